Source: an optimization exercise on an open RTL-to-GDS flow (aim: small area). Production flows keep margins and buffers that such runs may drop.
Where RTL was checked, it was by simulation tests only, not by an equivalence proof against the original.
Runs are listed by start time; runs that overlapped did not see each other's results, and the first one shown may already differ from the original design.
Some runs may be left out. An edit can pass the tests and still lose a function that they never use.
Only the layout flow was run in run 5; the RTL was not checked for function there.
No driver is modelled on the clock port, so clocking that relies on it looks cheaper here than on a real chip.
No activity file was given, so power comes from the tool's default toggle rates.

File: constraint.sdc
create_clock -name core_clock -period 8.0 [get_ports {CLK}]
set_input_delay 1.6000 -clock core_clock [delete_from_list [all_inputs] [get_ports {CLK}]]
set_output_delay 1.6000 -clock core_clock [all_outputs]
set_load 0.01 [all_outputs]
File: run.sh
#!/bin/bash
# synth_recipe.tcl (not shown) runs the flow's synth.tcl, then flattens the netlist and writes it again
# the make line also repeats each setting of config.mk as NAME=value (left out here)
make -C /OpenROAD-flow-scripts/flow DESIGN_CONFIG=/design/flow/config.mk WORK_HOME=/design/flow/orfs CLKGATE_MAP_FILE= SYNTH_SCRIPT=/design/flow/synth_recipe.tcl finish
File: config.mk
export PLATFORM = sky130hd
export DESIGN_NAME = systolic_ctrl
export DESIGN_NICKNAME = systolic_ctrl
export VERILOG_FILES = /design/flow/design.v
export SDC_FILE = /design/flow/constraint.sdc
export NUM_CORES = 4
export LEC_CHECK = 0
export CAP_MARGIN = 20
export CORE_MARGIN = 2
export CORE_UTILIZATION = 40
export SLEW_MARGIN = 20
File: design.v
package sa_ctrl_pkg;
    localparam int PE_ROW = 4;
    localparam int PE_COL = 4;
    localparam int DATA_W   = 8;
    localparam int ADDR_W   = 10;
    localparam int SEL_W    = 2;
    localparam int FIELD_W  = 12;
    localparam int OPC_W    = 3;
    localparam int PRM_ID_W = 4;
    localparam int PARAM_W  = 16;
    localparam int PSUM_W   = 16;
    localparam int RUN_W    = $clog2(PE_ROW) + 1;  
    localparam int ROW_ID_W = $clog2(PE_ROW);
    localparam logic [OPC_W-1:0] OPC_NOP     = 3'd0;
    localparam logic [OPC_W-1:0] OPC_PARAM   = 3'd1;
    localparam logic [OPC_W-1:0] OPC_LDSRAM  = 3'd2;
    localparam logic [OPC_W-1:0] OPC_STSRAM  = 3'd3;  
    localparam logic [OPC_W-1:0] OPC_EX      = 3'd4;
    localparam logic [OPC_W-1:0] OPC_WBPARAM = 3'd6;
    localparam logic [PRM_ID_W-1:0] PRM_S     = 4'd0;
    localparam logic [PRM_ID_W-1:0] PRM_OC    = 4'd1;
    localparam logic [PRM_ID_W-1:0] PRM_IC    = 4'd2;
    localparam logic [PRM_ID_W-1:0] PRM_TRG   = 4'd3;
    localparam logic [PRM_ID_W-1:0] PRM_IC_WH = 4'd4;  
    localparam logic [DATA_W-1:0] TRG_ISRAM = 8'd0;
    localparam logic [DATA_W-1:0] TRG_WSRAM = 8'd1;
    localparam logic [DATA_W-1:0] TRG_PSRAM = 8'd2;
    localparam int DRAIN_CYCLES = PE_ROW + PE_COL;  
    typedef union packed {
        struct packed {
            logic [FIELD_W-PRM_ID_W-1:0] pad;
            logic [PRM_ID_W-1:0]         id;
        } prm;
        struct packed {
            logic [SEL_W-1:0]  sel;
            logic [ADDR_W-1:0] addr;
        } loc;
    } instr_field_u;
    typedef struct packed {
        logic              valid;
        logic [OPC_W-1:0]  opc;
        instr_field_u      fld;
        logic [DATA_W-1:0] data;
    } instr_t;
    typedef struct packed {
        logic   valid;
        instr_t instr;
    } cmd_t;
    typedef struct packed {
        logic              valid;
        logic [RUN_W-1:0]  run_ic;
        logic [RUN_W-1:0]  run_oc;
        logic [ADDR_W-1:0] base_i;
        logic [ADDR_W-1:0] base_w;
        logic              last;
    } tile_t;
    typedef struct packed {
        logic [PE_ROW-1:0]        we;
        logic [PE_ROW-1:0]        en;
        logic [PE_ROW*ADDR_W-1:0] addr;
        logic [PE_ROW*DATA_W-1:0] din;
    } sram_wr_t;
    typedef struct packed {
        logic [PARAM_W-1:0] s;
        logic [PARAM_W-1:0] oc;
        logic [PARAM_W-1:0] ic;
    } layer_prm_t;
endpackage
`timescale 1ns/1ps
module instr_fetch (
    input  logic                CLK,
    input  logic                RST,
    input  sa_ctrl_pkg::instr_t instr_in,
    input  logic                busy,
    output logic                instr_stall,
    output sa_ctrl_pkg::cmd_t   cmd
);
    logic                cmd_vld;   
    sa_ctrl_pkg::instr_t cmd_word;  
    assign instr_stall = cmd_vld || busy;
    always_ff @(posedge CLK or posedge RST) begin
        if (RST) begin
            cmd_vld <= 1'b0;
        end else begin
            cmd_vld <= !instr_stall && instr_in.valid;  
        end
    end
    always_ff @(posedge CLK) begin
        if (!instr_stall) begin
            cmd_word <= instr_in;
        end
    end
    assign cmd = {cmd_vld, cmd_word};
endmodule
`timescale 1ns/1ps
module cmd_dispatch (
    input  logic                                CLK,
    input  logic                                RST,
    input  sa_ctrl_pkg::cmd_t                   cmd,
    input  logic                                seq_done,
    output logic                                busy,
    output logic                                ex_start,
    output sa_ctrl_pkg::layer_prm_t             layer_prm,
    output sa_ctrl_pkg::sram_wr_t               sram_input,
    output sa_ctrl_pkg::sram_wr_t               sram_weight,
    output logic                                wb_valid,
    output logic [sa_ctrl_pkg::PSUM_W-1:0]      wb_data
);
    sa_ctrl_pkg::instr_field_u             fld;
    logic [sa_ctrl_pkg::DATA_W-1:0]        data;
    logic [sa_ctrl_pkg::DATA_W-1:0]        trg;      
    logic                                  is_prm, is_ld, is_ex, is_wb;
    logic [sa_ctrl_pkg::PSUM_W-1:0]        rd_val;   
    logic                                  rd_hit;   
    sa_ctrl_pkg::sram_wr_t                 wr_lane;  
    assign fld  = cmd.instr.fld;
    assign data = cmd.instr.data;
    assign is_prm = cmd.valid && (cmd.instr.opc == sa_ctrl_pkg::OPC_PARAM);
    assign is_ld  = cmd.valid && (cmd.instr.opc == sa_ctrl_pkg::OPC_LDSRAM);
    assign is_ex  = cmd.valid && (cmd.instr.opc == sa_ctrl_pkg::OPC_EX);
    assign is_wb  = cmd.valid && (cmd.instr.opc == sa_ctrl_pkg::OPC_WBPARAM);
    always_comb begin
        rd_hit = 1'b1;
        case (fld.prm.id)
            sa_ctrl_pkg::PRM_S:   rd_val = layer_prm.s;
            sa_ctrl_pkg::PRM_OC:  rd_val = layer_prm.oc;
            sa_ctrl_pkg::PRM_IC:  rd_val = layer_prm.ic;
            sa_ctrl_pkg::PRM_TRG: rd_val = sa_ctrl_pkg::PSUM_W'(trg);
            default: begin
                rd_hit = 1'b0;  
                rd_val = '0;
            end
        endcase
    end
    always_comb begin
        wr_lane = '0;
        wr_lane.we[fld.loc.sel] = 1'b1;
        wr_lane.en[fld.loc.sel] = 1'b1;
        wr_lane.addr[fld.loc.sel*sa_ctrl_pkg::ADDR_W +: sa_ctrl_pkg::ADDR_W] = fld.loc.addr;
        wr_lane.din[fld.loc.sel*sa_ctrl_pkg::DATA_W +: sa_ctrl_pkg::DATA_W]  = data;
    end
    always_ff @(posedge CLK or posedge RST) begin
        if (RST) begin
            busy        <= 1'b0;
            ex_start    <= 1'b0;
            wb_valid    <= 1'b0;
            sram_input  <= '0;
            sram_weight <= '0;
            layer_prm   <= '0;
            trg         <= sa_ctrl_pkg::TRG_ISRAM;
        end else begin
            sram_input  <= (is_ld && trg == sa_ctrl_pkg::TRG_ISRAM) ? wr_lane : '0;
            sram_weight <= (is_ld && trg == sa_ctrl_pkg::TRG_WSRAM) ? wr_lane : '0;
            wb_valid    <= is_wb && rd_hit;
            ex_start    <= is_ex;
            if (is_ex) begin
                busy <= 1'b1;
            end else if (seq_done) begin
                busy <= 1'b0;  
            end
            if (is_prm) begin
                case (fld.prm.id)
                    sa_ctrl_pkg::PRM_S:   layer_prm.s  <= sa_ctrl_pkg::PARAM_W'(data);
                    sa_ctrl_pkg::PRM_OC:  layer_prm.oc <= sa_ctrl_pkg::PARAM_W'(data);
                    sa_ctrl_pkg::PRM_IC:  layer_prm.ic <= sa_ctrl_pkg::PARAM_W'(data);
                    sa_ctrl_pkg::PRM_TRG: trg <= data;
                    sa_ctrl_pkg::PRM_IC_WH: begin
                        layer_prm.ic[sa_ctrl_pkg::PARAM_W-1:sa_ctrl_pkg::DATA_W] <= data;
                    end
                    default: ;
                endcase
            end
        end
    end
    always_ff @(posedge CLK) begin
        if (is_wb) begin
            wb_data <= rd_val;
        end
    end
endmodule
`timescale 1ns/1ps
module tile_sequencer (
    input  logic                    CLK,
    input  logic                    RST,
    input  logic                    ex_start,
    input  sa_ctrl_pkg::layer_prm_t layer_prm,
    input  logic                    tile_done,
    output sa_ctrl_pkg::tile_t      tile,
    output logic                    seq_done
);
    logic [sa_ctrl_pkg::PARAM_W-1:0] nxt_ic, nxt_oc;    
    logic [sa_ctrl_pkg::PARAM_W-1:0] ic_idx, oc_idx;    
    logic [sa_ctrl_pkg::PARAM_W-1:0] ic_rem, oc_rem;
    logic [sa_ctrl_pkg::PARAM_W-1:0] bi_full, bw_full;
    logic                            ic_more, oc_more;  
    logic                            issue;
    logic                            tile_vld;
    logic                            outstanding;       
    sa_ctrl_pkg::tile_t              tile_d, tile_q;
    assign issue  = ex_start || (tile_done && !tile_q.last);
    assign ic_idx = ex_start ? '0 : nxt_ic;  
    assign oc_idx = ex_start ? '0 : nxt_oc;
    assign ic_rem  = layer_prm.ic - ic_idx;
    assign oc_rem  = layer_prm.oc - oc_idx;
    assign ic_more = ic_rem > sa_ctrl_pkg::PARAM_W'(sa_ctrl_pkg::PE_ROW);
    assign oc_more = oc_rem > sa_ctrl_pkg::PARAM_W'(sa_ctrl_pkg::PE_COL);
    assign bi_full = layer_prm.s * (ic_idx >> $clog2(sa_ctrl_pkg::PE_ROW));
    assign bw_full = ic_idx + layer_prm.ic * (oc_idx >> $clog2(sa_ctrl_pkg::PE_COL));
    always_comb begin
        tile_d.valid  = 1'b1;
        tile_d.run_ic = ic_more ? sa_ctrl_pkg::RUN_W'(sa_ctrl_pkg::PE_ROW)
                                : ic_rem[sa_ctrl_pkg::RUN_W-1:0];
        tile_d.run_oc = oc_more ? sa_ctrl_pkg::RUN_W'(sa_ctrl_pkg::PE_COL)
                                : oc_rem[sa_ctrl_pkg::RUN_W-1:0];
        tile_d.base_i = bi_full[sa_ctrl_pkg::ADDR_W-1:0];
        tile_d.base_w = bw_full[sa_ctrl_pkg::ADDR_W-1:0];
        tile_d.last   = (!ic_more && !oc_more) || (ic_rem == '0) || (oc_rem == '0);
    end
    always_ff @(posedge CLK or posedge RST) begin
        if (RST) begin
            tile_vld    <= 1'b0;
            outstanding <= 1'b0;
            nxt_ic      <= '0;
            nxt_oc      <= '0;
        end else begin
            tile_vld <= issue;
            if (tile_vld) begin
                outstanding <= 1'b1;
            end else if (tile_done) begin
                outstanding <= 1'b0;
            end
            if (issue) begin
                if (ic_more) begin
                    nxt_ic <= ic_idx + sa_ctrl_pkg::PARAM_W'(sa_ctrl_pkg::PE_ROW);  
                    nxt_oc <= oc_idx;
                end else begin
                    nxt_ic <= '0;
                    nxt_oc <= oc_idx + sa_ctrl_pkg::PARAM_W'(sa_ctrl_pkg::PE_COL);
                end
            end
        end
    end
    always_ff @(posedge CLK) begin
        if (issue) begin
            tile_q <= tile_d;
        end
    end
    always_comb begin
        tile       = tile_q;
        tile.valid = tile_vld;
    end
    assign seq_done = tile_done && tile_q.last;
endmodule
`timescale 1ns/1ps
module array_feeder (
    input  logic                                              CLK,
    input  logic                                              RST,
    input  sa_ctrl_pkg::tile_t                                tile,
    input  logic [sa_ctrl_pkg::PARAM_W-1:0]                   s_len,
    output logic [sa_ctrl_pkg::PE_COL-1:0]                    weight_rd_en,
    output logic [sa_ctrl_pkg::PE_COL*sa_ctrl_pkg::ADDR_W-1:0] weight_rd_addr,
    output logic [sa_ctrl_pkg::PE_ROW-1:0]                    input_rd_en,
    output logic [sa_ctrl_pkg::PE_ROW*sa_ctrl_pkg::ADDR_W-1:0] input_rd_addr,
    output logic [sa_ctrl_pkg::ROW_ID_W-1:0]                  systolic_en_row_id,
    output logic [sa_ctrl_pkg::PE_COL-1:0]                    systolic_en_w,
    output logic                                              tile_done,
    output logic                                              flag_finish
);
    enum logic [2:0] {F_IDLE, F_PRE, F_LOAD, F_RUN, F_DRAIN, F_DONE} phase;
    sa_ctrl_pkg::tile_t                   cur;       
    logic [sa_ctrl_pkg::ROW_ID_W-1:0]     load_cnt;  
    logic [sa_ctrl_pkg::PARAM_W-1:0]      run_cnt;   
    logic [sa_ctrl_pkg::PE_COL-1:0]       oc_mask;
    logic [sa_ctrl_pkg::PE_ROW-1:0]       ic_mask;
    logic [sa_ctrl_pkg::ADDR_W-1:0]       w_addr, i_addr;
    always_ff @(posedge CLK) begin
        if (phase == F_IDLE && tile.valid) begin
            cur <= tile;
        end
    end
    always_ff @(posedge CLK or posedge RST) begin
        if (RST) begin
            phase    <= F_IDLE;
            load_cnt <= '0;
            run_cnt  <= '0;
        end else begin
            case (phase)
                F_IDLE: begin
                    load_cnt <= '0;
                    if (tile.valid) begin
                        phase <= (tile.run_ic == '0 || tile.run_oc == '0) ? F_DONE : F_PRE;
                    end
                end
                F_PRE: phase <= F_LOAD;
                F_LOAD: begin
                    run_cnt <= '0;
                    if (&load_cnt) begin
                        phase <= (s_len == '0) ? F_DRAIN : F_RUN;
                    end else begin
                        load_cnt <= load_cnt + 1'b1;
                        phase    <= F_PRE;
                    end
                end
                F_RUN: begin
                    if (run_cnt == s_len - 1'b1) begin
                        run_cnt <= '0;
                        phase   <= F_DRAIN;
                    end else begin
                        run_cnt <= run_cnt + 1'b1;
                    end
                end
                F_DRAIN: begin
                    if (run_cnt == sa_ctrl_pkg::PARAM_W'(sa_ctrl_pkg::DRAIN_CYCLES - 1)) begin
                        phase <= F_DONE;
                    end else begin
                        run_cnt <= run_cnt + 1'b1;
                    end
                end
                default: phase <= F_IDLE;  
            endcase
        end
    end
    assign oc_mask = ~({sa_ctrl_pkg::PE_COL{1'b1}} << cur.run_oc);
    assign ic_mask = ~({sa_ctrl_pkg::PE_ROW{1'b1}} << cur.run_ic);
    assign w_addr  = cur.base_w + sa_ctrl_pkg::ADDR_W'(load_cnt);
    assign i_addr  = cur.base_i + run_cnt[sa_ctrl_pkg::ADDR_W-1:0];
    assign weight_rd_en = (phase == F_PRE) ? oc_mask : '0;
    assign input_rd_en  = (phase == F_RUN) ? ic_mask : '0;
    always_comb begin
        for (int i = 0; i < sa_ctrl_pkg::PE_COL; i++) begin
            weight_rd_addr[i*sa_ctrl_pkg::ADDR_W +: sa_ctrl_pkg::ADDR_W] =
                weight_rd_en[i] ? w_addr : '0;
        end
        for (int i = 0; i < sa_ctrl_pkg::PE_ROW; i++) begin
            input_rd_addr[i*sa_ctrl_pkg::ADDR_W +: sa_ctrl_pkg::ADDR_W] =
                input_rd_en[i] ? i_addr : '0;
        end
    end
    assign systolic_en_row_id = (phase == F_LOAD) ? load_cnt : '0;
    assign systolic_en_w      = {sa_ctrl_pkg::PE_COL{phase == F_LOAD}};
    assign tile_done   = (phase == F_DONE);
    assign flag_finish = tile_done && cur.last;
endmodule
`timescale 1ns/1ps
module systolic_ctrl (
    input  logic                                  CLK,
    input  logic                                  RST,
    input  logic [23:0]                            instr_in,
    output logic                                  instr_stall,
    output logic [79:0]                            sram_input,
    output logic [79:0]                            sram_weight,
    output logic [sa_ctrl_pkg::ROW_ID_W-1:0]      systolic_en_row_id,
    output logic [sa_ctrl_pkg::PE_COL-1:0]        systolic_en_w,
    output logic                                  wb_valid,
    output logic [sa_ctrl_pkg::PSUM_W-1:0]        wb_data,
    output logic                                  flag_finish
);
    logic                                              busy;
    sa_ctrl_pkg::cmd_t                                 cmd;
    logic                                              ex_start;
    sa_ctrl_pkg::layer_prm_t                           layer_prm;
    sa_ctrl_pkg::sram_wr_t                             wr_input, wr_weight;  
    logic                                              seq_done;
    sa_ctrl_pkg::tile_t                                tile;
    logic                                              tile_done;
    logic [sa_ctrl_pkg::PE_COL-1:0]                    w_rd_en;
    logic [sa_ctrl_pkg::PE_COL*sa_ctrl_pkg::ADDR_W-1:0] w_rd_addr;
    logic [sa_ctrl_pkg::PE_ROW-1:0]                    i_rd_en;
    logic [sa_ctrl_pkg::PE_ROW*sa_ctrl_pkg::ADDR_W-1:0] i_rd_addr;
    instr_fetch u_fetch (
        .CLK(CLK), .RST(RST),
        .instr_in(sa_ctrl_pkg::instr_t'(instr_in)), .busy(busy),
        .instr_stall(instr_stall), .cmd(cmd)
    );
    cmd_dispatch u_dispatch (
        .CLK(CLK), .RST(RST),
        .cmd(cmd), .seq_done(seq_done),
        .busy(busy), .ex_start(ex_start), .layer_prm(layer_prm),
        .sram_input(wr_input), .sram_weight(wr_weight),
        .wb_valid(wb_valid), .wb_data(wb_data)
    );
    tile_sequencer u_seq (
        .CLK(CLK), .RST(RST),
        .ex_start(ex_start), .layer_prm(layer_prm), .tile_done(tile_done),
        .tile(tile), .seq_done(seq_done)
    );
    array_feeder u_feed (
        .CLK(CLK), .RST(RST),
        .tile(tile), .s_len(layer_prm.s),
        .weight_rd_en(w_rd_en), .weight_rd_addr(w_rd_addr),
        .input_rd_en(i_rd_en), .input_rd_addr(i_rd_addr),
        .systolic_en_row_id(systolic_en_row_id), .systolic_en_w(systolic_en_w),
        .tile_done(tile_done), .flag_finish(flag_finish)
    );
    assign sram_input  = {wr_input.we, wr_input.en | i_rd_en,
                          wr_input.addr | i_rd_addr, wr_input.din};
    assign sram_weight = {wr_weight.we, wr_weight.en | w_rd_en,
                          wr_weight.addr | w_rd_addr, wr_weight.din};
endmodule
==> impl_metrics.env, run 1 <==
export IMPL_min_period_over_period=0.734
export IMPL_finClkSkew_ns=0.0247
export IMPL_vias=14408
export IMPL_cts_sinks=343
export IMPL_io_pins=211
export IMPL_path_clk_slew_ns=0.06
export IMPL_synth_seq_cells=343
export IMPL_ir_drop_mv=0.170
export IMPL_yosysWarnings=4
export IMPL_antenna_left=0
export IMPL_ys_seq_area_frac=0.454
export IMPL_wl_um=57600
export IMPL_worstPathArrival_ns=4.27
export IMPL_synthCells=1937
export IMPL_cp_max_fo=11
export IMPL_grtUsageMet1=0.314
export IMPL_antenna_found_initial=5
export IMPL_fill_cells=4537
export IMPL_die_width_um=227
export IMPL_relSlewSlack=0.264
export IMPL_post_cts_setup_buffers=0
export IMPL_initial_core_util=0.406
export IMPL_leakagePower_nw=10.8
export IMPL_ys_top_cells_by_area="dfrtp_1, edfxtp_1, fa_1, ha_1, nor2_1"
export IMPL_status="finished clean"
export IMPL_ctsResizeCount=0
export IMPL_cp_slowest_stage_delay_ns=0.87
export IMPL_grt_pass1_wl_um=87100
export IMPL_setup_viol=0
export IMPL_grt_pass1_vias=14251
export IMPL_period_needed_ns=5.87
export IMPL_busiest_layer="met2"
export IMPL_grtUsageMet3=0.0319
export IMPL_clock_fmax_mhz=170
export IMPL_std_cell_rows=81
export IMPL_synth_distinct_cells=78
export IMPL_avgSynthCellArea_um2=10.3
export IMPL_critPathLaunchType="flip-flop"
export IMPL_power_mw=5.99
export IMPL_hold_buffers=0
export IMPL_async_flop_share=0.729
export IMPL_cts_tree="done"
export IMPL_gp_congestion=0.921
export IMPL_synth_top_area_frac=0.314
export IMPL_synth_net_count=2113
export IMPL_final_area_um2=23400
export IMPL_worst_slew_pin_slew_ns=1.10
export IMPL_final_nets=2229
export IMPL_drt_iter0_drc=1183
export IMPL_powerDensity_nw_per_um2=256
export IMPL_grt_max_degree=144
export IMPL_max_cap_violations=0
export IMPL_grtUsageTotal=0.226
export IMPL_crit_chain="inv_1 -> nor2_1 -> nand2_1 -> nor2_1 -> inv_1 -> nor2_1 -> inv_1 -> o21bai_1 -> clkdlybuf4s50_1"
export IMPL_path_class="flip-flop to output pin"
export IMPL_vias_per_cell=5.24
export IMPL_synth_enable_flop_cells=93
export IMPL_synth_area_um2=19900
export IMPL_port_buffers=210
export IMPL_hpwl_um=43700
export IMPL_overflow=0
export IMPL_clk_latency_ns=0.58
export IMPL_root_buffer="clkbuf_16"
export IMPL_end_kind="output pin"
export IMPL_avgRoutedWirePerCell_um=20.9
export IMPL_clockBufferDepth=3
export IMPL_fp_dieArea_um2=51600
export IMPL_synthToLayoutAreaGrowth_pct=17.6
export IMPL_placed_area_um2=22100
export IMPL_yosysTopAreaCell="dfrtp_1"
export IMPL_slew_violations=0
export IMPL_synthFlopType="dfrtp_1"
export IMPL_die_y_um=227
export IMPL_rsz0062_at_grt="false"
export IMPL_seq_area_um2=9050
export IMPL_final_core_util=0.478
export IMPL_drt_pass1_iterations=5
export IMPL_core_area_um2=49100
export IMPL_cts_htree_levels=2
export IMPL_numCtsBuffers=40
export IMPL_cp_slowest_cell="nor2_1"
export IMPL_crit_required_ns=6.40
export IMPL_holdCritPathClass="flip-flop to flip-flop"
export IMPL_use_met2=0.363
export IMPL_multi_input_area_um2=9520
export IMPL_drc=0
export IMPL_setup_tns_ns=0
export IMPL_drive_gt1_frac=0.0691
export IMPL_hold_viol_final=0
[placed cells by master, fill, tap and decap left out, drive strengths merged, types with 34 or more instances in the layout]
master and instances:
a21o 61, ha 92, clkdlybuf4s50 210, edfxtp 93, clkbuf 54, and3 34, fa 58, nor2 203
o21bai 43, nand2 126, o21ai 65, a21oi 54, xnor2 72, dfrtp 250, and2 119, inv 142
nor2b 38
[flip-flops by register name, summed over array words and instances (netlist names)]
signal / flops
u_dispatch.busy: 1
u_dispatch.ex_start: 1
u_dispatch.layer_prm: 32
u_dispatch.sram_input: 76
u_dispatch.sram_weight: 76
u_dispatch.trg: 8
u_dispatch.wb_data: 16
u_dispatch.wb_valid: 1
u_feed.cur: 27
u_feed.load_cnt: 2
u_feed.phase: 3
u_feed.run_cnt: 16
u_fetch.cmd_vld: 1
u_fetch.cmd_word: 23
u_seq.nxt_ic: 16
u_seq.nxt_oc: 16
u_seq.tile_q: 27
u_seq.tile_vld: 1
[cells in the mapped netlist (all sizes together) (8+ instances only)]
| library cell | n |
|---|---|
| fa | 58 |
| nand4 | 15 |
| dfrtp | 250 |
| buf | 83 |
| xor2 | 23 |
| or3 | 9 |
| or2 | 16 |
| o21bai | 43 |
| o21a | 13 |
| o21ai | 65 |
| xnor2 | 72 |
| and3 | 34 |
| a21o | 61 |
| mux2i | 13 |
| edfxtp | 93 |
| a22o | 13 |
| clkbuf | 65 |
| mux2 | 33 |
| a22oi | 14 |
| nor3 | 32 |
| inv | 142 |
| nand2b | 23 |
| ha | 92 |
| nor2 | 203 |
| nor2b | 38 |
| mux4 | 9 |
| a21oi | 54 |
| and2 | 119 |
| nand2 | 126 |
| nand3 | 29 |
| a31oi | 8 |
[path summary, 6_finish.rpt]
kind	slack, ns	startpoint	cells past startpoint	to
max in group asynchronous	5.32	RST	3	u_seq.nxt_ic[10]
max	2.13	u_feed.phase[1]	9	sram_input[61]
min in group asynchronous	1.47	RST	2	u_dispatch.sram_weight[67]
min reg2reg	0.41	u_seq.tile_q[13]	0	u_feed.cur[13]
max reg2reg	2.73	u_dispatch.ex_start	18	u_seq.tile_q[10]
min	0.41	u_seq.tile_q[13]	0	u_feed.cur[13]
[where the power goes]
group | total [mW] | internal (mW) | switching (mW)
clock network | 1.77 | 1.02 | 0.753
registers | 2.25 | 1.97 | 0.279
logic | 1.97 | 0.785 | 1.18
total | 5.99 | 3.77 | 2.22
[final cells by class]
class | count | share of cell area
well taps | 664 | 0.0355
multi-input cells | 1302 | 0.406
inverters | 144 | 0.0232
diodes | 2 | 0.000214
clock buffers | 54 | 0.0476
repair buffers | 222 | 0.0943
flip-flops and latches | 343 | 0.386
clock inverters | 18 | 0.00673
[per-layer routing]
layer / vias up / routed length (µm)
li1: 6743 / -
met1: 7147 / 26200
met2: 415 / 26600
met3: 101 / 2950
met4: 2 / 1790
met5: - / 13
[per-stage QoR]
stage | hold WS [ns] | setup slack (ns) | instances
finish | 0.413 | 2.13 | 2749
CTS | 0.417 | 2.10 | 2747
detailed placement | 0.405 | 2.73 | 2675
global placement | 0.402 | 2.81 | 2675
floorplan | 0.400 | 3.08 | 1937
global route | 0.424 | 1.84 | 2748
[cells by family (layout without fill, tap and decap cells)]
kind of cell    after synthesis  in the layout  synth area share
simple gates                674            674             0.171
flops                       343            343             0.454
compound gates              327            327             0.112
buf+inv                     292            438            0.0698
fa+ha+maj                   151            151             0.117
xor+xnor                     95             95            0.0417
mux                          55             55            0.0355
other cells                   0              2                 0
[critical path, delay by kind of cell, from the launching register on]
family	cells	cell delay, ns
AOI/OAI and AO/OA	1	0.16
buffers and inverters	4	0.99
DFF	1	0.47
and+or+nand+nor	4	2.08
==> run 2: changes to the inputs <==
==> design.v (replaced) <==
package sa_ctrl_pkg;
    localparam int PE_ROW = 4;
    localparam int PE_COL = 4;
    localparam int DATA_W   = 8;
    localparam int ADDR_W   = 10;
    localparam int SEL_W    = 2;
    localparam int FIELD_W  = 12;
    localparam int OPC_W    = 3;
    localparam int PRM_ID_W = 4;
    localparam int PARAM_W  = 16;
    localparam int PSUM_W   = 16;
    localparam int RUN_W    = $clog2(PE_ROW) + 1;  
    localparam int ROW_ID_W = $clog2(PE_ROW);
    localparam logic [OPC_W-1:0] OPC_NOP     = 3'd0;
    localparam logic [OPC_W-1:0] OPC_PARAM   = 3'd1;
    localparam logic [OPC_W-1:0] OPC_LDSRAM  = 3'd2;
    localparam logic [OPC_W-1:0] OPC_STSRAM  = 3'd3;  
    localparam logic [OPC_W-1:0] OPC_EX      = 3'd4;
    localparam logic [OPC_W-1:0] OPC_WBPARAM = 3'd6;
    localparam logic [PRM_ID_W-1:0] PRM_S     = 4'd0;
    localparam logic [PRM_ID_W-1:0] PRM_OC    = 4'd1;
    localparam logic [PRM_ID_W-1:0] PRM_IC    = 4'd2;
    localparam logic [PRM_ID_W-1:0] PRM_TRG   = 4'd3;
    localparam logic [PRM_ID_W-1:0] PRM_IC_WH = 4'd4;  
    localparam logic [DATA_W-1:0] TRG_ISRAM = 8'd0;
    localparam logic [DATA_W-1:0] TRG_WSRAM = 8'd1;
    localparam logic [DATA_W-1:0] TRG_PSRAM = 8'd2;
    localparam int DRAIN_CYCLES = PE_ROW + PE_COL;  
    typedef union packed {
        struct packed {
            logic [FIELD_W-PRM_ID_W-1:0] pad;
            logic [PRM_ID_W-1:0]         id;
        } prm;
        struct packed {
            logic [SEL_W-1:0]  sel;
            logic [ADDR_W-1:0] addr;
        } loc;
    } instr_field_u;
    typedef struct packed {
        logic              valid;
        logic [OPC_W-1:0]  opc;
        instr_field_u      fld;
        logic [DATA_W-1:0] data;
    } instr_t;
    typedef struct packed {
        logic   valid;
        instr_t instr;
    } cmd_t;
    typedef struct packed {
        logic              valid;
        logic [RUN_W-1:0]  run_ic;
        logic [RUN_W-1:0]  run_oc;
        logic [ADDR_W-1:0] base_i;
        logic [ADDR_W-1:0] base_w;
        logic              last;
    } tile_t;
    typedef struct packed {
        logic [PE_ROW-1:0]        we;
        logic [PE_ROW-1:0]        en;
        logic [PE_ROW*ADDR_W-1:0] addr;
        logic [PE_ROW*DATA_W-1:0] din;
    } sram_wr_t;
    typedef struct packed {
        logic [PARAM_W-1:0] s;
        logic [PARAM_W-1:0] oc;
        logic [PARAM_W-1:0] ic;
    } layer_prm_t;
endpackage
`timescale 1ns/1ps
module systolic_ctrl (
    input  logic        CLK,
    input  logic        RST,
    input  logic [23:0] instr_in,
    output logic        instr_stall,
    output logic [79:0] sram_input,
    output logic [79:0] sram_weight,
    output logic [1:0]  systolic_en_row_id,
    output logic [3:0]  systolic_en_w,
    output logic        wb_valid,
    output logic [15:0] wb_data,
    output logic        flag_finish
);
    localparam logic [2:0] S_IDLE  = 3'd0,  
                           S_START = 3'd1,  
                           S_WAIT  = 3'd2,  
                           S_PL    = 3'd3,  
                           S_RUN   = 3'd4,  
                           S_DRAIN = 3'd5,  
                           S_DONE  = 3'd6;  
    logic        cmd_vld;    
    logic        post;       
    logic [2:0]  opc;
    logic [11:0] fld;        
    logic [7:0]  dat;        
    logic [7:0]  trg;
    logic [7:0]  prm_s, prm_oc;
    logic [15:0] prm_ic;
    logic [2:0]  st;
    logic [7:0]  cnt;
    logic [13:0] d_ic;       
    logic [5:0]  d_oc;       
    logic busy;
    assign busy        = (st != S_IDLE);
    assign instr_stall = cmd_vld | busy;
    logic exe_prm, exe_ex;
    assign exe_prm = cmd_vld && (opc == 3'd1);
    assign exe_ex  = cmd_vld && (opc == 3'd4);
    logic [9:0] base_i, base_w;
    assign base_i = fld[9:0];
    assign base_w = {fld[11:10], dat};
    logic ic_nz, oc_nz, ic_more, oc_more, ic_zero, oc_zero, last;
    assign ic_nz   = |d_ic;
    assign oc_nz   = |d_oc;
    assign ic_more = (|d_ic[13:1]) || (d_ic[0] && |prm_ic[1:0]);
    assign oc_more = (|d_oc[5:1])  || (d_oc[0] && |prm_oc[1:0]);
    assign ic_zero = !ic_nz && (prm_ic[1:0] == 2'd0);
    assign oc_zero = !oc_nz && (prm_oc[1:0] == 2'd0);
    assign last    = (!ic_more && !oc_more) || ic_zero || oc_zero;
    logic [2:0] run_ic;
    logic [3:0] ic_mask, oc_mask;
    assign run_ic  = ic_nz ? 3'd4 : {1'b0, prm_ic[1:0]};
    assign ic_mask = ic_nz ? 4'hf : ~(4'hf << prm_ic[1:0]);
    assign oc_mask = oc_nz ? 4'hf : ~(4'hf << prm_oc[1:0]);
    logic pre, load, run;
    assign pre  = (st == S_PL) && !cnt[0];
    assign load = (st == S_PL) &&  cnt[0];
    assign run  = (st == S_RUN);
    logic [7:0] cnt_inc;
    assign cnt_inc = cnt + 8'd1;
    always_ff @(posedge CLK or posedge RST) begin
        if (RST) begin
            cmd_vld <= 1'b0;
            post    <= 1'b0;
            st      <= S_IDLE;
        end else begin
            cmd_vld <= !instr_stall && instr_in[23];
            post    <= cmd_vld;
            case (st)
                S_IDLE:  if (exe_ex) st <= S_START;
                S_START: st <= S_WAIT;
                S_WAIT:  st <= (ic_zero || oc_zero) ? S_DONE : S_PL;
                S_PL:    if (cnt[2:0] == 3'd7) st <= (prm_s == 8'd0) ? S_DRAIN : S_RUN;
                S_RUN:   if (cnt_inc == prm_s) st <= S_DRAIN;
                S_DRAIN: if (cnt[2:0] == 3'd7) st <= S_DONE;
                default: st <= last ? S_IDLE : S_WAIT;
            endcase
        end
    end
    always_ff @(posedge CLK) begin
        if (st == S_WAIT || (st == S_PL && cnt[2:0] == 3'd7) || (run && cnt_inc == prm_s)) begin
            cnt <= '0;
        end else begin
            cnt <= cnt_inc;
        end
    end
    always_ff @(posedge CLK or posedge RST) begin
        if (RST) begin
            prm_s  <= '0;
            prm_oc <= '0;
            prm_ic <= '0;
            trg    <= '0;
        end else if (exe_prm) begin
            case (fld[3:0])
                4'd0: prm_s  <= dat;
                4'd1: prm_oc <= dat;
                4'd2: prm_ic <= {8'd0, dat};
                4'd3: trg    <= dat;
                4'd4: prm_ic[15:8] <= dat;
                default: ;
            endcase
        end
    end
    always_ff @(posedge CLK) begin
        if (!instr_stall) begin
            {opc, fld, dat} <= instr_in[22:0];
        end else if (st == S_START) begin
            fld <= '0;
            dat <= '0;
        end else if (run) begin
            fld[9:0] <= base_i + 10'd1;
        end else if (st == S_DONE) begin
            if (!ic_more) fld[9:0] <= '0;
            {fld[11:10], dat} <= base_w + {7'd0, run_ic};
        end
    end
    always_ff @(posedge CLK) begin
        if (st == S_START) begin
            d_ic <= prm_ic[15:2];
            d_oc <= prm_oc[7:2];
        end else if (st == S_DONE) begin
            if (ic_more) begin
                d_ic <= d_ic - 14'd1;
            end else begin
                d_ic <= prm_ic[15:2];
                d_oc <= d_oc - 6'd1;
            end
        end
    end
    logic       ld, ld_i, ld_w;
    logic [3:0] sel, we_i, we_w, en_i, rd_w;
    logic [9:0] w_addr;
    assign ld     = post && (opc == 3'd2);
    assign ld_i   = ld && (trg == 8'd0);
    assign ld_w   = ld && (trg == 8'd1);
    assign sel    = 4'b0001 << fld[11:10];
    assign we_i   = {4{ld_i}} & sel;
    assign we_w   = {4{ld_w}} & sel;
    assign en_i   = we_i | ({4{run}} & ic_mask);
    assign rd_w   = {4{pre}} & oc_mask;
    assign w_addr = base_w + {8'd0, cnt[2:1]};
    always_comb begin
        sram_input[79:76]  = we_i;
        sram_input[75:72]  = en_i;
        sram_weight[79:76] = we_w;
        sram_weight[75:72] = we_w | rd_w;
        for (int i = 0; i < 4; i++) begin
            sram_input[32 + i*10 +: 10]  = en_i[i] ? fld[9:0] : 10'd0;
            sram_weight[32 + i*10 +: 10] = we_w[i] ? fld[9:0] : (rd_w[i] ? w_addr : 10'd0);
            sram_input[i*8 +: 8]         = we_i[i] ? dat : 8'd0;
            sram_weight[i*8 +: 8]        = we_w[i] ? dat : 8'd0;
        end
    end
    assign systolic_en_w      = {4{load}};
    assign systolic_en_row_id = load ? cnt[2:1] : 2'd0;
    assign wb_valid = post && (opc == 3'd6) && (fld[3:2] == 2'd0);
    always_comb begin
        case (fld[1:0])
            2'd0:    wb_data = {8'd0, prm_s};
            2'd1:    wb_data = {8'd0, prm_oc};
            2'd2:    wb_data = prm_ic;
            default: wb_data = {8'd0, trg};
        endcase
    end
    assign flag_finish = (st == S_DONE) && last;
endmodule
==> impl_metrics.env, run 2 <==
export IMPL_cts_tree="done"
export IMPL_ctsResizeCount=0
export IMPL_synth_distinct_cells=57
export IMPL_vias=6548
export IMPL_critPathLaunchType="flip-flop"
export IMPL_crit_required_ns=6.40
export IMPL_yosysWarnings=1
export IMPL_cp_slowest_cell="nor3_1"
export IMPL_synth_top_area_frac=0.189
export IMPL_power_mw=2.04
export IMPL_std_cell_rows=47
export IMPL_antenna_left=0
export IMPL_synth_seq_cells=96
export IMPL_ir_drop_mv=0.152
export IMPL_rsz0062_at_grt="false"
export IMPL_async_flop_share=0.469
export IMPL_wl_um=23900
export IMPL_final_nets=999
export IMPL_setup_tns_ns=0
export IMPL_fp_dieArea_um2=18100
export IMPL_avgRoutedWirePerCell_um=20.2
export IMPL_grt_pass1_wl_um=35500
export IMPL_powerDensity_nw_per_um2=219
export IMPL_yosysTopAreaCell="edfxtp_1"
export IMPL_status="finished clean"
export IMPL_top_regs="prm_ic: 16 flops, d_ic: 14 flops, fld: 12 flops"
export IMPL_post_cts_setup_buffers=0
export IMPL_worst_slew_pin_slew_ns=1.18
export IMPL_cts_htree_levels=3
export IMPL_finClkSkew_ns=0.0111
export IMPL_synth_net_count=833
export IMPL_grt_max_degree=46
export IMPL_largest_reg_flops=16
export IMPL_clock_fmax_mhz=185
export IMPL_antenna_diode_count=0
export IMPL_max_cap_violations=0
export IMPL_fill_cells=1506
export IMPL_drt_iter0_drc=558
export IMPL_drc=0
export IMPL_numCtsBuffers=9
export IMPL_ys_seq_area_frac=0.377
export IMPL_setup_viol=0
export IMPL_root_buffer="clkbuf_16"
export IMPL_cp_slowest_stage_delay_ns=0.99
export IMPL_core_area_um2=16600
export IMPL_synth_most_common_cell="nand2_1"
export IMPL_grtUsageTotal=0.258
export IMPL_holdCritPathClass="flip-flop to flip-flop"
export IMPL_path_clk_slew_ns=0.07
export IMPL_drive_gt1_frac=0.0810
export IMPL_synthCells=792
export IMPL_synth_enable_flop_cells=43
export IMPL_cts_sinks=96
export IMPL_synth_area_um2=6830
export IMPL_die_width_um=135
export IMPL_period_needed_ns=5.41
export IMPL_drt_pass1_iterations=5
export IMPL_final_core_util=0.560
export IMPL_relSlewSlack=0.209
export IMPL_clk_latency_ns=0.36
export IMPL_initial_core_util=0.411
export IMPL_slew_violations=0
export IMPL_leakagePower_nw=3.50
export IMPL_hold_viol_final=0
export IMPL_clockBufferDepth=2
export IMPL_io_pins=211
export IMPL_crit_chain="nor4_1 -> nand4_1 -> nor3_1 -> nor2_1 -> nor2b_1 -> clkdlybuf4s50_1"
export IMPL_worstPathArrival_ns=3.81
export IMPL_grt_pass1_vias=5968
export IMPL_gp_congestion=0.877
export IMPL_vias_per_cell=5.54
export IMPL_port_buffers=210
export IMPL_layout_common_cells="clkdlybuf4s50_1, nand2_1, and2_1, nor2_1, o21ai_0"
export IMPL_path_class="flip-flop to output pin"
export IMPL_final_common_cell="clkdlybuf4s50_1"
export IMPL_hpwl_um=17500
export IMPL_max_flop_register="prm_ic"
export IMPL_end_kind="output pin"
export IMPL_hold_buffers=0
export IMPL_synthTopCellsByCount="nand2_1, and2_1, nor2_1, o21ai_0, clkbuf_1"
export IMPL_synthFlopType="dfrtp_1"
export IMPL_cp_max_fo=11
export IMPL_min_period_over_period=0.677
export IMPL_die_y_um=135
export IMPL_overflow=0
export IMPL_synthToLayoutAreaGrowth_pct=36.3
export IMPL_antenna_found_initial=0
export IMPL_avgSynthCellArea_um2=8.63
export IMPL_ys_top_cells_by_area="edfxtp_1, dfrtp_1, and2_1, nand2_1, mux2_2"
export IMPL_hold_slack_ns=0.421
## run 2: critical path, delay by kind of cell, from the launching register on
family                 cells  cell delay [ns]
buffers and inverters      1             0.55
DFF                        1             0.40
and+or+nand+nor            5             2.50
## run 2: cell type report
class | count | area [µm²] | area share
multi-input combinational | 597 | 3860 | 0.414
sequential | 96 | 2580 | 0.277
timing repair buffer | 220 | 2180 | 0.234
tap | 220 | 275 | 0.0296
clock buffer | 11 | 254 | 0.0273
inverter | 34 | 128 | 0.0137
clock inverter | 5 | 45.0 | 0.00484
## run 2: path summary, 6_finish.rpt
path / slack, ns / from / depth (start not counted) / end
setup / recovery: 2.59 / trg[6] / 6 / sram_input[37]
setup reg to reg: 4.31 / d_ic[0] / 11 / dat[7]
hold reg to reg: 0.42 / cmd_vld / 0 / post
min in group asynchronous: 1.72 / RST / 3 / prm_ic[2]
hold / removal: 0.42 / cmd_vld / 0 / post
max in group asynchronous: 5.87 / RST / 3 / post
## run 2: kinds of logic after synthesis
kind of cell               count (synthesis)  share of synthesized area
adders and majority gates                 15                     0.0297
DFF                                       96                      0.377
buffers and inverters                     99                     0.0593
and+or+nand+nor                          352                      0.271
muxes                                     40                     0.0645
xor gates and xnor gates                  53                     0.0679
AOI/OAI and AO/OA                        137                      0.130
## run 2: layer usage
layer	up-vias	track usage	routed length, µm
met5	-	0	0
met2	270	0.424	11400
li1	3057	-	-
met3	41	0.0390	1410
met4	0	0.0795	612
met1	3180	0.351	10500
## run 2: through the flow
stage	worst slack, ns	cells	area (µm²)
finish	2.59	1183	9320
global route	2.36	1183	9320
CTS	2.61	1183	9320
detailed placement	3.02	1167	9020
global placement	3.15	1167	9010
floorplan	4.22	792	6830
## run 2: power by group
group / internal, mW / switching [mW] / leakage [nW]
Sequential: 0.600 / 0.143 / 1.08
Combinational: 0.398 / 0.457 / 2.28
Clock: 0.236 / 0.206 / 0.149
Total: 1.23 / 0.806 / 3.50
==> run 3: changes to the inputs <==
==> flow/run.sh (new file) <==
#!/bin/bash
# Standard ORFS layout with two changes: ABC's area script replaced by an amap-based one
# (flow/abc_area.script), and the smallest buffer cell on every port.
set -euo pipefail
W=$PWD
rm -rf "$W/scripts_local"
cp -r "$FLOW_HOME/scripts" "$W/scripts_local"
cp "$W/flow/abc_area.script" "$W/scripts_local/abc_area.script"
export SCRIPTS_DIR="$W/scripts_local"
export BUFFER_PORTS_ARGS="-buffer_cell sky130_fd_sc_hd__buf_1"
bash standard.sh > standard.log 2>&1
==> flow/abc_area.script (new file) <==
strash
dc2
dch -f
amap -m
topo
==> standard.sh (new file) <==
#!/bin/bash
# synth_recipe.tcl (not shown) runs the flow's synth.tcl, then flattens the netlist and writes it again
# the make line also repeats each setting of config.mk as NAME=value (left out here)
make -C /OpenROAD-flow-scripts/flow DESIGN_CONFIG=/design/flow/config.mk WORK_HOME=/design/flow/orfs CLKGATE_MAP_FILE= SYNTH_SCRIPT=/design/flow/synth_recipe.tcl "${@:-finish}"
--- a/config.mk
+++ b/config.mk
@@ -7,2 +7,3 @@
 export LEC_CHECK = 0
+export ABC_AREA = 1
 export CAP_MARGIN = 20
@@ -10,2 +11,3 @@
 export CORE_UTILIZATION = 40
+export CTS_BUF_LIST = sky130_fd_sc_hd__clkbuf_8
 export SLEW_MARGIN = 20
removed: run.sh
==> impl_metrics.env, run 3 <==
export IMPL_synthTopCellsByCount="nor2_1, clkinv_1, o22ai_1, dfrtp_1, edfxtp_1"
export IMPL_relSlewSlack=0.327
export IMPL_grt_pass1_vias=5988
export IMPL_power_mw=2.59
export IMPL_overflow=0
export IMPL_powerDensity_nw_per_um2=364
export IMPL_drc=0
export IMPL_final_nets=1007
export IMPL_core_area_um2=14500
export IMPL_cts_tree="done"
export IMPL_gp_congestion=0.897
export IMPL_hpwl_um=17100
export IMPL_synth_area_um2=5890
export IMPL_die_width_um=125
export IMPL_ys_seq_area_frac=0.437
export IMPL_cts_sinks=96
export IMPL_post_cts_setup_buffers=0
export IMPL_vias_per_cell=5.78
export IMPL_end_kind="output pin"
export IMPL_worst_slew_pin_slew_ns=1.01
export IMPL_rsz0062_at_grt="false"
export IMPL_initial_core_util=0.407
export IMPL_reg2reg_slack_ns=4.22
export IMPL_crit_reg2reg_launch="fld[0]"
export IMPL_worstPathArrival_ns=3.85
export IMPL_fp_dieArea_um2=15700
export IMPL_drive_gt1_frac=0.0216
export IMPL_cts_htree_levels=3
export IMPL_hold_viol_final=0
export IMPL_yosysTopAreaCell="edfxtp_1"
export IMPL_drt_pass1_iterations=7
export IMPL_max_cap_violations=0
export IMPL_cp_max_fo=19
export IMPL_ir_drop_mv=0.189
export IMPL_die_y_um=125
export IMPL_synth_seq_cells=96
export IMPL_yosysWarnings=1
export IMPL_ys_top_cells_by_area="edfxtp_1, dfrtp_1, nor2_1, o22ai_1, clkinv_1"
export IMPL_clock_fmax_mhz=183
export IMPL_synth_most_common_cell="nor2_1"
export IMPL_leakagePower_nw=2.53
export IMPL_status="finished clean"
export IMPL_clockBufferDepth=2
export IMPL_r2r_end="prm_ic[12]"
export IMPL_antenna_diode_count=0
export IMPL_synth_net_count=785
export IMPL_antenna_found_initial=0
export IMPL_synth_distinct_cells=42
export IMPL_crit_required_ns=6.40
export IMPL_period_needed_ns=5.45
export IMPL_synth_top_area_frac=0.219
export IMPL_grtUsageTotal=0.290
export IMPL_holdCritPathClass="flip-flop to flip-flop"
export IMPL_synthCells=744
export IMPL_slew_violations=0
export IMPL_path_clk_slew_ns=0.10
export IMPL_path_class="flip-flop to output pin"
export IMPL_synth_enable_flop_cells=43
export IMPL_final_common_cell="buf_1"
export IMPL_avgRoutedWirePerCell_um=20.1
export IMPL_synthFlopType="dfrtp_1"
export IMPL_holdPathEnd="post"
export IMPL_avgSynthCellArea_um2=7.92
export IMPL_antenna_left=0
export IMPL_clk_latency_ns=0.39
export IMPL_hold_buffers=0
export IMPL_io_pins=211
export IMPL_whs_path_depth=0
export IMPL_port_buffers=210
export IMPL_layout_common_cells="buf_1, nor2_1, clkinv_1, o22ai_1, dfrtp_1"
export IMPL_top_regs="prm_ic: 16 flops, d_ic: 14 flops, fld: 12 flops"
export IMPL_grt_pass1_wl_um=34800
export IMPL_reg2reg_depth=9
export IMPL_ctsResizeCount=0
export IMPL_wl_um=23300
export IMPL_drt_iter0_drc=569
export IMPL_std_cell_rows=44
export IMPL_synthToLayoutAreaGrowth_pct=20.7
export IMPL_numCtsBuffers=9
export IMPL_async_flop_share=0.469
export IMPL_root_buffer="clkbuf_8"
export IMPL_min_period_over_period=0.681
export IMPL_finClkSkew_ns=0.00970
export IMPL_max_flop_register="prm_ic"
export IMPL_grt_max_degree=46
export IMPL_setup_tns_ns=0
export IMPL_setup_viol=0
export IMPL_critPathLaunchType="flip-flop"
export IMPL_largest_reg_flops=16
export IMPL_hold_start="cmd_vld"
export IMPL_vias=6678
run 3: final cells by class:
type / instances / area [µm²]
multi-input combinational: 511 / 2800
clock buffer: 9 / 124
clock inverter: 7 / 65.1
inverter: 133 / 499
fill: 1508 / 7360
sequential: 96 / 2580
timing repair buffer: 215 / 823
tap: 184 / 230
run 3: how the worst max path moves through the flow:
stage	startpoint	end	slack (ns)	cells after the start
finish	opc[0]	sram_weight[50]	2.55	10
CTS	opc[0]	sram_weight[50]	2.67	10
global route	opc[0]	sram_weight[48]	2.42	10
floorplan	opc[0]	sram_input[32]	3.97	10
global placement	opc[0]	sram_weight[50]	3.03	10
detailed placement	opc[0]	sram_weight[47]	3.10	10
run 3: report_power, final:
| group | switching, mW | internal, mW |
|---|---|---|
| logic | 0.981 | 0.373 |
| registers | 0.159 | 0.753 |
| clock network | 0.184 | 0.143 |
| total | 1.32 | 1.27 |
run 3: metrics by stage:
step | setup slack, ns | util | cell area (µm²) | hold slack, ns | instances
final | 2.55 | 0.492 | 7120 | 0.467 | 1155
after global routing | 2.42 | 0.492 | 7120 | 0.492 | 1155
after CTS | 2.67 | 0.491 | 7110 | 0.465 | 1154
after detailed placement | 3.10 | 0.478 | 6920 | 0.453 | 1138
after global placement | 3.03 | 0.478 | 6920 | 0.453 | 1138
after floorplan | 3.97 | - | 5890 | 0.395 | 744
run 3: logic make-up after synthesis:
family	count (synthesis)	share of synthesized area
and+or+nand+nor	281	0.200
DFF	96	0.437
buffers and inverters	137	0.0898
adders and majority gates	15	0.0344
xor gates and xnor gates	3	0.00446
AOI/OAI and AO/OA	212	0.234
run 3: worst max-delay path: stages, from the launching register on:
cell,delay (ns)
edfxtp_1,0.42
nor2_1,0.12
nand2_1,0.08
nor3_1,0.18
nand4_1,0.20
or2_0,0.31
nor3_1,0.42
clkinv_1,0.74
nand2_1,0.67
o22ai_1,0.16
buf_1,0.16
run 3: layer usage:
layer	up-vias	wire (µm)	track usage	share of wire
met5	-	0	0	0
met4	0	995	0.140	0.043
met3	59	1640	0.0368	0.071
met2	367	11300	0.490	0.49
met1	3115	9320	0.368	0.40
li1	3137	-	-	-
==> run 4: changes to the inputs <==
==> flow/run.sh (replaced) <==
#!/bin/bash
# Standard ORFS layout with three changes: ABC's area script replaced by a deeper one
# (flow/abc_area.script), the smallest buffer cell on every port, and no dummy clock loads.
set -euo pipefail
W=$PWD
rm -rf "$W/scripts_local"
cp -r "$FLOW_HOME/scripts" "$W/scripts_local"
cp "$W/flow/abc_area.script" "$W/scripts_local/abc_area.script"
export SCRIPTS_DIR="$W/scripts_local"
export BUFFER_PORTS_ARGS="-buffer_cell sky130_fd_sc_hd__buf_1"
export CTS_ARGS="-sink_clustering_enable -repair_clock_nets -dont_use_dummy_load -buf_list sky130_fd_sc_hd__clkbuf_8"
bash standard.sh > standard.log 2>&1
==> flow/abc_area.script (replaced) <==
strash
&get -n
&deepsyn -T 120
&put
balance -l
resub -K 6 -l
rewrite -l
resub -K 6 -N 2 -l
refactor -l
resub -K 8 -l
balance -l
resub -K 8 -N 2 -l
rewrite -l
resub -K 10 -l
rewrite -z -l
resub -K 10 -N 2 -l
balance -l
resub -K 12 -l
refactor -z -l
resub -K 12 -N 2 -l
rewrite -z -l
balance -l
dch -f
amap
topo
==> impl_metrics.env, run 4 <==
export IMPL_status="finished clean"
export IMPL_yosysTopAreaCell="edfxtp_1"
export IMPL_root_buffer="clkbuf_8"
export IMPL_hold_slack_ns=0.413
export IMPL_antenna_left=0
export IMPL_synth_most_common_cell="nor2_1"
export IMPL_p_switching_mw=0.926
export IMPL_die_width_um=125
export IMPL_io_pins=211
export IMPL_final_nets=1021
export IMPL_synth_compound_area_frac=0.221
export IMPL_cp_max_fo=10
export IMPL_rsz0062_at_grt="false"
export IMPL_cts_sinks=96
export IMPL_synth_net_count=800
export IMPL_crit_required_ns=6.40
export IMPL_clk_latency_ns=0.38
export IMPL_internal_power_mw=1.01
export IMPL_cp_slowest_stage_delay_ns=0.65
export IMPL_finClkSkew_ns=0.0289
export IMPL_critPathLaunchType="flip-flop"
export IMPL_synthTopCellsByCount="nor2_1, clkinv_1, o22ai_1, nand2_1, dfrtp_1"
export IMPL_switching_share=0.478
export IMPL_vias=6503
export IMPL_hpwl_um=16400
export IMPL_path_clk_slew_ns=0.10
export IMPL_final_area_um2=7010
export IMPL_holdCritPathClass="flip-flop to flip-flop"
export IMPL_max_cap_violations=0
export IMPL_pwr_share_clk=0.134
export IMPL_fp_dieArea_um2=15600
export IMPL_whs_path_depth=0
export IMPL_synthCells=759
export IMPL_synth_seq_cells=96
export IMPL_setup_viol=0
export IMPL_max_flop_register="prm_ic"
export IMPL_antenna_found_initial=0
export IMPL_drt_iter0_drc=526
export IMPL_initial_core_util=0.407
export IMPL_final_common_cell="buf_1"
export IMPL_avgSynthCellArea_um2=7.73
export IMPL_crit_cells=9
export IMPL_synthMuxAreaShare=0
export IMPL_largest_reg_flops=16
export IMPL_ys_top_cells_by_area="edfxtp_1, dfrtp_1, nor2_1, o22ai_1, clkinv_1"
export IMPL_layout_common_cells="buf_1, nor2_1, clkinv_1, o22ai_1, nand2_1"
export IMPL_wl_um=22400
export IMPL_synth_fa_ha_area_frac=0.0346
export IMPL_path_class="flip-flop to output pin"
export IMPL_combPwrFrac=0.488
export IMPL_gp_congestion=0.945
export IMPL_std_cell_rows=44
export IMPL_antenna_diode_count=0
export IMPL_grt_pass1_vias=5968
export IMPL_synth_xor_area_share=0.00149
export IMPL_core_area_um2=14400
export IMPL_ys_seq_area_frac=0.439
export IMPL_vias_per_cell=5.60
export IMPL_synth_area_um2=5870
export IMPL_crit_chain="or4_1 -> or3_1 -> nor3_1 -> clkinv_1 -> nor3_1 -> o21ai_0 -> clkinv_1 -> nor2_1 -> buf_1"
export IMPL_synth_distinct_cells=38
export IMPL_top_regs="prm_ic: 16 flops, d_ic: 14 flops, fld: 12 flops"
export IMPL_grt_max_degree=46
export IMPL_crit_buf_inv=3
export IMPL_cts_htree_levels=3
export IMPL_relSlewSlack=0.430
export IMPL_grtUsageTotal=0.277
export IMPL_numCtsBuffers=9
export IMPL_clock_fmax_mhz=186
export IMPL_worst_slew_pin_slew_ns=0.851
export IMPL_synth_top_area_frac=0.220
export IMPL_yosysWarnings=1
export IMPL_cts_tree="done"
export IMPL_post_cts_setup_buffers=0
export IMPL_die_y_um=125
export IMPL_synth_enable_flop_cells=43
export IMPL_avgRoutedWirePerCell_um=19.3
export IMPL_drt_pass1_iterations=5
export IMPL_fill_cells=1483
export IMPL_place_inst=1153
export IMPL_crit_family="simple AND/OR/NAND/NOR gates"
export IMPL_synth_comb_area_leader="simple AND/OR/NAND/NOR gates"
export IMPL_synthFlopType="dfrtp_1"
export IMPL_port_buffers=210
export IMPL_seqPwrFrac=0.378
export IMPL_min_period_over_period=0.671
export IMPL_drc=0
export IMPL_grt_pass1_wl_um=33600
export IMPL_drive_gt1_frac=0.0143
export IMPL_powerDensity_nw_per_um2=276
export IMPL_synth_simple_area_share=0.222
export IMPL_leakagePower_nw=2.54
export IMPL_setup_tns_ns=0
export IMPL_slew_violations=0
export IMPL_period_needed_ns=5.37
export IMPL_overflow=0
export IMPL_reg2reg_depth=13
export IMPL_hold_viol_final=0
export IMPL_placed_area_um2=6880
export IMPL_hold_buffers=0
export IMPL_async_flop_share=0.469
export IMPL_final_cells=1162
export IMPL_worstPathArrival_ns=3.77
export IMPL_clockBufferDepth=2
export IMPL_synthToLayoutAreaGrowth_pct=19.6
export IMPL_cp_slowest_cell="nor3_1"
export IMPL_end_kind="output pin"
export IMPL_ir_drop_mv=0.185
export IMPL_ctsResizeCount=0
run 4: final timing paths:
| path | from | end | slack (ns) |
|---|---|---|---|
| max in group asynchronous | RST | trg[6] | 6.22 |
| min | cmd_vld | post | 0.41 |
| max reg2reg | d_ic[7] | fld[10] | 3.96 |
| min in group asynchronous | RST | prm_ic[3] | 1.35 |
| min reg2reg | cmd_vld | post | 0.41 |
| max | d_ic[7] | sram_input[40] | 2.63 |
run 4: final cells by class:
type,count,area [µm²],share of cell area
clock buffers,9,124,0.0177
inverters,119,447,0.0637
multi-input cells,540,2820,0.402
flip-flops and latches,96,2580,0.368
well taps,184,230,0.0328
repair buffers,214,818,0.117
run 4: stage by stage:
| stage | power, mW | setup slack [ns] | utilization |
|---|---|---|---|
| after floorplan | 1.32 | 3.71 | - |
| after global placement | 1.67 | 3.20 | 0.477 |
| after detailed placement | 1.67 | 3.15 | 0.477 |
| after CTS | 1.93 | 2.70 | 0.486 |
| after global routing | 2.05 | 2.45 | 0.486 |
| final | 1.94 | 2.63 | 0.486 |
run 4: cells by family after synthesis:
kind of cell             Yosys count
AND/OR/NAND/NOR                  314
AO/OA/AOI/OAI                    210
buffers and inverters            123
flip-flops                        96
adder cells (fa/ha/maj)           15
XOR/XNOR                           1
run 4: power by group through the flow:
stage	logic, mW	registers [mW]	clock network (mW)
global route	1.02	0.746	0.280
global placement	0.930	0.739	0
finish	0.945	0.732	0.259
CTS	0.933	0.730	0.265
floorplan	0.613	0.711	0
detailed placement	0.929	0.740	0
run 4: metal layers:
metal / routed length (µm) / track usage
met1: 9090 / 0.353
met5: 0 / 0
met4: 713 / 0.0967
met3: 1630 / 0.0518
met2: 11000 / 0.474
==> run 5: changes to the inputs <==
--- a/design.v
+++ b/design.v
@@ -92,4 +92,4 @@
     logic [2:0]  opc;
-    logic [11:0] fld;        
-    logic [7:0]  dat;        
+    logic [11:0] fld;
+    logic [7:0]  dat;
     logic [7:0]  trg;
@@ -107,5 +107,5 @@
     assign exe_ex  = cmd_vld && (opc == 3'd4);
-    logic [9:0] base_i, base_w;
-    assign base_i = fld[9:0];
-    assign base_w = {fld[11:10], dat};
+    logic [9:0] a_addr, p_base;
+    assign a_addr = fld[9:0];
+    assign p_base = {fld[11:10], dat};
     logic ic_nz, oc_nz, ic_more, oc_more, ic_zero, oc_zero, last;
@@ -172,2 +172,6 @@
     end
+    logic [9:0] delta;       
+    logic       neg;
+    assign neg   = !ic_nz && (prm_ic[1:0] != 2'd3);
+    assign delta = ic_nz ? 10'd1 : {{8{neg}}, prm_ic[1] ^ prm_ic[0], ~prm_ic[0]};
     always_ff @(posedge CLK) begin
@@ -178,7 +182,10 @@
             dat <= '0;
-        end else if (run) begin
-            fld[9:0] <= base_i + 10'd1;
+        end else if (load && cnt[2:1] == 2'd3) begin
+            fld[9:0]          <= p_base;
+            {fld[11:10], dat} <= a_addr + delta;
+        end else if (load || run) begin
+            fld[9:0] <= a_addr + 10'd1;
         end else if (st == S_DONE) begin
-            if (!ic_more) fld[9:0] <= '0;
-            {fld[11:10], dat} <= base_w + {7'd0, run_ic};
+            fld[9:0]          <= p_base;
+            {fld[11:10], dat} <= ic_more ? a_addr : 10'd0;
         end
@@ -199,4 +206,3 @@
     logic       ld, ld_i, ld_w;
-    logic [3:0] sel, we_i, we_w, en_i, rd_w;
-    logic [9:0] w_addr;
+    logic [3:0] sel, we_i, we_w, en_i, en_w;
     assign ld     = post && (opc == 3'd2);
@@ -208,4 +214,3 @@
     assign en_i   = we_i | ({4{run}} & ic_mask);
-    assign rd_w   = {4{pre}} & oc_mask;
-    assign w_addr = base_w + {8'd0, cnt[2:1]};
+    assign en_w   = we_w | ({4{pre}} & oc_mask);
     always_comb begin
@@ -214,6 +219,6 @@
         sram_weight[79:76] = we_w;
-        sram_weight[75:72] = we_w | rd_w;
+        sram_weight[75:72] = en_w;
         for (int i = 0; i < 4; i++) begin
-            sram_input[32 + i*10 +: 10]  = en_i[i] ? fld[9:0] : 10'd0;
-            sram_weight[32 + i*10 +: 10] = we_w[i] ? fld[9:0] : (rd_w[i] ? w_addr : 10'd0);
+            sram_input[32 + i*10 +: 10]  = en_i[i] ? a_addr : 10'd0;
+            sram_weight[32 + i*10 +: 10] = en_w[i] ? a_addr : 10'd0;
             sram_input[i*8 +: 8]         = we_i[i] ? dat : 8'd0;
==> impl_metrics.env, run 5 <==
export IMPL_worst_slack_ns=2.99
export IMPL_grtUsageTotal=0.266
export IMPL_path_clk_slew_ns=0.10
export IMPL_end_kind="output pin"
export IMPL_initial_core_util=0.414
export IMPL_place_ws_ns=3.46
export IMPL_max_cap_violations=0
export IMPL_min_period_over_period=0.626
export IMPL_clk_latency_ns=0.39
export IMPL_ys_seq_area_frac=0.445
export IMPL_synth_distinct_cells=37
export IMPL_synth_seq_cells=96
export IMPL_worst_slew_pin_slew_ns=0.725
export IMPL_synth_top_area_frac=0.223
export IMPL_antenna_diode_count=0
export IMPL_ctsResizeCount=0
export IMPL_period_needed_ns=5.01
export IMPL_hpwl_um=16000
export IMPL_cts_sinks=96
export IMPL_post_cts_setup_buffers=0
export IMPL_ir_drop_mv=0.168
export IMPL_combPwrFrac=0.520
export IMPL_die_y_um=124
export IMPL_fill_cells=1447
export IMPL_synthTopCellsByCount="nor2_1, clkinv_1, o22ai_1, dfrtp_1, nand2_1"
export IMPL_synthCells=761
export IMPL_vias=6308
export IMPL_final_cells=1164
export IMPL_wl_um=21200
export IMPL_max_flop_register="prm_ic"
export IMPL_layout_common_cells="nor2_1, buf_1, clkinv_1, o22ai_1"
export IMPL_slew_violations=0
export IMPL_internal_power_mw=1.09
export IMPL_place_inst=1155
export IMPL_grt_max_degree=46
export IMPL_final_common_cell="nor2_1"
export IMPL_fp_dieArea_um2=15500
export IMPL_r2r_end="fld[11]"
export IMPL_yosysTopAreaCell="edfxtp_1"
export IMPL_vias_per_cell=5.42
export IMPL_crit_buf_inv=3
export IMPL_die_width_um=124
export IMPL_largest_reg_flops=16
export IMPL_drt_iter0_drc=431
export IMPL_finClkSkew_ns=0.0329
export IMPL_critPathLaunchType="flip-flop"
export IMPL_crit_chain="or4_1 -> nor4_1 -> nand4_1 -> or2_0 -> nor2_1 -> clkinv_1 -> o21ai_0 -> clkinv_1 -> nor2_1 -> buf_1"
export IMPL_core_area_um2=14000
export IMPL_crit_family="simple AND/OR/NAND/NOR gates"
export IMPL_cp_slowest_stage_delay_ns=0.53
export IMPL_ys_top_cells_by_area="edfxtp_1, dfrtp_1, nor2_1, clkinv_1, o22ai_1"
export IMPL_path_class="flip-flop to output pin"
export IMPL_avgRoutedWirePerCell_um=18.2
export IMPL_final_nets=1027
export IMPL_reg2reg_depth=14
export IMPL_cts_htree_levels=3
export IMPL_worstPathArrival_ns=3.41
export IMPL_io_pins=211
export IMPL_root_buffer="clkbuf_8"
export IMPL_crit_required_ns=6.40
export IMPL_antenna_left=0
export IMPL_overflow=0
export IMPL_leakagePower_nw=2.58
export IMPL_power_mw=2.18
export IMPL_holdCritPathClass="flip-flop to flip-flop"
export IMPL_endpoint="sram_input[38]"
export IMPL_synth_most_common_cell="nor2_1"
export IMPL_multi_input_area_um2=2680
export IMPL_port_buffers=210
export IMPL_hold_slack_ns=0.438
export IMPL_clock_fmax_mhz=200
export IMPL_hold_buffers=0
export IMPL_std_cell_rows=43
export IMPL_hold_start="cmd_vld"
export IMPL_drc=0
export IMPL_synth_area_um2=5790
export IMPL_grt_pass1_wl_um=32400
export IMPL_grt_pass1_vias=5772
export IMPL_relSlewSlack=0.515
export IMPL_cp_slowest_cell="or4_1"
export IMPL_pwr_share_clk=0.118
export IMPL_clockBufferDepth=2
export IMPL_crit_reg2reg_launch="d_ic[10]"
export IMPL_switching_share=0.501
export IMPL_synthToLayoutAreaGrowth_pct=20.2
export IMPL_reg2reg_slack_ns=3.86
export IMPL_setup_viol=0
export IMPL_top_regs="prm_ic: 16 flops, d_ic: 14 flops, fld: 12 flops"
export IMPL_hold_viol_final=0
export IMPL_crit_cells=10
export IMPL_avgSynthCellArea_um2=7.61
export IMPL_yosysWarnings=1
export IMPL_seq_area_um2=2580
export IMPL_status="finished clean"
export IMPL_rsz0062_at_grt="false"
export IMPL_synthFlopType="dfrtp_1"
export IMPL_synth_net_count=802
export IMPL_gp_congestion=0.952
export IMPL_async_flop_share=0.469
export IMPL_startpoint="trg[3]"
export IMPL_powerDensity_nw_per_um2=313
export IMPL_p_switching_mw=1.09
export IMPL_antenna_found_initial=0
export IMPL_drive_gt1_frac=0.0183
export IMPL_seqPwrFrac=0.362
export IMPL_synth_enable_flop_cells=43
export IMPL_drt_pass1_iterations=5
export IMPL_numCtsBuffers=9
export IMPL_cp_max_fo=10
export IMPL_cts_tree="done"
export IMPL_setup_tns_ns=0
==> run 5: cell types whose count changed in the layout (fill, tap and decap cells not counted), moves of 3 or more <==
cell / change
o211ai_1: -4
a21oi_1: -14
o221ai_1: +10
nor2_1: +35
a22o_1: -7
clkinv_1: +17
nand2_1: -4
nor3_1: -5
or2_0: -4
o31ai_1: -5
buf_4: +4
o22ai_1: -33
nor4_1: +3
a22oi_1: +8
==> run 5: per-stage QoR <==
| stage | utilization | cell area [µm²] |
|---|---|---|
| detailed placement | 0.489 | 6830 |
| finish | 0.498 | 6960 |
| global route | 0.498 | 6960 |
| global placement | 0.489 | 6830 |
| floorplan | - | 5790 |
| CTS | 0.497 | 6960 |
==> run 5: cell families (layout without fill, tap and decap cells) <==
| family | after synthesis | in the layout | synth area share |
|---|---|---|---|
| and+or+nand+nor | 337 | 337 | 0.237 |
| xor gates and xnor gates | 1 | 1 | 0.00151 |
| buffers and inverters | 140 | 363 | 0.0933 |
| DFF | 96 | 96 | 0.445 |
| adders and majority gates | 15 | 15 | 0.0337 |
| AOI/OAI and AO/OA | 172 | 172 | 0.189 |
==> run 5: worst min path at each step <==
stage / to / slack, ns / cells after the start
after floorplan: post / 0.37 / 0
after global placement: post / 0.43 / 0
after detailed placement: post / 0.43 / 0
after CTS: post / 0.45 / 0
after global routing: post / 0.45 / 0
final: post / 0.44 / 0
==> run 5: worst reg2reg max path, stage by stage, from the launching register on <==
cell	delay, ns
edfxtp_1	0.46
or3_1	0.41
nor4_1	0.37
nand3_1	0.32
nor2b_1	0.29
ha_1	0.27
a21oi_1	0.25
clkinv_1	0.13
nor2_1	0.10
o221ai_1	0.18
nor2_1	0.31
o221ai_1	0.22
clkinv_1	0.09
o21ai_0	0.12
a221o_1	0.33
==> run 5: final cells by class <==
class,count,area share
multi-input cells,525,0.384
flip-flops and latches,96,0.370
repair buffers,218,0.122
inverters,136,0.0733
well taps,180,0.0324
clock buffers,9,0.0178
==> run 5: power by group through the flow <==
stage	sequential [mW]	clock [mW]	combinational, mW
floorplan	0.769	0	0.730
global placement	0.798	0	1.12
detailed placement	0.799	0	1.12
CTS	0.789	0.262	1.12
global route	0.806	0.279	1.24
finish	0.790	0.259	1.13
==> run 5: layer usage <==
layer | up-vias | wire [µm] | track usage | part of all wire
met2 | 306 | 10300 | 0.452 | 0.49
met4 | 0 | 591 | 0.0866 | 0.028
met5 | - | 0 | 0 | 0
met1 | 2900 | 8830 | 0.340 | 0.42
met3 | 48 | 1500 | 0.0541 | 0.071
li1 | 3054 | - | - | -
==> run 6: changes to the inputs <==
--- a/design.v
+++ b/design.v
@@ -176,2 +176,10 @@
     assign delta = ic_nz ? 10'd1 : {{8{neg}}, prm_ic[1] ^ prm_ic[0], ~prm_ic[0]};
+    logic       last_ld, swap, inc, keep;
+    logic [9:0] dsel, sum;
+    assign last_ld = load && (cnt[2:1] == 2'd3);
+    assign swap    = exe_ex || (st == S_START) || last_ld || (st == S_DONE);
+    assign inc     = (load && !last_ld) || run;
+    assign keep    = last_ld || ((st == S_DONE) && ic_more);
+    assign dsel    = last_ld ? delta : {9'd0, inc};
+    assign sum     = a_addr + dsel;
     always_ff @(posedge CLK) begin
@@ -179,13 +187,7 @@
             {opc, fld, dat} <= instr_in[22:0];
-        end else if (st == S_START) begin
-            fld <= '0;
-            dat <= '0;
-        end else if (load && cnt[2:1] == 2'd3) begin
+        end else if (swap) begin
             fld[9:0]          <= p_base;
-            {fld[11:10], dat} <= a_addr + delta;
-        end else if (load || run) begin
-            fld[9:0] <= a_addr + 10'd1;
-        end else if (st == S_DONE) begin
-            fld[9:0]          <= p_base;
-            {fld[11:10], dat} <= ic_more ? a_addr : 10'd0;
+            {fld[11:10], dat} <= keep ? sum : 10'd0;
+        end else if (inc) begin
+            fld[9:0] <= sum;
         end
==> impl_metrics.env, run 6 <==
export IMPL_status="finished clean"
export IMPL_synthCells=734
export IMPL_min_period_over_period=0.618
export IMPL_synth_distinct_cells=39
export IMPL_combPwrFrac=0.479
export IMPL_io_pins=211
export IMPL_path_clk_slew_ns=0.10
export IMPL_top_regs="prm_ic: 16 flops, d_ic: 14 flops, fld: 12 flops"
export IMPL_drc=0
export IMPL_seq_area_um2=2580
export IMPL_final_common_cell="nor2_1"
export IMPL_synthTopCellsByCount="nor2_1, clkinv_1, o22ai_1, dfrtp_1"
export IMPL_holdCritPathClass="flip-flop to flip-flop"
export IMPL_relSlewSlack=0.463
export IMPL_rsz0062_at_grt="false"
export IMPL_cts_htree_levels=3
export IMPL_p_switching_mw=0.909
export IMPL_grt_pass1_wl_um=30000
export IMPL_hold_start="cmd_vld"
export IMPL_drt_pass1_iterations=5
export IMPL_antenna_found_initial=0
export IMPL_synth_most_common_cell="nor2_1"
export IMPL_place_ws_ns=3.54
export IMPL_worst_slack_ns=3.06
export IMPL_grt_max_degree=46
export IMPL_largest_reg_flops=16
export IMPL_multi_input_area_um2=2550
export IMPL_ys_seq_area_frac=0.461
export IMPL_cp_slowest_cell="or4_1"
export IMPL_hpwl_um=15100
export IMPL_post_cts_setup_buffers=0
export IMPL_crit_chain="or4_1 -> nor4_1 -> nand3_1 -> or2_0 -> nor2_1 -> clkinv_1 -> o21ai_0 -> clkinv_1 -> nor2_1 -> buf_1"
export IMPL_vias=6105
export IMPL_r2r_end="fld[9]"
export IMPL_synthToLayoutAreaGrowth_pct=20.7
export IMPL_slew_violations=0
export IMPL_holdPathEnd="post"
export IMPL_die_width_um=122
export IMPL_setup_viol=0
export IMPL_period_needed_ns=4.94
export IMPL_internal_power_mw=0.977
export IMPL_finClkSkew_ns=0.0263
export IMPL_setup_tns_ns=0
export IMPL_clock_fmax_mhz=202
export IMPL_path_class="flip-flop to output pin"
export IMPL_ctsResizeCount=0
export IMPL_wl_um=20000
export IMPL_synth_enable_flop_cells=43
export IMPL_synth_area_um2=5590
export IMPL_synthFlopType="dfrtp_1"
export IMPL_hold_viol_final=0
export IMPL_grtUsageTotal=0.265
export IMPL_avgRoutedWirePerCell_um=17.6
export IMPL_final_nets=992
export IMPL_reg2reg_slack_ns=3.71
export IMPL_yosysWarnings=1
export IMPL_worstPathArrival_ns=3.34
export IMPL_fp_dieArea_um2=14900
export IMPL_crit_required_ns=6.40
export IMPL_crit_reg2reg_launch="st[1]"
export IMPL_antenna_left=0
export IMPL_initial_core_util=0.406
export IMPL_synth_top_area_frac=0.231
export IMPL_switching_share=0.482
export IMPL_powerDensity_nw_per_um2=279
export IMPL_layout_common_cells="nor2_1, buf_1, clkinv_1, o22ai_1, dfrtp_1"
export IMPL_hold_buffers=0
export IMPL_grt_pass1_vias=5357
export IMPL_pwr_share_clk=0.137
export IMPL_max_cap_violations=0
export IMPL_clockBufferDepth=2
export IMPL_die_y_um=122
export IMPL_yosysTopAreaCell="edfxtp_1"
export IMPL_clk_latency_ns=0.38
export IMPL_whs_path_depth=0
export IMPL_synth_net_count=769
export IMPL_gp_congestion=0.996
export IMPL_vias_per_cell=5.38
export IMPL_cp_max_fo=10
export IMPL_place_inst=1126
export IMPL_overflow=0
export IMPL_root_buffer="clkbuf_8"
export IMPL_grtUsageMet1=0.352
export IMPL_std_cell_rows=43
export IMPL_critPathLaunchType="flip-flop"
export IMPL_drt_iter0_drc=444
export IMPL_max_flop_register="prm_ic"
export IMPL_busiest_layer="met2"
export IMPL_numCtsBuffers=9
export IMPL_antenna_diode_count=0
export IMPL_ys_top_cells_by_area="edfxtp_1, dfrtp_1, nor2_1, clkinv_1, o22ai_1"
export IMPL_async_flop_share=0.469
export IMPL_leakagePower_nw=2.51
export IMPL_reg2reg_depth=19
export IMPL_grtUsageMet3=0.0586
export IMPL_final_cells=1135
export IMPL_avgSynthCellArea_um2=7.62
export IMPL_fill_cells=1472
export IMPL_port_buffers=210
export IMPL_synth_seq_cells=96
export IMPL_drive_gt1_frac=0.0178
export IMPL_cts_tree="done"
export IMPL_cts_sinks=96
export IMPL_worst_slew_pin_slew_ns=0.805
export IMPL_end_kind="output pin"
export IMPL_cp_slowest_stage_delay_ns=0.51
export IMPL_use_met2=0.439
export IMPL_ir_drop_mv=0.154
export IMPL_seqPwrFrac=0.384
export IMPL_core_area_um2=13800
-- run 6: cell count changes in the layout (fill, tap and decap cells not counted), moves of 3 or more --
| cell | delta |
|---|---|
| o221ai_1 | -8 |
| nor2_1 | +4 |
| nor4_1 | -5 |
| a22oi_1 | -3 |
| o21ai_0 | +6 |
| ha_1 | -6 |
| nand3_1 | -5 |
| a31oi_1 | +5 |
| or2_0 | +4 |
| clkinv_1 | -20 |
| o21a_1 | -3 |
-- run 6: cells by family after synthesis --
group,Yosys count,synth area share
xor gates and xnor gates,1,0.00157
AOI/OAI and AO/OA,170,0.186
adders and majority gates,9,0.0215
buffers and inverters,121,0.0839
DFF,96,0.461
and+or+nand+nor,337,0.246
-- run 6: metrics by stage --
| step | total power, mW | utilization | cell area (µm²) | hold WS, ns |
|---|---|---|---|---|
| 2_1_floorplan | 1.29 | - | 5590 | 0.376 |
| 3_3_place_gp | 1.63 | 0.481 | 6630 | 0.425 |
| 3_5_place_dp | 1.63 | 0.481 | 6630 | 0.441 |
| 4_1_cts | 1.88 | 0.490 | 6750 | 0.485 |
| 5_1_grt | 2.00 | 0.490 | 6750 | 0.516 |
| 6_report | 1.89 | 0.490 | 6750 | 0.487 |
-- run 6: area by class of cell --
class,instances,area share
inverters,117,0.0652
repair buffers,216,0.123
multi-input cells,517,0.378
well taps,180,0.0334
clock buffers,9,0.0183
flip-flops and latches,96,0.382
-- run 6: critical path, delay by kind of cell (launching register included) --
kind | cells | cell delay (ns)
AND/OR/NAND/NOR | 6 | 1.50
buffers and inverters | 3 | 0.82
AO/OA/AOI/OAI | 1 | 0.28
flip-flops | 1 | 0.39
-- run 6: power by group through the flow --
stage	sequential, mW	clock, mW	combinational (mW)
2_1_floorplan	0.706	0	0.584
3_3_place_gp	0.733	0	0.896
3_5_place_dp	0.733	0	0.896
4_1_cts	0.723	0.261	0.897
5_1_grt	0.739	0.277	0.988
6_report	0.724	0.258	0.904
-- run 6: worst max path at each step --
stage	from	endpoint	slack, ns
floorplan	st[0]	instr_stall	3.66
global placement	trg[6]	sram_input[38]	3.60
detailed placement	trg[6]	sram_input[35]	3.54
CTS	trg[6]	sram_input[35]	3.12
global route	trg[6]	sram_input[35]	2.79
finish	trg[7]	sram_input[33]	3.06
-- run 6: metal layers --
metal | vias to the layer above | part of all wire
li1 | 2958 | -
met1 | 2840 | 0.43
met2 | 283 | 0.49
met3 | 24 | 0.073
met4 | 0 | 0.012
met5 | - | 0
==> run 7: changes to the inputs <==
--- a/flow/run.sh
+++ b/flow/run.sh
@@ -10,3 +10,3 @@
 export BUFFER_PORTS_ARGS="-buffer_cell sky130_fd_sc_hd__buf_1"
-export CTS_ARGS="-sink_clustering_enable -repair_clock_nets -dont_use_dummy_load -buf_list sky130_fd_sc_hd__clkbuf_8"
+export CTS_ARGS="-sink_clustering_enable -repair_clock_nets -dont_use_dummy_load -buf_list sky130_fd_sc_hd__clkbuf_8 -sink_clustering_size 24 -sink_clustering_max_diameter 200"
 bash standard.sh > standard.log 2>&1
==> impl_metrics.env, run 7 <==
export IMPL_seqPwrFrac=0.384
export IMPL_hold_start="cmd_vld"
export IMPL_wl_met1_um=8590
export IMPL_overflow=0
export IMPL_synth_distinct_cells=39
export IMPL_leakagePower_nw=2.51
export IMPL_io_pins=211
export IMPL_cts_htree_levels=3
export IMPL_crit_required_ns=6.40
export IMPL_numCtsBuffers=9
export IMPL_core_area_um2=13800
export IMPL_port_buffers=210
export IMPL_holdPathEnd="post"
export IMPL_worst_slew_pin_slew_ns=0.805
export IMPL_max_cap_violations=0
export IMPL_avgSynthCellArea_um2=7.62
export IMPL_dr_max_layer_used="met4"
export IMPL_hold_slack_ns=0.487
export IMPL_synth_seq_cells=96
export IMPL_layout_common_cells="nor2_1, buf_1, clkinv_1, o22ai_1, dfrtp_1"
export IMPL_cts_sinks=96
export IMPL_combPwrFrac=0.479
export IMPL_top_regs="prm_ic: 16 flops, d_ic: 14 flops, fld: 12 flops"
export IMPL_synthToLayoutAreaGrowth_pct=20.7
export IMPL_antenna_diode_count=0
export IMPL_crit_reg2reg_launch="st[1]"
export IMPL_largest_reg_flops=16
export IMPL_status="finished clean"
export IMPL_std_cell_rows=43
export IMPL_clock_fmax_mhz=202
export IMPL_ctsResizeCount=0
export IMPL_setup_tns_ns=0
export IMPL_grtUsageTotal=0.265
export IMPL_end_kind="output pin"
export IMPL_synth_area_um2=5590
export IMPL_crit_buf_inv=3
export IMPL_startpoint="trg[7]"
export IMPL_pwr_share_clk=0.137
export IMPL_hpwl_um=15100
export IMPL_final_area_um2=6750
export IMPL_ys_seq_area_frac=0.461
export IMPL_drc=0
export IMPL_path_clk_slew_ns=0.10
export IMPL_wl_um=20000
export IMPL_finClkSkew_ns=0.0263
export IMPL_die_y_um=122
export IMPL_drt_pass1_iterations=5
export IMPL_post_cts_setup_buffers=0
export IMPL_final_nets=992
export IMPL_powerDensity_nw_per_um2=279
export IMPL_synth_most_common_cell="nor2_1"
export IMPL_antenna_left=0
export IMPL_cp_slowest_cell="or4_1"
export IMPL_gp_congestion=0.996
export IMPL_synthTopCellsByCount="nor2_1, clkinv_1, o22ai_1, dfrtp_1"
export IMPL_final_common_cell="nor2_1"
export IMPL_synth_enable_flop_cells=43
export IMPL_critPathLaunchType="flip-flop"
export IMPL_period_needed_ns=4.94
export IMPL_vias=6105
export IMPL_synth_net_count=769
export IMPL_async_flop_share=0.469
export IMPL_grt_pass1_wl_um=30000
export IMPL_hold_viol_final=0
export IMPL_worstPathArrival_ns=3.34
export IMPL_holdCritPathClass="flip-flop to flip-flop"
export IMPL_met3_wirelength_um=1450
export IMPL_hold_buffers=0
export IMPL_crit_chain="or4_1 -> nor4_1 -> nand3_1 -> or2_0 -> nor2_1 -> clkinv_1 -> o21ai_0 -> clkinv_1 -> nor2_1 -> buf_1"
export IMPL_r2r_end="fld[9]"
export IMPL_drive_gt1_frac=0.0178
export IMPL_ys_top_cells_by_area="edfxtp_1, dfrtp_1, nor2_1, clkinv_1, o22ai_1"
export IMPL_drt_iter0_drc=444
export IMPL_cp_slowest_stage_delay_ns=0.51
export IMPL_vias_per_cell=5.38
export IMPL_grt_pass1_vias=5357
export IMPL_setup_viol=0
export IMPL_die_width_um=122
export IMPL_fp_dieArea_um2=14900
export IMPL_crit_family="simple AND/OR/NAND/NOR gates"
export IMPL_yosysTopAreaCell="edfxtp_1"
export IMPL_ir_drop_mv=0.154
export IMPL_initial_core_util=0.406
export IMPL_cts_tree="done"
export IMPL_placed_area_um2=6630
export IMPL_relSlewSlack=0.463
export IMPL_clockBufferDepth=2
export IMPL_synth_top_area_frac=0.231
export IMPL_whs_path_depth=0
export IMPL_p_switching_mw=0.909
export IMPL_path_class="flip-flop to output pin"
export IMPL_switching_share=0.482
export IMPL_internal_power_mw=0.977
export IMPL_synthFlopType="dfrtp_1"
export IMPL_min_period_over_period=0.618
export IMPL_synthCells=734
export IMPL_place_ws_ns=3.54
export IMPL_antenna_found_initial=0
export IMPL_slew_violations=0
export IMPL_avgRoutedWirePerCell_um=17.6
export IMPL_yosysWarnings=1
export IMPL_max_flop_register="prm_ic"
export IMPL_wl_met2_um=9750
export IMPL_rsz0062_at_grt="false"
export IMPL_reg2reg_slack_ns=3.71
export IMPL_reg2reg_depth=19
export IMPL_root_buffer="clkbuf_8"
export IMPL_grt_max_degree=46
export IMPL_clk_latency_ns=0.38
export IMPL_worst_slack_ns=3.06
export IMPL_cp_max_fo=10
## run 7: cell counts after synthesis
No cell type changed its count.
## run 7: worst max path at each step
stage	slack, ns	to	cells past startpoint
finish	3.06	sram_input[33]	10
global route	2.79	sram_input[35]	10
CTS	3.12	sram_input[35]	10
floorplan	3.66	instr_stall	2
global placement	3.60	sram_input[38]	10
detailed placement	3.54	sram_input[35]	10
## run 7: power groups by stage
| stage | sequential, mW | combinational, mW | clock [mW] |
|---|---|---|---|
| floorplan | 0.706 | 0.584 | 0 |
| global placement | 0.733 | 0.896 | 0 |
| detailed placement | 0.733 | 0.896 | 0 |
| CTS | 0.723 | 0.897 | 0.261 |
| global route | 0.739 | 0.988 | 0.277 |
| finish | 0.724 | 0.904 | 0.258 |
## run 7: kinds of logic (layout without fill, tap and decap cells)
kind of cell | count (synthesis) | in the layout | synth area share
compound gates | 170 | 170 | 0.186
buf+inv | 121 | 342 | 0.0839
simple gates | 337 | 337 | 0.246
fa+ha+maj | 9 | 9 | 0.0215
xor+xnor | 1 | 1 | 0.00157
flops | 96 | 96 | 0.461
## run 7: through the flow
stage	power, mW	std cells	utilization
floorplan	1.29	734	-
global placement	1.63	1126	0.481
detailed placement	1.63	1126	0.481
CTS	1.88	1135	0.490
global route	2.00	1135	0.490
finish	1.89	1135	0.490
## run 7: final cells by class
type / instances / area, µm²
inverters: 117 / 440
fillers: 1472 / 7020
repair buffers: 216 / 833
flip-flops and latches: 96 / 2580
well taps: 180 / 225
clock buffers: 9 / 124
multi-input cells: 517 / 2550
## run 7: routing by layer
| metal | global-route usage | vias to the layer above |
|---|---|---|
| li1 | - | 2958 |
| met1 | 0.352 | 2840 |
| met2 | 0.439 | 283 |
| met5 | 0 | - |
| met4 | 0.0682 | 0 |
| met3 | 0.0586 | 24 |
==> run 8: changes to the inputs <==
--- a/design.v
+++ b/design.v
@@ -98,3 +98,5 @@
     logic [2:0]  st;
-    logic [7:0]  cnt;
+    logic [7:0]  cnt;        
+    logic [4:0]  cnt_hi;
+    logic [7:0]  cnt_nxt;
     logic [13:0] d_ic;       
@@ -148,8 +150,7 @@
     end
+    assign cnt_nxt = (st == S_WAIT || (st == S_PL && cnt[2:0] == 3'd7) || (run && cnt_inc == prm_s))
+                     ? 8'd0 : cnt_inc;
+    assign cnt = {cnt_hi, opc};
     always_ff @(posedge CLK) begin
-        if (st == S_WAIT || (st == S_PL && cnt[2:0] == 3'd7) || (run && cnt_inc == prm_s)) begin
-            cnt <= '0;
-        end else begin
-            cnt <= cnt_inc;
-        end
+        cnt_hi <= cnt_nxt[7:3];
     end
@@ -187,7 +188,12 @@
             {opc, fld, dat} <= instr_in[22:0];
-        end else if (swap) begin
-            fld[9:0]          <= p_base;
-            {fld[11:10], dat} <= keep ? sum : 10'd0;
-        end else if (inc) begin
-            fld[9:0] <= sum;
+        end else begin
+            if (busy) begin
+                opc <= cnt_nxt[2:0];
+            end
+            if (swap) begin
+                fld[9:0]          <= p_base;
+                {fld[11:10], dat} <= keep ? sum : 10'd0;
+            end else if (inc) begin
+                fld[9:0] <= sum;
+            end
         end
--- a/flow/run.sh
+++ b/flow/run.sh
@@ -10,3 +10,3 @@
 export BUFFER_PORTS_ARGS="-buffer_cell sky130_fd_sc_hd__buf_1"
-export CTS_ARGS="-sink_clustering_enable -repair_clock_nets -dont_use_dummy_load -buf_list sky130_fd_sc_hd__clkbuf_8 -sink_clustering_size 24 -sink_clustering_max_diameter 200"
+export CTS_ARGS="-sink_clustering_enable -repair_clock_nets -dont_use_dummy_load -buf_list sky130_fd_sc_hd__clkbuf_8"
 bash standard.sh > standard.log 2>&1
==> impl_metrics.env, run 8 <==
export IMPL_clockBufferDepth=2
export IMPL_period_needed_ns=4.78
export IMPL_top_regs="prm_ic: 16 flops, d_ic: 14 flops, fld: 12 flops"
export IMPL_wl_um=20000
export IMPL_hpwl_um=15100
export IMPL_yosysTopAreaCell="edfxtp_1"
export IMPL_r2r_end="fld[8]"
export IMPL_critPathLaunchType="flip-flop"
export IMPL_gp_congestion=0.904
export IMPL_slew_violations=0
export IMPL_synth_xor_area_share=0.00157
export IMPL_worstPathArrival_ns=3.18
export IMPL_ir_drop_mv=0.190
export IMPL_synthMuxAreaShare=0
export IMPL_async_flop_share=0.484
export IMPL_clk_latency_ns=0.37
export IMPL_multi_input_area_um2=2580
export IMPL_drt_iter0_drc=558
export IMPL_endpoint="sram_input[36]"
export IMPL_final_nets=992
export IMPL_status="finished clean"
export IMPL_antenna_found_initial=0
export IMPL_synthCells=734
export IMPL_synth_enable_flop_cells=43
export IMPL_port_buffers=210
export IMPL_io_pins=211
export IMPL_avgRoutedWirePerCell_um=17.7
export IMPL_synth_seq_cells=93
export IMPL_fill_cells=1490
export IMPL_synth_fa_ha_area_frac=0.0283
export IMPL_place_inst=1123
export IMPL_synthTopCellsByCount="nor2_1, clkinv_1, o22ai_1, nand2_1, dfrtp_1"
export IMPL_rsz0062_at_grt="false"
export IMPL_grt_pass1_vias=5350
export IMPL_overflow=0
export IMPL_clock_fmax_mhz=209
export IMPL_synth_compound_area_frac=0.189
export IMPL_setup_viol=0
export IMPL_cp_max_fo=10
export IMPL_cts_sinks=93
export IMPL_crit_reg2reg_launch="d_ic[6]"
export IMPL_leakagePower_nw=2.51
export IMPL_vias=6102
export IMPL_worst_slew_pin_slew_ns=1.02
export IMPL_drive_gt1_frac=0.0147
export IMPL_max_flop_register="prm_ic"
export IMPL_avgSynthCellArea_um2=7.60
export IMPL_end_kind="output pin"
export IMPL_core_area_um2=13800
export IMPL_synth_simple_area_share=0.243
export IMPL_drc=0
export IMPL_vias_per_cell=5.39
export IMPL_path_clk_slew_ns=0.09
export IMPL_grt_max_degree=46
export IMPL_synth_distinct_cells=40
export IMPL_grtUsageTotal=0.268
export IMPL_synth_most_common_cell="nor2_1"
export IMPL_die_y_um=122
export IMPL_layout_common_cells="nor2_1, buf_1, clkinv_1, o22ai_1, nand2_1"
export IMPL_post_cts_setup_buffers=0
export IMPL_final_common_cell="nor2_1"
export IMPL_largest_reg_flops=16
export IMPL_synth_area_um2=5580
export IMPL_seq_area_um2=2520
export IMPL_die_width_um=122
export IMPL_holdCritPathClass="flip-flop to flip-flop"
export IMPL_cts_htree_levels=3
export IMPL_fp_dieArea_um2=14900
export IMPL_reg2reg_slack_ns=3.63
export IMPL_crit_required_ns=6.40
export IMPL_grt_pass1_wl_um=30000
export IMPL_startpoint="opc[0]"
export IMPL_std_cell_rows=43
export IMPL_ys_top_cells_by_area="edfxtp_1, dfrtp_1, nor2_1, clkinv_1, o22ai_1"
export IMPL_synth_top_area_frac=0.232
export IMPL_synth_net_count=772
export IMPL_hold_buffers=0
export IMPL_cts_tree="done"
export IMPL_finClkSkew_ns=0.0209
export IMPL_antenna_diode_count=0
export IMPL_ctsResizeCount=0
export IMPL_drt_pass1_iterations=5
export IMPL_path_class="flip-flop to output pin"
export IMPL_reg2reg_depth=16
export IMPL_hold_viol_final=0
export IMPL_synthToLayoutAreaGrowth_pct=20.4
export IMPL_antenna_left=0
export IMPL_numCtsBuffers=9
export IMPL_powerDensity_nw_per_um2=285
export IMPL_synth_comb_area_leader="simple AND/OR/NAND/NOR gates"
export IMPL_ys_seq_area_frac=0.452
export IMPL_root_buffer="clkbuf_8"
export IMPL_max_cap_violations=0
export IMPL_final_cells=1132
export IMPL_initial_core_util=0.405
export IMPL_relSlewSlack=0.317
export IMPL_min_period_over_period=0.598
export IMPL_yosysWarnings=1
export IMPL_synthFlopType="dfrtp_1"
export IMPL_setup_tns_ns=0
run 8: cell types whose count changed after synthesis, sizes merged, moves of 4 or more:
cell | previous run | this run
or3 | 6 | 2
o211ai | 4 | 0
nor3 | 19 | 13
a31oi | 12 | 7
nand4 | 1 | 5
clkinv | 117 | 121
run 8: layer usage:
layer,track usage,part of all wire,vias up
li1,-,-,2949
met1,0.362,0.43,2845
met2,0.443,0.49,270
met3,0.0365,0.062,38
met4,0.0884,0.025,0
met5,0,0,-
run 8: report_power, final:
part | total [mW] | switching [mW] | internal [mW]
Sequential | 0.717 | 0.0797 | 0.638
Clock | 0.254 | 0.153 | 0.101
Combinational | 0.944 | 0.698 | 0.245
run 8: how the worst min path moves through the flow:
stage / start / to / slack (ns) / depth (start not counted)
4_1_cts: cmd_vld / post / 0.50 / 0
3_5_place_dp: cmd_vld / post / 0.48 / 0
5_1_grt: cmd_vld / post / 0.52 / 0
6_report: cmd_vld / post / 0.50 / 0
2_1_floorplan: cmd_vld / post / 0.41 / 0
3_3_place_gp: cmd_vld / post / 0.48 / 0
run 8: cell type report:
class | count | share of cell area
multi-input cells | 516 | 0.384
flip-flops and latches | 93 | 0.375
repair buffers | 213 | 0.121
inverters | 121 | 0.0677
well taps | 180 | 0.0336
clock buffers | 9 | 0.0185
run 8: worst max-delay path: stages (launching register included):
cell and delay, ns:
edfxtp_1 0.49, clkinv_1 0.15, ha_1 0.15, nand2_1 0.08
nor2_1 0.11, nand4_1 0.13, or2_0 0.29, nor2_1 0.18
clkinv_1 0.30, o21ai_0 0.25, clkinv_1 0.35, nor2_1 0.18
buf_1 0.17
run 8: cells by family (layout without fill, tap and decap cells):
| kind of cell | Yosys count | after routing |
|---|---|---|
| AO/OA/AOI/OAI | 168 | 168 |
| XOR/XNOR | 1 | 1 |
| adder cells (fa/ha/maj) | 12 | 12 |
| buffers and inverters | 125 | 343 |
| flip-flops | 93 | 93 |
| AND/OR/NAND/NOR | 335 | 335 |
run 8: metrics by stage:
stage          power, mW  utilization  hold WS (ns)  area, µm²  worst slack (ns)
2_1_floorplan       1.31            -         0.415       5580              3.99
3_3_place_gp        1.66        0.478         0.475       6590              3.79
3_5_place_dp        1.66        0.478         0.483       6590              3.67
4_1_cts             1.91        0.487         0.504       6710              3.26
5_1_grt             2.04        0.487         0.523       6710              3.00
6_report            1.92        0.487         0.500       6710              3.22
==> run 9: changes to the inputs <==
--- a/flow/run.sh
+++ b/flow/run.sh
@@ -2,3 +2,4 @@
 # Standard ORFS layout with three changes: ABC's area script replaced by a deeper one
-# (flow/abc_area.script), the smallest buffer cell on every port, and no dummy clock loads.
+# (flow/abc_area.script), the smallest buffer cell on every port, no dummy clock loads, and
+# clock buffers shrunk after CTS where the clock-pin slew allows (flow/cts_downsize.tcl).
 set -euo pipefail
@@ -11,2 +12,3 @@
 export CTS_ARGS="-sink_clustering_enable -repair_clock_nets -dont_use_dummy_load -buf_list sky130_fd_sc_hd__clkbuf_8"
+export POST_CTS_TCL="$W/flow/cts_downsize.tcl"
 bash standard.sh > standard.log 2>&1
==> flow/cts_downsize.tcl (new file) <==
# POST_CTS hook: shrink each clock buffer CTS inserted to the smallest clkbuf that keeps
# every flip-flop clock pin's estimated slew under the limit.
set limit_ps 110.0
proc my_clk_worst_slew {} {
  set w 0.0
  foreach pin [get_pins -hierarchical */CLK] {
    foreach an {max min} {
      foreach e {rise fall} {
        set s [expr {1000.0 * [get_property $pin slew_${an}_$e]}]
        if {$s > $w} { set w $s }
      }
    }
  }
  return $w
}
estimate_parasitics -placement
set block [ord::get_db_block]
set start [my_clk_worst_slew]
puts "cts_downsize: worst clock pin slew before: $start"
foreach inst [$block getInsts] {
  set name [$inst getName]
  if {![string match clkbuf_* $name]} { continue }
  set orig [[$inst getMaster] getName]
  foreach cand {sky130_fd_sc_hd__clkbuf_2 sky130_fd_sc_hd__clkbuf_4} {
    if {$cand eq $orig} { break }
    replace_cell [get_cells $name] $cand
    estimate_parasitics -placement
    set w [my_clk_worst_slew]
    if {$w <= $limit_ps} {
      puts "cts_downsize: $name $orig -> $cand (worst slew $w)"
      set orig ""
      break
    }
    replace_cell [get_cells $name] $orig
  }
}
estimate_parasitics -placement
puts "cts_downsize: worst clock pin slew after: [my_clk_worst_slew]"
==> impl_metrics.env, run 9 <==
export IMPL_die_width_um=122
export IMPL_crit_chain="clkinv_1 -> ha_1 -> nand2_1 -> nor2_1 -> nand4_1 -> or2_0 -> nor2_1 -> clkinv_1 -> o21ai_0 -> clkinv_1 -> nor2_1 -> buf_1"
export IMPL_busiest_layer="met2"
export IMPL_finClkSkew_ns=0.0216
export IMPL_gp_congestion=0.904
export IMPL_hold_start="cmd_vld"
export IMPL_async_flop_share=0.484
export IMPL_crit_family="simple AND/OR/NAND/NOR gates"
export IMPL_std_cell_rows=43
export IMPL_synthFlopType="dfrtp_1"
export IMPL_end_kind="output pin"
export IMPL_reg2reg_slack_ns=3.66
export IMPL_cts_tree="done"
export IMPL_startpoint="opc[0]"
export IMPL_final_common_cell="nor2_1"
export IMPL_rsz0062_at_grt="false"
export IMPL_relSlewSlack=0.329
export IMPL_path_class="flip-flop to output pin"
export IMPL_worstPathArrival_ns=3.39
export IMPL_synthCells=734
export IMPL_synthTopCellsByCount="nor2_1, clkinv_1, o22ai_1, nand2_1, dfrtp_1"
export IMPL_avgRoutedWirePerCell_um=17.7
export IMPL_crit_required_ns=6.40
export IMPL_cts_sinks=93
export IMPL_crit_buf_inv=4
export IMPL_period_needed_ns=4.99
export IMPL_io_pins=211
export IMPL_synth_net_count=772
export IMPL_drive_gt1_frac=0.0147
export IMPL_die_y_um=122
export IMPL_initial_core_util=0.405
export IMPL_min_period_over_period=0.624
export IMPL_final_nets=992
export IMPL_layout_common_cells="nor2_1, buf_1, clkinv_1, o22ai_1, nand2_1"
export IMPL_clock_fmax_mhz=200
export IMPL_yosysTopAreaCell="edfxtp_1"
export IMPL_reg2reg_depth=16
export IMPL_critPathLaunchType="flip-flop"
export IMPL_cp_slowest_cell="edfxtp_1"
export IMPL_cp_slowest_stage_delay_ns=0.49
export IMPL_cp_max_fo=10
export IMPL_fp_dieArea_um2=14900
export IMPL_port_buffers=210
export IMPL_grtUsageTotal=0.268
export IMPL_synth_seq_cells=93
export IMPL_worst_slew_pin_slew_ns=0.998
export IMPL_path_clk_slew_ns=0.09
export IMPL_core_area_um2=13800
export IMPL_crit_cells=12
export IMPL_max_cap_violations=0
export IMPL_crit_reg2reg_launch="d_ic[6]"
export IMPL_ys_seq_area_frac=0.452
export IMPL_use_met2=0.443
export IMPL_max_flop_register="prm_ic"
export IMPL_synth_most_common_cell="nor2_1"
export IMPL_holdCritPathClass="flip-flop to flip-flop"
export IMPL_wl_um=20000
export IMPL_setup_tns_ns=0
export IMPL_synth_top_area_frac=0.232
export IMPL_grt_pass1_vias=5350
export IMPL_grtUsageMet3=0.0365
export IMPL_vias=6098
export IMPL_endpoint="sram_input[36]"
export IMPL_grt_pass1_wl_um=30000
export IMPL_powerDensity_nw_per_um2=285
export IMPL_yosysWarnings=1
export IMPL_synth_area_um2=5580
export IMPL_synth_enable_flop_cells=43
export IMPL_avgSynthCellArea_um2=7.60
export IMPL_overflow=0
export IMPL_drt_pass1_iterations=5
export IMPL_hold_slack_ns=0.503
export IMPL_drc=0
export IMPL_antenna_left=0
export IMPL_top_regs="prm_ic: 16 flops, d_ic: 14 flops, fld: 12 flops"
export IMPL_hold_viol_final=0
export IMPL_status="finished clean"
export IMPL_slew_violations=0
export IMPL_vias_per_cell=5.39
export IMPL_grt_max_degree=46
export IMPL_setup_viol=0
export IMPL_drt_iter0_drc=558
export IMPL_leakagePower_nw=2.50
export IMPL_grtUsageMet1=0.362
export IMPL_synth_distinct_cells=40
export IMPL_largest_reg_flops=16
export IMPL_ir_drop_mv=0.188
export IMPL_r2r_end="fld[8]"
export IMPL_ys_top_cells_by_area="edfxtp_1, dfrtp_1, nor2_1, clkinv_1, o22ai_1"
export IMPL_antenna_diode_count=0
export IMPL_hpwl_um=15100
export IMPL_synthToLayoutAreaGrowth_pct=20.2
export IMPL_antenna_found_initial=0
export IMPL_clk_latency_ns=0.57
[run 9: cell counts after synthesis]
Identical to the previous run, type by type.
[run 9: kinds of logic (layout without fill, tap and decap cells)]
family	Yosys count	count (layout)	synth area share
AOI/OAI and AO/OA	168	168	0.189
and+or+nand+nor	335	335	0.243
adders and majority gates	12	12	0.0283
xor gates and xnor gates	1	1	0.00157
DFF	93	93	0.452
buffers and inverters	125	343	0.0869
[run 9: worst min path at each step]
stage	cells after the start	slack [ns]	end
3_5_place_dp	0	0.48	post
2_1_floorplan	0	0.41	post
6_report	0	0.50	post
5_1_grt	0	0.52	post
3_3_place_gp	0	0.48	post
[run 9: final cells by class]
type                       instances  area, µm²
fill                            1491       7070
multi-input combinational        516       2580
sequential                        93       2520
timing repair buffer             213        811
inverter                         121        454
tap                              180        225
clock buffer                       9        115
[run 9: through the flow]
stage	instance area [µm²]	util	power [mW]	cells	setup WS, ns
3_5_place_dp	6590	0.478	1.66	1123	3.67
3_3_place_gp	6590	0.478	1.66	1123	3.79
6_report	6700	0.487	1.91	1132	3.01
2_1_floorplan	5580	-	1.31	734	3.99
5_1_grt	6700	0.487	2.03	1132	2.80
[run 9: metal layers]
layer,up-vias,share of wire
li1,2941,-
met1,2838,0.42
met2,279,0.49
met3,40,0.068
met4,0,0.025
met5,-,0
[run 9: power breakdown]
group | internal [mW] | leakage (nW) | switching [mW] | total [mW]
Clock | 0.0911 | 0.0617 | 0.154 | 0.245
Sequential | 0.637 | 1.06 | 0.0800 | 0.718
Combinational | 0.245 | 1.38 | 0.699 | 0.944
==> run 10: changes to the inputs <==
--- a/config.mk
+++ b/config.mk
@@ -10,4 +10,5 @@
 export CORE_MARGIN = 2
-export CORE_UTILIZATION = 40
+export CORE_UTILIZATION = 60
 export CTS_BUF_LIST = sky130_fd_sc_hd__clkbuf_8
+export PLACE_DENSITY = 0.7
 export SLEW_MARGIN = 20
==> impl_metrics.env, run 10 <==
export IMPL_powerDensity_nw_per_um2=287
export IMPL_synth_most_common_cell="nor2_1"
export IMPL_setup_tns_ns=0
export IMPL_synth_enable_flop_cells=43
export IMPL_period_needed_ns=4.99
export IMPL_max_cap_violations=0
export IMPL_end_kind="output pin"
export IMPL_drive_gt1_frac=0.0147
export IMPL_setup_viol=0
export IMPL_critPathLaunchType="flip-flop"
export IMPL_grt_pass1_wl_um=29200
export IMPL_avgSynthCellArea_um2=7.60
export IMPL_largest_reg_flops=16
export IMPL_gp_congestion=0.913
export IMPL_top_regs="prm_ic: 16 flops, d_ic: 14 flops, fld: 12 flops"
export IMPL_leakagePower_nw=2.50
export IMPL_std_cell_rows=35
export IMPL_path_clk_slew_ns=0.10
export IMPL_cts_sinks=93
export IMPL_drt_pass1_iterations=6
export IMPL_wl_um=19600
export IMPL_synth_seq_cells=93
export IMPL_cts_tree="done"
export IMPL_ys_seq_area_frac=0.452
export IMPL_final_nets=993
export IMPL_grt_max_degree=46
export IMPL_vias=6412
export IMPL_clock_fmax_mhz=201
export IMPL_crit_chain="clkinv_1 -> ha_1 -> nand2_1 -> nor2_1 -> nand4_1 -> or2_0 -> nor2_1 -> clkinv_1 -> o21ai_0 -> clkinv_1 -> nor2_1 -> buf_1"
export IMPL_synthCells=734
export IMPL_antenna_left=0
export IMPL_ir_drop_mv=0.222
export IMPL_synth_distinct_cells=40
export IMPL_overflow=0
export IMPL_place_ws_ns=3.71
export IMPL_antenna_found_initial=0
export IMPL_cp_max_fo=10
export IMPL_die_width_um=100
export IMPL_relSlewSlack=0.325
export IMPL_async_flop_share=0.484
export IMPL_max_flop_register="prm_ic"
export IMPL_worst_slew_pin_slew_ns=1.00
export IMPL_antenna_diode_count=0
export IMPL_synth_net_count=772
export IMPL_synthTopCellsByCount="nor2_1, clkinv_1, o22ai_1, nand2_1, dfrtp_1"
export IMPL_clk_latency_ns=0.57
export IMPL_synth_area_um2=5580
export IMPL_ys_top_cells_by_area="edfxtp_1, dfrtp_1, nor2_1, clkinv_1, o22ai_1"
export IMPL_port_buffers=210
export IMPL_drc=0
export IMPL_layout_common_cells="nor2_1, buf_1, clkinv_1, o22ai_1, nand2_1"
export IMPL_slew_violations=0
export IMPL_avgRoutedWirePerCell_um=18.4
export IMPL_crit_required_ns=6.40
export IMPL_grt_pass1_vias=5548
export IMPL_drt_iter0_drc=648
export IMPL_yosysTopAreaCell="edfxtp_1"
export IMPL_synthFlopType="dfrtp_1"
export IMPL_synth_top_area_frac=0.232
export IMPL_initial_core_util=0.612
export IMPL_yosysWarnings=1
export IMPL_grtUsageTotal=0.381
export IMPL_hpwl_um=14800
export IMPL_vias_per_cell=6.03
export IMPL_min_period_over_period=0.623
export IMPL_rsz0062_at_grt="false"
export IMPL_core_area_um2=9110
export IMPL_finClkSkew_ns=0.0274
export IMPL_io_pins=211
export IMPL_die_y_um=100
export IMPL_synthToLayoutAreaGrowth_pct=18.7
export IMPL_hold_viol_final=0
export IMPL_cp_slowest_stage_delay_ns=0.50
export IMPL_worstPathArrival_ns=3.39
export IMPL_status="finished clean"
export IMPL_worst_slack_ns=3.01
export IMPL_holdCritPathClass="flip-flop to flip-flop"
export IMPL_fp_dieArea_um2=10100
export IMPL_cp_slowest_cell="edfxtp_1"
export IMPL_path_class="flip-flop to output pin"
export IMPL_final_common_cell="nor2_1"
==> run 10: cell counts after synthesis <==
Identical to the previous run, type by type.
==> run 10: power breakdown <==
part	internal, mW	switching (mW)
sequential	0.638	0.0809
clock	0.0859	0.155
combinational	0.247	0.693
==> run 10: worst paths after layout <==
check / slack (ns) / end / cells past startpoint / start
max: 3.01 / sram_input[53] / 12 / opc[0]
min: 0.53 / post / 0 / cmd_vld
max reg2reg: 3.63 / fld[8] / 16 / d_ic[7]
min reg2reg: 0.53 / post / 0 / cmd_vld
max in group asynchronous: 6.44 / prm_ic[7] / 3 / RST
min in group asynchronous: 1.14 / prm_oc[6] / 3 / RST
==> run 10: final cells by class <==
cell class / instances / area (µm²)
clock buffer: 9 / 109
fill: 760 / 2490
inverter: 121 / 454
multi-input combinational: 516 / 2580
sequential: 93 / 2520
tap: 111 / 139
timing repair buffer: 214 / 818
==> run 10: critical path: cells and delay by family, from the launching register on <==
kind            cells  cell delay [ns]
compound gates      1             0.24
fa+ha+maj           1             0.16
buf+inv             4             0.97
flops               1             0.50
simple gates        6             0.95
==> run 10: logic make-up (layout without fill, tap and decap cells) <==
logic type	Yosys count	in the layout	synth area share
compound gates	168	168	0.189
xor+xnor	1	1	0.00157
fa+ha+maj	12	12	0.0283
buf+inv	125	344	0.0869
flops	93	93	0.452
simple gates	335	335	0.243
==> run 10: metal layers <==
layer,track usage,vias to the layer above,routed length [µm]
li1,-,2951,-
met1,0.505,2954,7440
met2,0.626,437,9380
met3,0.0536,70,2020
met4,0.168,0,743
met5,0,-,0
==> run 10: metrics by stage <==
stage               power (mW)  hold slack, ns  cell area [µm²]  cells  utilization
floorplan                 1.31           0.415             5580    734            -
global placement          1.61           0.506             6510   1055        0.714
detailed placement        1.64           0.508             6510   1055        0.714
global route              2.00           0.551             6620   1064        0.726
finish                    1.90           0.528             6620   1064        0.726
==> run 11: changes to the inputs <==
==> flow/run.sh (replaced) <==
#!/bin/bash
# Standard ORFS layout with these changes: ABC's area script replaced by a deeper one
# (flow/abc_area.script); the smallest buffer cell on every port and on outputs that share a
# net after synthesis; no dummy clock loads; and clock buffers shrunk after CTS where the
# clock-pin slew allows (flow/cts_downsize.tcl). Each tool's log stays under orfs/logs/.
set -euo pipefail
W=$PWD
rm -rf "$W/scripts_local"
cp -r "$FLOW_HOME/scripts" "$W/scripts_local"
cp "$W/flow/abc_area.script" "$W/scripts_local/abc_area.script"
sed -i 's/insbuf -buf {\*}\$::env(MIN_BUF_CELL_AND_PORTS)/insbuf -buf sky130_fd_sc_hd__buf_1 A X/' \
  "$W/scripts_local/synth.tcl"
grep -q "insbuf -buf sky130_fd_sc_hd__buf_1 A X" "$W/scripts_local/synth.tcl"
export SCRIPTS_DIR="$W/scripts_local"
export BUFFER_PORTS_ARGS="-buffer_cell sky130_fd_sc_hd__buf_1"
export CTS_ARGS="-sink_clustering_enable -repair_clock_nets -dont_use_dummy_load -buf_list sky130_fd_sc_hd__clkbuf_8"
export POST_CTS_TCL="$W/flow/cts_downsize.tcl"
bash standard.sh > standard.log 2>&1
--- a/config.mk
+++ b/config.mk
@@ -10,5 +10,4 @@
 export CORE_MARGIN = 2
-export CORE_UTILIZATION = 60
+export CORE_UTILIZATION = 40
 export CTS_BUF_LIST = sky130_fd_sc_hd__clkbuf_8
-export PLACE_DENSITY = 0.7
 export SLEW_MARGIN = 20
==> impl_metrics.env, run 11 <==
export IMPL_status="finished clean"
export IMPL_synthFlopType="dfrtp_1"
export IMPL_synth_top_area_frac=0.232
export IMPL_leakagePower_nw=2.51
export IMPL_cp_slowest_cell="edfxtp_1"
export IMPL_largest_reg_flops=16
export IMPL_setup_tns_ns=0
export IMPL_synth_distinct_cells=40
export IMPL_powerDensity_nw_per_um2=281
export IMPL_avgRoutedWirePerCell_um=17.7
export IMPL_die_y_um=122
export IMPL_period_needed_ns=5.13
export IMPL_initial_core_util=0.405
export IMPL_top_regs="prm_ic: 16 flops, d_ic: 14 flops, fld: 12 flops"
export IMPL_synthToLayoutAreaGrowth_pct=20.8
export IMPL_cts_sinks=93
export IMPL_max_flop_register="prm_ic"
export IMPL_vias=6086
export IMPL_cp_slowest_stage_delay_ns=0.49
export IMPL_antenna_left=0
export IMPL_port_buffers=210
export IMPL_grtUsageMet3=0.0506
export IMPL_hpwl_um=15200
export IMPL_final_nets=993
export IMPL_drt_pass1_iterations=5
export IMPL_drive_gt1_frac=0.0157
export IMPL_async_flop_share=0.484
export IMPL_hold_viol_final=0
export IMPL_max_cap_violations=0
export IMPL_ys_seq_area_frac=0.453
export IMPL_holdCritPathClass="flip-flop to flip-flop"
export IMPL_overflow=0
export IMPL_busiest_layer="met2"
export IMPL_io_pins=211
export IMPL_final_common_cell="nor2_1"
export IMPL_finClkSkew_ns=0.0287
export IMPL_setup_viol=0
export IMPL_clock_fmax_mhz=195
export IMPL_drt_iter0_drc=532
export IMPL_crit_chain="clkinv_1 -> ha_1 -> nand2_1 -> nor2_1 -> nand4_1 -> or2_0 -> nor2_1 -> clkinv_1 -> o21ai_0 -> clkinv_1 -> nor2_1 -> buf_1"
export IMPL_path_clk_slew_ns=0.11
export IMPL_ys_top_cells_by_area="edfxtp_1, dfrtp_1, nor2_1, clkinv_1, o22ai_1"
export IMPL_yosysWarnings=1
export IMPL_yosysTopAreaCell="edfxtp_1"
export IMPL_die_width_um=122
export IMPL_core_area_um2=13700
export IMPL_grt_pass1_wl_um=30300
export IMPL_layout_common_cells="nor2_1, buf_1, clkinv_1, o22ai_1, nand2_1"
export IMPL_crit_required_ns=6.40
export IMPL_min_period_over_period=0.642
export IMPL_grt_pass1_vias=5307
export IMPL_relSlewSlack=0.348
export IMPL_fill_cells=1460
export IMPL_synth_enable_flop_cells=43
export IMPL_antenna_found_initial=0
export IMPL_slew_violations=0
export IMPL_synth_area_um2=5560
export IMPL_grt_max_degree=46
export IMPL_end_kind="output pin"
export IMPL_cts_tree="done"
export IMPL_avgSynthCellArea_um2=7.58
export IMPL_synth_most_common_cell="nor2_1"
export IMPL_power_mw=1.89
export IMPL_wl_um=20000
export IMPL_synthTopCellsByCount="nor2_1, clkinv_1, o22ai_1, nand2_1, dfrtp_1"
export IMPL_worst_slew_pin_slew_ns=0.970
export IMPL_worstPathArrival_ns=3.53
export IMPL_vias_per_cell=5.37
export IMPL_critPathLaunchType="flip-flop"
export IMPL_std_cell_rows=43
export IMPL_use_met2=0.419
export IMPL_fp_dieArea_um2=14900
export IMPL_synth_seq_cells=93
export IMPL_path_class="flip-flop to output pin"
export IMPL_crit_family="simple AND/OR/NAND/NOR gates"
export IMPL_synthCells=734
export IMPL_grtUsageMet1=0.388
export IMPL_crit_buf_inv=4
export IMPL_clk_latency_ns=0.57
export IMPL_drc=0
export IMPL_synth_net_count=772
export IMPL_antenna_diode_count=0
export IMPL_cp_max_fo=10
export IMPL_ir_drop_mv=0.127
export IMPL_grtUsageTotal=0.269
export IMPL_gp_congestion=0.977
export IMPL_rsz0062_at_grt="false"
## run 11: changes by cell type after synthesis
| cell | delta |
|---|---|
| buf_1 | +4 |
| buf_4 | -4 |
## run 11: worst register-to-register path, cell delays in order, from the launching register on
cell	delay, ns
edfxtp_1	0.44
clkinv_1	0.08
nand4_1	0.13
or4_1	0.47
nor2_1	0.30
clkinv_1	0.18
nor4_1	0.25
a21oi_1	0.07
ha_1	0.21
fa_1	0.42
o32ai_1	0.44
o221ai_1	0.23
clkinv_1	0.10
o221ai_1	0.13
nor2_1	0.11
a21oi_1	0.07
a221oi_1	0.29
## run 11: worst paths after layout
check	cells past startpoint	from	slack (ns)	to
worst max-delay path	12	opc[0]	2.87	sram_input[38]
worst min-delay path	1	st[1]	0.51	st[2]
worst max register to register	16	d_ic[7]	3.91	fld[8]
worst min register to register	1	st[1]	0.51	st[2]
max in group asynchronous	3	RST	6.52	st[0]
min in group asynchronous	2	RST	0.97	prm_oc[5]
## run 11: cells by family after synthesis
kind of cell,count (synthesis),share of synthesized area
AOI/OAI and AO/OA,168,0.189
buffers and inverters,125,0.0844
adders and majority gates,12,0.0284
DFF,93,0.453
and+or+nand+nor,335,0.243
xor gates and xnor gates,1,0.00158
## run 11: stage by stage
step	instances	utilization	worst slack [ns]	area [µm²]	hold slack (ns)
2_1_floorplan	734	-	3.99	5560	0.415
3_3_place_gp	1123	0.480	3.63	6590	0.498
3_5_place_dp	1123	0.480	3.55	6590	0.486
5_1_grt	1133	0.489	2.58	6720	0.539
6_report	1133	0.489	2.87	6720	0.514
## run 11: per-layer routing
layer | vias up | share of wire
li1 | 2950 | -
met5 | - | 0
met4 | 0 | 0.017
met2 | 240 | 0.45
met3 | 29 | 0.075
met1 | 2867 | 0.45
## run 11: cell type report
type,instances,area [µm²],area share
flip-flops and latches,93,2520,0.375
clock buffers,9,109,0.0162
well taps,180,225,0.0335
inverters,121,454,0.0676
repair buffers,214,831,0.124
multi-input cells,516,2580,0.384
## run 11: report_power, final
| group | internal, mW | total, mW | switching (mW) | leakage, nW |
|---|---|---|---|---|
| registers | 0.637 | 0.715 | 0.0779 | 1.06 |
| logic | 0.246 | 0.938 | 0.692 | 1.39 |
| clock network | 0.0858 | 0.236 | 0.151 | 0.0591 |
==> run 12: changes to the inputs <==
==> flow/run.sh (replaced) <==
#!/bin/bash
# Standard ORFS layout with these changes: ABC's area script replaced by a deeper one
# (flow/abc_area.script), the smallest buffer cell on every port, no dummy clock loads, and
# clock buffers shrunk after CTS where the clock-pin slew allows (flow/cts_downsize.tcl).
set -euo pipefail
W=$PWD
rm -rf "$W/scripts_local"
cp -r "$FLOW_HOME/scripts" "$W/scripts_local"
cp "$W/flow/abc_area.script" "$W/scripts_local/abc_area.script"
export SCRIPTS_DIR="$W/scripts_local"
export BUFFER_PORTS_ARGS="-buffer_cell sky130_fd_sc_hd__buf_1"
export CTS_ARGS="-sink_clustering_enable -repair_clock_nets -dont_use_dummy_load -buf_list sky130_fd_sc_hd__clkbuf_8"
export POST_CTS_TCL="$W/flow/cts_downsize.tcl"
bash standard.sh > standard.log 2>&1
--- a/config.mk
+++ b/config.mk
@@ -8,3 +8,3 @@
 export ABC_AREA = 1
-export CAP_MARGIN = 20
+export CAP_MARGIN = 0
 export CORE_MARGIN = 2
@@ -12,2 +12,2 @@
 export CTS_BUF_LIST = sky130_fd_sc_hd__clkbuf_8
-export SLEW_MARGIN = 20
+export SLEW_MARGIN = 0
==> impl_metrics.env, run 12 <==
export IMPL_setup_tns_ns=0
export IMPL_max_flop_register="prm_ic"
export IMPL_core_area_um2=13800
export IMPL_whs_path_depth=0
export IMPL_crit_family="simple AND/OR/NAND/NOR gates"
export IMPL_grt_max_degree=46
export IMPL_cp_slowest_stage_delay_ns=0.49
export IMPL_status="finished clean"
export IMPL_final_cells=1132
export IMPL_synth_net_count=772
export IMPL_wl_um=20000
export IMPL_powerDensity_nw_per_um2=285
export IMPL_antenna_found_initial=0
export IMPL_holdCritPathClass="flip-flop to flip-flop"
export IMPL_final_nets=992
export IMPL_crit_reg2reg_launch="d_ic[6]"
export IMPL_period_needed_ns=4.99
export IMPL_place_inst=1123
export IMPL_max_cap_violations=0
export IMPL_hold_start="cmd_vld"
export IMPL_leakagePower_nw=2.50
export IMPL_ys_top_cells_by_area="edfxtp_1, dfrtp_1, nor2_1, clkinv_1, o22ai_1"
export IMPL_yosysWarnings=1
export IMPL_io_pins=211
export IMPL_synth_top_area_frac=0.232
export IMPL_avgSynthCellArea_um2=7.60
export IMPL_grtUsageTotal=0.268
export IMPL_vias=6098
export IMPL_min_period_over_period=0.624
export IMPL_ir_drop_mv=0.188
export IMPL_clk_latency_ns=0.57
export IMPL_switching_share=0.489
export IMPL_cp_slowest_cell="edfxtp_1"
export IMPL_synth_distinct_cells=40
export IMPL_r2r_end="fld[8]"
export IMPL_clock_fmax_mhz=200
export IMPL_cp_max_fo=10
export IMPL_avgRoutedWirePerCell_um=17.7
export IMPL_multi_input_area_um2=2580
export IMPL_crit_chain="clkinv_1 -> ha_1 -> nand2_1 -> nor2_1 -> nand4_1 -> or2_0 -> nor2_1 -> clkinv_1 -> o21ai_0 -> clkinv_1 -> nor2_1 -> buf_1"
export IMPL_drt_iter0_drc=558
export IMPL_pwr_share_clk=0.129
export IMPL_crit_cells=12
export IMPL_holdPathEnd="post"
export IMPL_synthFlopType="dfrtp_1"
export IMPL_layout_common_cells="nor2_1, buf_1, clkinv_1, o22ai_1, nand2_1"
export IMPL_reg2reg_depth=16
export IMPL_drt_pass1_iterations=5
export IMPL_die_y_um=122
export IMPL_internal_power_mw=0.974
export IMPL_final_common_cell="nor2_1"
export IMPL_finClkSkew_ns=0.0216
export IMPL_antenna_diode_count=0
export IMPL_antenna_left=0
export IMPL_fill_cells=1491
export IMPL_top_regs="prm_ic: 16 flops, d_ic: 14 flops, fld: 12 flops"
export IMPL_yosysTopAreaCell="edfxtp_1"
export IMPL_overflow=0
export IMPL_async_flop_share=0.484
export IMPL_ys_seq_area_frac=0.452
export IMPL_synth_most_common_cell="nor2_1"
export IMPL_synth_enable_flop_cells=43
export IMPL_synth_area_um2=5580
export IMPL_hold_slack_ns=0.503
export IMPL_critPathLaunchType="flip-flop"
export IMPL_initial_core_util=0.405
export IMPL_seq_area_um2=2520
export IMPL_end_kind="output pin"
export IMPL_vias_per_cell=5.39
export IMPL_std_cell_rows=43
export IMPL_crit_required_ns=6.40
export IMPL_combPwrFrac=0.495
export IMPL_reg2reg_slack_ns=3.66
export IMPL_cts_sinks=93
export IMPL_hold_viol_final=0
export IMPL_cts_tree="done"
export IMPL_grt_pass1_wl_um=30000
export IMPL_largest_reg_flops=16
export IMPL_path_class="flip-flop to output pin"
export IMPL_p_switching_mw=0.933
export IMPL_die_width_um=122
export IMPL_synthTopCellsByCount="nor2_1, clkinv_1, o22ai_1, nand2_1, dfrtp_1"
export IMPL_worstPathArrival_ns=3.39
export IMPL_path_clk_slew_ns=0.09
export IMPL_fp_dieArea_um2=14900
export IMPL_slew_violations=0
export IMPL_drc=0
export IMPL_crit_buf_inv=4
export IMPL_relSlewSlack=0.329
export IMPL_drive_gt1_frac=0.0147
export IMPL_worst_slew_pin_slew_ns=0.998
export IMPL_rsz0062_at_grt="false"
export IMPL_seqPwrFrac=0.376
export IMPL_port_buffers=210
export IMPL_grt_pass1_vias=5350
export IMPL_synth_seq_cells=93
export IMPL_setup_viol=0
export IMPL_gp_congestion=0.904
export IMPL_synthCells=734
export IMPL_synthToLayoutAreaGrowth_pct=20.2
export IMPL_hpwl_um=15100
run 12: power by group through the flow:
stage / clock [mW] / combinational [mW] / sequential [mW]
6_report: 0.245 / 0.944 / 0.718
2_1_floorplan: 0 / 0.614 / 0.701
5_1_grt: 0.265 / 1.04 / 0.729
3_5_place_dp: 0 / 0.931 / 0.725
3_3_place_gp: 0 / 0.933 / 0.724
run 12: layout make-up:
type,count,area share
clock buffers,9,0.0172
inverters,121,0.0678
multi-input cells,516,0.385
flip-flops and latches,93,0.376
well taps,180,0.0336
repair buffers,213,0.121
run 12: worst register-to-register path: stages, from the launching register on:
cell	delay [ns]
edfxtp_1	0.44
clkinv_1	0.09
nand4_1	0.13
or4_1	0.48
nor2_1	0.33
clkinv_1	0.19
nor4_1	0.27
a21oi_1	0.09
ha_1	0.23
fa_1	0.43
o32ai_1	0.47
o221ai_1	0.26
clkinv_1	0.10
o221ai_1	0.14
nor2_1	0.12
a21oi_1	0.07
a221oi_1	0.30
run 12: metrics by stage:
stage	area, µm²	power, mW	utilization	worst slack, ns
6_report	6700	1.91	0.487	3.01
5_1_grt	6700	2.03	0.487	2.80
3_3_place_gp	6590	1.66	0.478	3.79
3_5_place_dp	6590	1.66	0.478	3.67
2_1_floorplan	5580	1.31	-	3.99
run 12: layer usage:
layer  global-route usage  part of all wire  up-vias
met2                0.443              0.49      279
met4               0.0884             0.025        0
li1                     -                 -     2941
met3               0.0365             0.068       40
met1                0.362              0.42     2838
met5                    0                 0        -
run 12: cell families after synthesis:
logic type | after synthesis | synth area share
and+or+nand+nor | 335 | 0.243
AOI/OAI and AO/OA | 168 | 0.189
buffers and inverters | 125 | 0.0869
DFF | 93 | 0.452
adders and majority gates | 12 | 0.0283
xor gates and xnor gates | 1 | 0.00157
run 12: worst max-delay path by stage:
stage,slack (ns),endpoint,start
after floorplan,3.99,sram_input[32],opc[0]
after global placement,3.79,sram_weight[41],opc[0]
after detailed placement,3.67,sram_input[38],opc[0]
after global routing,2.80,sram_weight[37],opc[0]
final,3.01,sram_input[36],opc[0]
==> run 13: changes to the inputs <==
--- a/config.mk
+++ b/config.mk
@@ -8,3 +8,3 @@
 export ABC_AREA = 1
-export CAP_MARGIN = 0
+export CAP_MARGIN = 20
 export CORE_MARGIN = 2
@@ -12,2 +12,2 @@
 export CTS_BUF_LIST = sky130_fd_sc_hd__clkbuf_8
-export SLEW_MARGIN = 0
+export SLEW_MARGIN = 20
==> impl_metrics.env, run 13 <==
export IMPL_synthCells=734
export IMPL_grt_pass1_wl_um=30000
export IMPL_antenna_left=0
export IMPL_switching_share=0.489
export IMPL_path_clk_slew_ns=0.09
export IMPL_ys_seq_area_frac=0.452
export IMPL_grt_max_degree=46
export IMPL_place_inst=1123
export IMPL_combPwrFrac=0.495
export IMPL_grt_pass1_vias=5350
export IMPL_place_ws_ns=3.67
export IMPL_synth_enable_flop_cells=43
export IMPL_synth_seq_cells=93
export IMPL_hpwl_um=15100
export IMPL_whs_path_depth=0
export IMPL_drt_iter0_drc=558
export IMPL_vias_per_cell=5.39
export IMPL_worst_slew_pin_slew_ns=0.998
export IMPL_power_mw=1.91
export IMPL_ys_top_cells_by_area="edfxtp_1, dfrtp_1, nor2_1, clkinv_1, o22ai_1"
export IMPL_cts_sinks=93
export IMPL_vias=6098
export IMPL_wl_um=20000
export IMPL_yosysWarnings=1
export IMPL_synthToLayoutAreaGrowth_pct=20.2
export IMPL_synth_most_common_cell="nor2_1"
export IMPL_crit_chain="clkinv_1 -> ha_1 -> nand2_1 -> nor2_1 -> nand4_1 -> or2_0 -> nor2_1 -> clkinv_1 -> o21ai_0 -> clkinv_1 -> nor2_1 -> buf_1"
export IMPL_avgRoutedWirePerCell_um=17.7
export IMPL_finClkSkew_ns=0.0216
export IMPL_gp_congestion=0.904
export IMPL_yosysTopAreaCell="edfxtp_1"
export IMPL_internal_power_mw=0.974
export IMPL_cts_tree="done"
export IMPL_grtUsageTotal=0.268
export IMPL_synth_net_count=772
export IMPL_period_needed_ns=4.99
export IMPL_worst_slack_ns=3.01
export IMPL_r2r_end="fld[8]"
export IMPL_largest_reg_flops=16
export IMPL_antenna_diode_count=0
export IMPL_slew_violations=0
export IMPL_cp_max_fo=10
export IMPL_ir_drop_mv=0.188
export IMPL_min_period_over_period=0.624
export IMPL_drive_gt1_frac=0.0147
export IMPL_die_width_um=122
export IMPL_holdPathEnd="post"
export IMPL_path_class="flip-flop to output pin"
export IMPL_hold_slack_ns=0.503
export IMPL_synthFlopType="dfrtp_1"
export IMPL_hold_viol_final=0
export IMPL_final_cells=1132
export IMPL_layout_common_cells="nor2_1, buf_1, clkinv_1, o22ai_1, nand2_1"
export IMPL_clk_latency_ns=0.57
export IMPL_synth_distinct_cells=40
export IMPL_clock_fmax_mhz=200
export IMPL_cp_slowest_stage_delay_ns=0.49
export IMPL_reg2reg_depth=16
export IMPL_p_switching_mw=0.933
export IMPL_holdCritPathClass="flip-flop to flip-flop"
export IMPL_final_common_cell="nor2_1"
export IMPL_leakagePower_nw=2.50
export IMPL_synth_area_um2=5580
export IMPL_port_buffers=210
export IMPL_hold_start="cmd_vld"
export IMPL_synthTopCellsByCount="nor2_1, clkinv_1, o22ai_1, nand2_1, dfrtp_1"
export IMPL_critPathLaunchType="flip-flop"
export IMPL_final_nets=992
export IMPL_fill_cells=1491
export IMPL_std_cell_rows=43
export IMPL_setup_tns_ns=0
export IMPL_worstPathArrival_ns=3.39
export IMPL_antenna_found_initial=0
export IMPL_pwr_share_clk=0.129
export IMPL_relSlewSlack=0.329
export IMPL_status="finished clean"
export IMPL_die_y_um=122
export IMPL_setup_viol=0
export IMPL_crit_required_ns=6.40
export IMPL_io_pins=211
export IMPL_seqPwrFrac=0.376
export IMPL_top_regs="prm_ic: 16 flops, d_ic: 14 flops, fld: 12 flops"
export IMPL_crit_reg2reg_launch="d_ic[6]"
export IMPL_rsz0062_at_grt="false"
export IMPL_powerDensity_nw_per_um2=285
export IMPL_end_kind="output pin"
export IMPL_synth_top_area_frac=0.232
export IMPL_overflow=0
export IMPL_max_flop_register="prm_ic"
export IMPL_core_area_um2=13800
export IMPL_cp_slowest_cell="edfxtp_1"
export IMPL_initial_core_util=0.405
export IMPL_drt_pass1_iterations=5
export IMPL_drc=0
export IMPL_avgSynthCellArea_um2=7.60
export IMPL_max_cap_violations=0
export IMPL_async_flop_share=0.484
export IMPL_fp_dieArea_um2=14900
export IMPL_reg2reg_slack_ns=3.66
run 13: cell counts in the layout (fill, tap and decap cells not counted):
No cell type changed its count.
run 13: layer usage:
metal / up-vias / share of wire / global-route usage
met5: - / 0 / 0
met2: 279 / 0.49 / 0.443
met3: 40 / 0.068 / 0.0365
li1: 2941 / - / -
met4: 0 / 0.025 / 0.0884
met1: 2838 / 0.42 / 0.362
run 13: cell type report:
type,count,area (µm²),area share
inverters,121,454,0.0678
well taps,180,225,0.0336
repair buffers,213,811,0.121
clock buffers,9,115,0.0172
multi-input cells,516,2580,0.385
flip-flops and latches,93,2520,0.376
run 13: how the worst max path moves through the flow:
stage / to / from / depth (start not counted) / slack, ns
2_1_floorplan: sram_input[32] / opc[0] / 11 / 3.99
3_3_place_gp: sram_weight[41] / opc[0] / 12 / 3.79
3_5_place_dp: sram_input[38] / opc[0] / 12 / 3.67
5_1_grt: sram_weight[37] / opc[0] / 12 / 2.80
6_report: sram_input[36] / opc[0] / 12 / 3.01
run 13: power groups by stage:
stage / Clock (mW) / Sequential, mW / Combinational, mW
after floorplan: 0 / 0.701 / 0.614
after global placement: 0 / 0.724 / 0.933
after detailed placement: 0 / 0.725 / 0.931
after global routing: 0.265 / 0.729 / 1.04
final: 0.245 / 0.718 / 0.944
run 13: critical path, delay by kind of cell (launching register included):
family	cells	cell delay, ns
simple gates	6	0.98
buf+inv	4	0.96
flops	1	0.49
compound gates	1	0.26
fa+ha+maj	1	0.15
run 13: kinds of logic after synthesis:
family                     count (synthesis)  synth area share
and+or+nand+nor                          335             0.243
AOI/OAI and AO/OA                        168             0.189
buffers and inverters                    125            0.0869
DFF                                       93             0.452
adders and majority gates                 12            0.0283
xor gates and xnor gates                   1           0.00157
run 13: per-stage QoR:
stage | util | instance area, µm²
after global placement | 0.478 | 6590
after global routing | 0.487 | 6700
final | 0.487 | 6700
after floorplan | - | 5580
after detailed placement | 0.478 | 6590
==> run 14: changes to the inputs <==
--- a/flow/abc_area.script
+++ b/flow/abc_area.script
@@ -23,3 +23,3 @@
 dch -f
-amap
+amap -m -A 10 -F 4
 topo
==> impl_metrics.env, run 14 <==
export IMPL_relSlewSlack=0.298
export IMPL_gp_congestion=0.844
export IMPL_drc=0
export IMPL_finClkSkew_ns=0.0372
export IMPL_worst_slew_pin_slew_ns=1.05
export IMPL_cp_slowest_cell="or4_1"
export IMPL_hold_viol_final=0
export IMPL_startpoint="trg[2]"
export IMPL_path_clk_slew_ns=0.09
export IMPL_overflow=0
export IMPL_setup_viol=0
export IMPL_port_buffers=210
export IMPL_synthFlopType="dfrtp_1"
export IMPL_max_cap_violations=0
export IMPL_drt_pass1_iterations=7
export IMPL_avgSynthCellArea_um2=7.69
export IMPL_fill_cells=1435
export IMPL_top_regs="prm_ic: 16 flops, d_ic: 14 flops, fld: 12 flops"
export IMPL_synth_distinct_cells=45
export IMPL_final_nets=983
export IMPL_largest_reg_flops=16
export IMPL_layout_common_cells="nor2_1, buf_1, clkinv_1, a21oi_1, dfrtp_1"
export IMPL_ir_drop_mv=0.143
export IMPL_synth_top_area_frac=0.232
export IMPL_crit_family="simple AND/OR/NAND/NOR gates"
export IMPL_hpwl_um=15000
export IMPL_rsz0062_at_grt="false"
export IMPL_leakagePower_nw=2.51
export IMPL_grt_pass1_vias=5271
export IMPL_cp_max_fo=10
export IMPL_crit_required_ns=6.40
export IMPL_period_needed_ns=5.63
export IMPL_worst_slack_ns=2.37
export IMPL_die_y_um=122
export IMPL_fp_dieArea_um2=14900
export IMPL_clock_fmax_mhz=178
export IMPL_vias=5978
export IMPL_std_cell_rows=43
export IMPL_place_ws_ns=3.05
export IMPL_final_core_util=0.488
export IMPL_synth_net_count=762
export IMPL_grt_max_degree=46
export IMPL_holdPathEnd="st[2]"
export IMPL_min_period_over_period=0.704
export IMPL_powerDensity_nw_per_um2=290
export IMPL_ys_seq_area_frac=0.452
export IMPL_initial_core_util=0.406
export IMPL_crit_reg2reg_launch="d_ic[6]"
export IMPL_drt_iter0_drc=470
export IMPL_holdCritPathClass="flip-flop to flip-flop"
export IMPL_cts_tree="done"
export IMPL_ys_top_cells_by_area="edfxtp_1, dfrtp_1, nor2_1, clkinv_1, a21oi_1"
export IMPL_yosysWarnings=1
export IMPL_avgRoutedWirePerCell_um=17.5
export IMPL_cp_slowest_stage_delay_ns=0.54
export IMPL_die_width_um=122
export IMPL_yosysTopAreaCell="edfxtp_1"
export IMPL_end_kind="output pin"
export IMPL_grtUsageTotal=0.261
export IMPL_antenna_found_initial=1
export IMPL_critPathLaunchType="flip-flop"
export IMPL_status="finished clean"
export IMPL_synthTopCellsByCount="nor2_1, clkinv_1, a21oi_1, dfrtp_1, edfxtp_1"
export IMPL_async_flop_share=0.484
export IMPL_vias_per_cell=5.32
export IMPL_synth_seq_cells=93
export IMPL_setup_tns_ns=0
export IMPL_r2r_end="fld[9]"
export IMPL_reg2reg_depth=14
export IMPL_synth_area_um2=5560
export IMPL_slew_violations=0
export IMPL_whs_path_depth=1
export IMPL_max_flop_register="prm_ic"
export IMPL_power_mw=1.94
export IMPL_synth_most_common_cell="nor2_1"
export IMPL_worstPathArrival_ns=4.03
export IMPL_antenna_left=0
export IMPL_crit_chain="or4_1 -> or4_1 -> nand2b_1 -> nor3_1 -> clkinv_1 -> o311ai_0 -> clkinv_1 -> nor2_1 -> buf_1"
export IMPL_synthToLayoutAreaGrowth_pct=20.3
export IMPL_cts_sinks=93
export IMPL_reg2reg_slack_ns=3.28
export IMPL_io_pins=211
export IMPL_wl_um=19700
export IMPL_final_common_cell="nor2_1"
export IMPL_clk_latency_ns=0.59
export IMPL_core_area_um2=13700
export IMPL_path_class="flip-flop to output pin"
export IMPL_synth_enable_flop_cells=43
export IMPL_crit_buf_inv=3
export IMPL_synthCells=724
export IMPL_drive_gt1_frac=0.0159
export IMPL_grt_pass1_wl_um=29000
export IMPL_hold_start="st[1]"
-- run 14: power breakdown --
| group | total (mW) | switching [mW] | internal, mW |
|---|---|---|---|
| combinational | 0.979 | 0.723 | 0.256 |
| clock | 0.238 | 0.152 | 0.0858 |
| sequential | 0.723 | 0.0838 | 0.639 |
-- run 14: routing by layer --
layer / part of all wire / vias to the layer above / GRT usage
met5: 0 / - / 0
met4: 0.019 / 0 / 0.0675
met3: 0.062 / 21 / 0.0478
met2: 0.49 / 274 / 0.451
met1: 0.43 / 2750 / 0.338
li1: - / 2933 / -
-- run 14: layout make-up --
class                      instances  area [µm²]  area share
multi-input combinational        517        2610       0.390
sequential                        93        2520       0.376
timing repair buffer             214         818       0.122
inverter                         110         413      0.0617
tap                              180         225      0.0336
clock buffer                       9         109      0.0163
antenna                            1        2.50    0.000374
-- run 14: per-stage QoR --
step                cells  hold slack, ns  cell area, µm²
floorplan             724           0.414            5560
global placement     1114           0.476            6580
detailed placement   1114           0.463            6580
global route         1124           0.515            6690
finish               1124           0.490            6690
-- run 14: worst max path at each step --
stage	to	cells past startpoint
2_1_floorplan	sram_weight[52]	8
3_3_place_gp	sram_weight[52]	9
3_5_place_dp	sram_weight[52]	9
5_1_grt	sram_weight[52]	11
6_report	sram_weight[52]	9
-- run 14: kinds of logic (layout without fill, tap and decap cells) --
family,count (synthesis),in the layout,share of synthesized area
buffers and inverters,114,333,0.0796
adder cells (fa/ha/maj),12,12,0.0283
AO/OA/AOI/OAI,165,165,0.188
AND/OR/NAND/NOR,339,339,0.250
other,0,1,0
XOR/XNOR,1,1,0.00157
flip-flops,93,93,0.452
-- run 14: worst reg2reg max path, stage by stage, from the launching register on --
cell and delay (ns):
edfxtp_1 0.47, or4_1 0.57, or4_1 0.48, nor2_1 0.33
clkinv_1 0.21, nor3_1 0.69, clkinv_1 0.34, o32ai_1 0.30
o221ai_1 0.25, clkinv_1 0.10, o221ai_1 0.15, clkinv_1 0.09
o21ai_0 0.10, a21oi_1 0.24, o21ai_0 0.13

what the ideal ports hide:
Ports are ideal in the flow. The routed layouts listed here were re-timed in OpenROAD. Step 1: set_driving_cell puts a clkbuf_16 on CLK and a buf_2 on each other input, an assumption about the parent block. Step 2 moves the port delays by t, midway between the first and last clock arrival at a register: inputs arrive t later, outputs are due t later. That takes back most of the time a late clock gives input paths. Three values: ideal, step 1, step 2; two values: the first two.
run	shift t [ns]	slack for setup (ns)	pins driven straight from the clock port
run 1	0.623	2.128 / 2.070 / 2.693	1
run 2	0.401	2.585 / 2.540 / 2.941	1
run 3	0.418	2.549 / 2.512 / 2.930	1
run 4	0.405	2.631 / 2.590 / 2.996	1
run 5	0.410	2.989 / 2.953 / 3.363	1
run 6	0.410	3.055 / 3.017 / 3.427	1
run 7	0.410	3.055 / 3.017 / 3.427	1
run 8	0.393	3.217 / 3.184 / 3.576	1
run 9	0.589	3.010 / 2.980 / 3.569	1
run 10	0.596	3.014 / 2.979 / 3.575	1
run 11	0.585	2.866 / 2.837 / 3.421	1
run 12	0.589	3.010 / 2.980 / 3.569	1
run 13	0.589	3.010 / 2.980 / 3.569	1
run 14	0.611	2.368 / 2.331 / 2.941	1
After both steps every run listed still meets setup and hold.
